What follows belongs to an exercise in optimizing a design on an open flow for small area, a short achievable clock period and few clock cycles; a production flow would make more cautious choices.
At most, simulation tests tie the RTL to the original design; equivalence was not proved.
Runs are listed by start time; runs that overlapped did not see each other's results, and the first one shown may already differ from the original design.
Some runs may be left out. An edit can pass the tests and still lose a function that they never use.
Function not checked in runs 2 to 4 and 7: the RTL went through the layout flow alone.
Power is estimated from default activity; no workload was simulated.

==> design/flow/design.v <==
package ppu_tile_pkg;
  typedef logic [16-1:0] pattern_t;  
  typedef logic [4-1:0] row_id_t;  
  typedef logic [5-1:0] popcount_t;  
  typedef logic [16-1:0] subset_vec_t;  
  function automatic popcount_t count_ones(input pattern_t pat);
    popcount_t n;
    n = '0;
    for (int i = 0; i < 16; i++) begin
      n = n + {{(5-1){1'b0}}, pat[i]};
    end
    count_ones = n;
  endfunction
endpackage
`timescale 1ns/10ps
module tcam_tile_store (
  input  logic      clk,
  input  logic      rst_n,
  input  logic      tile_wr_en,
  input  logic [4-1:0]   tile_wr_addr,
  input  logic [16-1:0]  tile_wr_data,
  input  logic [4-1:0]   tile_rd_addr,
  output logic [16-1:0]  tile_rd_data,
  output logic [5-1:0] popcount_rd_data,
  output logic [16-1:0][16-1:0] row_patterns,
  output logic [16-1:0][5-1:0]   row_popcounts
);
  always_ff @(posedge clk) begin
    if (!rst_n) begin
      for (int r = 0; r < 16; r++) begin
        row_patterns[r]  <= '0;
        row_popcounts[r] <= '0;
      end
    end else if (tile_wr_en) begin
      row_patterns[tile_wr_addr]  <= tile_wr_data;
      row_popcounts[tile_wr_addr] <= ppu_tile_pkg::count_ones(tile_wr_data);  
    end
  end
  always_ff @(posedge clk) begin
    tile_rd_data     <= row_patterns[tile_rd_addr];
    popcount_rd_data <= row_popcounts[tile_rd_addr];
  end
endmodule
`timescale 1ns/10ps
module subset_detector (
  input  logic        clk,
  input  logic        rst_n,
  input  logic        issue_valid,
  input  logic [4-1:0]     issue_row_id,
  input  logic [16-1:0][16-1:0] row_patterns,
  input  logic [16-1:0][5-1:0]   row_popcounts,
  output logic        det_valid,
  output logic [4-1:0]     det_row_id,
  output logic [16-1:0]    det_pattern,
  output logic [16-1:0] det_subset
);
  logic [16-1:0]    query_pat;  
  logic [16-1:0] match;  
  assign query_pat = row_patterns[issue_row_id];
  always_comb begin
    for (int r = 0; r < 16; r++) begin
      match[r] = (r < {28'd0, issue_row_id})  
                 && (row_popcounts[r] != '0)  
                 && ((row_patterns[r] & ~query_pat) == '0);  
    end
  end
  always_ff @(posedge clk) begin
    if (!rst_n) begin
      det_valid <= 1'b0;
    end else begin
      det_valid <= issue_valid;
    end
  end
  always_ff @(posedge clk) begin
    if (issue_valid) begin
      det_row_id  <= issue_row_id;
      det_pattern <= query_pat;
      det_subset  <= match;
    end
  end
endmodule
`timescale 1ns/10ps
module prefix_pruner (
  input  logic        clk,
  input  logic        rst_n,
  input  logic        det_valid,
  input  logic [4-1:0]     det_row_id,
  input  logic [16-1:0]    det_pattern,
  input  logic [16-1:0] det_subset,
  input  logic [16-1:0][16-1:0] row_patterns,
  input  logic [16-1:0][5-1:0]   row_popcounts,
  output logic        prn_valid,
  output logic [4-1:0]     prn_row_id,
  output logic        prn_root,
  output logic [4-1:0]     prn_prefix_id,
  output logic [16-1:0]    prn_residual,
  output logic [5-1:0]   prn_residual_pc
);
  logic      best_found;  
  logic [4-1:0]   best_id;
  logic [5-1:0] best_pc;
  logic [16-1:0]  prefix_pat;  
  logic [16-1:0]  residual;
  always_comb begin
    best_found = 1'b0;
    best_id    = '0;
    best_pc    = '0;
    for (int r = 0; r < 16; r++) begin
      if (det_subset[r] && (!best_found || (row_popcounts[r] > best_pc))) begin
        best_found = 1'b1;
        best_id    = r[4-1:0];
        best_pc    = row_popcounts[r];
      end
    end
  end
  assign prefix_pat = best_found ? row_patterns[best_id] : '0;
  assign residual   = det_pattern ^ prefix_pat;  
  always_ff @(posedge clk) begin
    if (!rst_n) begin
      prn_valid <= 1'b0;
    end else begin
      prn_valid <= det_valid;
    end
  end
  always_ff @(posedge clk) begin
    if (det_valid) begin
      prn_row_id      <= det_row_id;
      prn_root        <= !best_found;
      prn_prefix_id   <= best_id;  
      prn_residual    <= residual;
      prn_residual_pc <= ppu_tile_pkg::count_ones(residual);
    end
  end
endmodule
`timescale 1ns/10ps
module task_dispatcher (
  input  logic      clk,
  input  logic      rst_n,
  input  logic      issue_valid,  
  input  logic      prn_valid,
  input  logic [4-1:0]   prn_row_id,
  input  logic      prn_root,
  input  logic [4-1:0]   prn_prefix_id,
  input  logic [16-1:0]  prn_residual,
  input  logic [5-1:0] prn_residual_pc,
  output logic      issue_allow,
  input  logic      task_ready,
  output logic      task_valid,
  output logic [4-1:0]   task_row_id,
  output logic [4-1:0]   task_prefix_id,
  output logic      task_root,
  output logic [16-1:0]  task_pattern,
  output logic [5-1:0] task_popcount,
  output logic      tile_done
);
  localparam int PTR_W = $clog2(4);
  localparam int CNT_W = $clog2(4 + 1);
  localparam logic [$clog2(4 + 1)-1:0] DEPTH_C = 4;
  logic [4-1:0]   fifo_row [4];
  logic [4-1:0]   fifo_prefix [4];
  logic      fifo_root [4];
  logic [16-1:0]  fifo_pat [4];
  logic [5-1:0] fifo_pc [4];
  logic [PTR_W:0] wr_ptr;  
  logic [PTR_W:0] rd_ptr;
  logic [$clog2(4 + 1)-1:0]    res_count;  
  logic           xfer;
  assign xfer        = task_valid && task_ready;
  assign issue_allow = res_count < DEPTH_C;
  always_ff @(posedge clk) begin
    if (prn_valid) begin
      fifo_row[wr_ptr[PTR_W-1:0]]    <= prn_row_id;
      fifo_prefix[wr_ptr[PTR_W-1:0]] <= prn_prefix_id;
      fifo_root[wr_ptr[PTR_W-1:0]]   <= prn_root;
      fifo_pat[wr_ptr[PTR_W-1:0]]    <= prn_residual;
      fifo_pc[wr_ptr[PTR_W-1:0]]     <= prn_residual_pc;
    end
  end
  always_ff @(posedge clk) begin
    if (!rst_n) begin
      wr_ptr    <= '0;
      rd_ptr    <= '0;
      res_count <= '0;
    end else begin
      if (prn_valid) wr_ptr <= wr_ptr + 1'b1;
      if (xfer) rd_ptr <= rd_ptr + 1'b1;
      res_count <= res_count + {{(CNT_W-1){1'b0}}, issue_valid}
                             - {{(CNT_W-1){1'b0}}, xfer};
    end
  end
  assign task_valid     = wr_ptr != rd_ptr;
  assign task_row_id    = fifo_row[rd_ptr[PTR_W-1:0]];
  assign task_prefix_id = fifo_prefix[rd_ptr[PTR_W-1:0]];
  assign task_root      = fifo_root[rd_ptr[PTR_W-1:0]];
  assign task_pattern   = fifo_pat[rd_ptr[PTR_W-1:0]];
  assign task_popcount  = fifo_pc[rd_ptr[PTR_W-1:0]];
  always_ff @(posedge clk) begin
    if (!rst_n) begin
      tile_done <= 1'b0;
    end else begin
      tile_done <= xfer && (task_row_id == {4{1'b1}});  
    end
  end
endmodule
`timescale 1ns/10ps
module tile_sequencer (
  input  logic    clk,
  input  logic    rst_n,
  input  logic    tile_start,
  input  logic    cfg_auto_repeat,
  input  logic    issue_allow,  
  input  logic    tile_done,
  output logic    issue_valid,
  output logic [4-1:0] issue_row_id,
  output logic    ppu_busy
);
  localparam logic [1:0] IDLE    = 2'd0;  
  localparam logic [1:0] PROCESS = 2'd1;  
  localparam logic [1:0] DRAIN   = 2'd2;  
  logic [1:0] state;
  logic [1:0] state_nxt;
  logic [4-1:0]    row_cnt;  
  logic       last_row;
  assign issue_valid  = (state == PROCESS) && issue_allow;
  assign issue_row_id = row_cnt;
  assign ppu_busy     = state != IDLE;
  assign last_row     = row_cnt == {4{1'b1}};  
  always_comb begin
    state_nxt = state;
    case (state)
      IDLE:    if (tile_start) state_nxt = PROCESS;
      PROCESS: if (issue_valid && last_row) state_nxt = DRAIN;
      DRAIN: begin
        if (tile_done) state_nxt = cfg_auto_repeat ? PROCESS : IDLE;
      end
      default: state_nxt = IDLE;
    endcase
  end
  always_ff @(posedge clk) begin
    if (!rst_n) begin
      state   <= IDLE;
      row_cnt <= '0;
    end else begin
      state <= state_nxt;
      if (state != PROCESS) begin
        row_cnt <= '0;  
      end else if (issue_valid) begin
        row_cnt <= row_cnt + 1'b1;
      end
    end
  end
endmodule
`timescale 1ns/10ps
module ppu_top (
  input  logic                   clk,
  input  logic                   rst_n,
  input  logic                   tile_wr_en,
  input  logic [4-1:0]  tile_wr_addr,
  input  logic [16-1:0] tile_wr_data,
  input  logic [4-1:0]  tile_rd_addr,
  output logic [16-1:0] tile_rd_data,
  output logic [5-1:0]   popcount_rd_data,
  input  logic                   tile_start,
  input  logic                   cfg_auto_repeat,
  output logic                   ppu_busy,
  output logic                   tile_done,
  output logic                   task_valid,
  input  logic                   task_ready,
  output logic [4-1:0]  task_row_id,
  output logic [4-1:0]  task_prefix_id,
  output logic                   task_root,
  output logic [16-1:0] task_pattern,
  output logic [5-1:0]   task_popcount
);
  logic [16-1:0][16-1:0] row_patterns;
  logic [16-1:0][5-1:0]   row_popcounts;
  logic                  issue_valid;
  logic                  issue_allow;
  logic [4-1:0] issue_row_id;
  logic                   det_valid;  
  logic [4-1:0]  det_row_id;
  logic [16-1:0] det_pattern;
  logic [16-1:0]   det_subset;
  logic                   prn_valid;  
  logic [4-1:0]  prn_row_id;
  logic                   prn_root;
  logic [4-1:0]  prn_prefix_id;
  logic [16-1:0] prn_residual;
  logic [5-1:0]   prn_residual_pc;
  tcam_tile_store u_store (
    .clk              (clk),
    .rst_n            (rst_n),
    .tile_wr_en       (tile_wr_en),
    .tile_wr_addr     (tile_wr_addr),
    .tile_wr_data     (tile_wr_data),
    .tile_rd_addr     (tile_rd_addr),
    .tile_rd_data     (tile_rd_data),
    .popcount_rd_data (popcount_rd_data),
    .row_patterns     (row_patterns),
    .row_popcounts    (row_popcounts)
  );
  tile_sequencer u_sequencer (
    .clk             (clk),
    .rst_n           (rst_n),
    .tile_start      (tile_start),
    .cfg_auto_repeat (cfg_auto_repeat),
    .issue_allow     (issue_allow),
    .tile_done       (tile_done),
    .issue_valid     (issue_valid),
    .issue_row_id    (issue_row_id),
    .ppu_busy        (ppu_busy)
  );
  subset_detector u_detector (
    .clk           (clk),
    .rst_n         (rst_n),
    .issue_valid   (issue_valid),
    .issue_row_id  (issue_row_id),
    .row_patterns  (row_patterns),
    .row_popcounts (row_popcounts),
    .det_valid     (det_valid),
    .det_row_id    (det_row_id),
    .det_pattern   (det_pattern),
    .det_subset    (det_subset)
  );
  prefix_pruner u_pruner (
    .clk             (clk),
    .rst_n           (rst_n),
    .det_valid       (det_valid),
    .det_row_id      (det_row_id),
    .det_pattern     (det_pattern),
    .det_subset      (det_subset),
    .row_patterns    (row_patterns),
    .row_popcounts   (row_popcounts),
    .prn_valid       (prn_valid),
    .prn_row_id      (prn_row_id),
    .prn_root        (prn_root),
    .prn_prefix_id   (prn_prefix_id),
    .prn_residual    (prn_residual),
    .prn_residual_pc (prn_residual_pc)
  );
  task_dispatcher u_dispatcher (
    .clk             (clk),
    .rst_n           (rst_n),
    .issue_valid     (issue_valid),
    .prn_valid       (prn_valid),
    .prn_row_id      (prn_row_id),
    .prn_root        (prn_root),
    .prn_prefix_id   (prn_prefix_id),
    .prn_residual    (prn_residual),
    .prn_residual_pc (prn_residual_pc),
    .issue_allow     (issue_allow),
    .task_ready      (task_ready),
    .task_valid      (task_valid),
    .task_row_id     (task_row_id),
    .task_prefix_id  (task_prefix_id),
    .task_root       (task_root),
    .task_pattern    (task_pattern),
    .task_popcount   (task_popcount),
    .tile_done       (tile_done)
  );
endmodule
==> design/flow/run.sh <==
#!/bin/bash
# synth_recipe.tcl (not shown) runs the flow's synth.tcl, then flattens the netlist and writes it again
# the make line also repeats each setting of config.mk as NAME=value (left out here)
make -C /OpenROAD-flow-scripts/flow DESIGN_CONFIG=/design/flow/config.mk WORK_HOME=/design/flow/orfs CLKGATE_MAP_FILE= SYNTH_SCRIPT=/design/flow/synth_recipe.tcl finish
==> design/flow/config.mk <==
export PLATFORM = sky130hd
export DESIGN_NAME = ppu_top
export DESIGN_NICKNAME = ppu_top
export VERILOG_FILES = /design/flow/design.v
export SDC_FILE = /design/flow/constraint.sdc
export NUM_CORES = 4
export LEC_CHECK = 0
export CAP_MARGIN = 20
export CORE_MARGIN = 2
export CORE_UTILIZATION = 40
export SLEW_MARGIN = 20
==> design/flow/constraint.sdc <==
create_clock -name core_clock -period 30.0 [get_ports {clk}]
set_input_delay 6.0000 -clock core_clock [delete_from_list [all_inputs] [get_ports {clk}]]
set_output_delay 6.0000 -clock core_clock [all_outputs]
set_load 0.01 [all_outputs]
==> flow_summary.json, run 1 <==
{
  "synth_top_area_cell": "dfxtp_1",
  "path_common_cell": "ha_1",
  "worstRegToRegCells": 137,
  "antenna_found_initial": 4,
  "area_growth_pct": 14.1,
  "drt_first_pass_iters": 7,
  "start_util": 0.404,
  "clkTransAtPathRegs_ps": 60,
  "hold_viol": 0,
  "synth_area_um2": 33100,
  "end_kind": "flop",
  "die_w_um": 292,
  "final_nets": 3441,
  "crit_slowest_cell": "or4b_1",
  "wl_um": 127000,
  "coreArea_um2": 82100,
  "hold_end": "u_pruner.prn_row_id[3]",
  "cts_tree": "built",
  "setup_viol": 0,
  "rrSetupSlack_ps": 1690,
  "dpl_worst_slack_ps": -175,
  "ys_ff_latch": 562,
  "dp.cells": 4285,
  "async_flop_share": 0,
  "status": "finished clean",
  "avgSynthCellArea_um2": 10.1,
  "cts_max_path_buffers": 3,
  "wl_per_cell_um": 28.6,
  "fin_ws_ps": 1690,
  "hp-start": "u_detector.det_row_id[3]",
  "grt_usage": 0.290,
  "first_global_vias": 26700,
  "htree_levels": 2,
  "synth-edff-count": 185,
  "period_needed_ps": 28310,
  "r2r-end": "u_pruner.prn_residual_pc[4]",
  "crit_fanout": 19,
  "fmax_ghz": 0.0353,
  "required_ps": 30410,
  "clock_sinks": 562,
  "holdCritPathClass": "flop to flop",
  "viasPerCell": 6.43,
  "timing.critical_path.arrival_ps": 28720,
  "synth_area_leaders": "dfxtp_1 23%, edfxtp_1 17%, mux4_2 14%",
  "worstMarginPinSlew_ps": 1230,
  "cts_buffers": 61,
  "maxCapViolCount": 0,
  "timing.slew.headroom": 0.176,
  "drt_iter0_drc": 4214,
  "synth_top_area_frac": 0.228,
  "cts_root_buf": "clkbuf_16",
  "ioPinCount": 84,
  "clk_latency_ps": 680,
  "timing.setup.tns_ps": 0,
  "num_rows": 105,
  "critPathMaxStageDelay_ps": 550,
  "synth-seq-area-share": 0.395,
  "synthCells": 3277,
  "grt_pass1_wl_um": 184000,
  "finClkSkew_ps": 40.9,
  "slew_violations": 0,
  "drcViolationCount": 0,
  "io_buffers": 83,
  "synthesis.nets": 3415,
  "period_share": 0.944,
  "synth_flop_cell": "dfxtp_1",
  "grt.overflow.total": 0,
  "synth_cell_types": 96,
  "postRouteAntennaNets": 0,
  "routabilityCongestion": 1.03,
  "die_h_um": 292,
  "final_cells": 4426,
  "grt_max_degree": 174,
  "fp.dieArea_um2": 85200,
  "worstHoldPathCells": 0,
  "crit_path_start_kind": "flop",
  "fin_util": 0.461,
  "synth_warnings": 5,
  "crit_type": "flop to flop",
  "drive_above_1_share": 0.163,
  "r2r-start": "u_detector.det_subset[0]",
  "hpwl_um": 90300,
  "vias": 28500
}
## state kept, by name, indices dropped and copies added, names as in the netlist, 16 cells and up, named ones only
signal and count:
u_detector.det_pattern 16, u_dispatcher.fifo_pat 64, u_dispatcher.fifo_pc 20, u_dispatcher.fifo_prefix 16
u_dispatcher.fifo_row 16, u_pruner.prn_residual 16, u_store.row_patterns 256, u_store.row_popcounts 80
u_store.tile_rd_data 16
## final cells by class
type | instances | area [µm²]
antenna | 1 | 2.50
clock buffer | 85 | 1730
clock inverter | 30 | 542
fill | 7587 | 44300
inverter | 134 | 509
multi-input combinational | 2349 | 18900
sequential | 562 | 13100
tap | 1070 | 1340
timing repair buffer | 195 | 1690
## what timing repair did
item / 4_1_cts / 5_1_grt
hold buffers: 0 / 0
cloned: 0 / 2
pin swaps: 0 / 14
resized for setup: 5 / 64
setup buffers: 0 / 23
endpoints found under the setup margin: 4 / 5
## Yosys cell counts (5+ instances only)
cell type  instances
nand2_1          525
dfxtp_1          377
mux4_2           199
a21boi_0         186
edfxtp_1         185
clkbuf_1         182
nor2b_1          171
a22oi_1          148
inv_1            131
nor2_1           114
ha_1              87
a21oi_1           79
mux2i_1           79
o21ai_0           61
nand3_1           60
a211oi_1          51
a221oi_1          45
nor3_1            44
o211ai_1          36
and2_1            35
mux2_2            34
buf_1             29
xnor2_1           28
a31oi_1           27
o21ai_1           25
and3_1            24
nor4_1            24
a22o_1            23
fa_1              21
nand4_1           20
a222oi_1          14
nand2b_1          13
o2bb2ai_1         12
xor2_1            12
a21o_1            11
buf_2             11
o21a_1            11
or3_1              9
a211o_1            8
buf_6              7
a2111oi_0          6
or2_2              6
buf_4              5
nand3b_1           5
## cells in the final DEF, fill, tap and decap left out, types with 36 or more instances in the layout
| cell type | netlist | final |
|---|---|---|
| a221oi_1 | 45 | 45 |
| mux2i_1 | 79 | 78 |
| ha_1 | 87 | 87 |
| clkbuf_16 | 0 | 62 |
| o21ai_0 | 61 | 52 |
| o211ai_1 | 36 | 36 |
| a21boi_0 | 186 | 186 |
| a22oi_1 | 148 | 148 |
| edfxtp_1 | 185 | 185 |
| buf_4 | 5 | 108 |
| nor2b_1 | 171 | 171 |
| clkdlybuf4s50_1 | 0 | 78 |
| nor3_1 | 44 | 41 |
| a211oi_1 | 51 | 51 |
| a21oi_1 | 79 | 74 |
| nand2_1 | 525 | 522 |
| nor2_1 | 114 | 106 |
| dfxtp_1 | 377 | 372 |
| inv_1 | 131 | 130 |
| nand3_1 | 60 | 59 |
| mux4_2 | 199 | 199 |
## worst max path at each step
stage                                              to  slack (ps)                      from  cells past startpoint
after floorplan           u_pruner.prn_residual_pc[4]        1470  u_detector.det_subset[0]                    146
after global placement    u_pruner.prn_residual_pc[4]         270  u_detector.det_subset[0]                    139
after detailed placement  u_pruner.prn_residual_pc[4]        -180  u_detector.det_subset[0]                    139
after CTS                 u_pruner.prn_residual_pc[4]          50  u_detector.det_subset[0]                    138
after global routing      u_pruner.prn_residual_pc[4]        -150  u_detector.det_subset[0]                    140
final                     u_pruner.prn_residual_pc[4]        1690  u_detector.det_subset[0]                    137
## kinds of logic (layout without fill, tap and decap cells)
group | Yosys count | in the layout | share of synthesized area
AND/OR/NAND/NOR | 1070 | 1071 | 0.152
AO/OA/AOI/OAI | 812 | 813 | 0.180
flip-flops | 562 | 562 | 0.395
buffers and inverters | 368 | 444 | 0.0442
multiplexers | 316 | 316 | 0.172
adder cells (fa/ha/maj) | 109 | 109 | 0.0458
XOR/XNOR | 40 | 40 | 0.0106
other | 0 | 1 | 0
## stage by stage
step                hold slack, ps  area [µm²]
floorplan                      400       33100
global placement               403       35100
detailed placement             406       35100
CTS                            419       37400
global route                   433       37800
finish                         421       37800
## routing by layer
layer	vias up	wire length, µm	global-route usage
li1	12300	-	-
met2	1872	54100	0.432
met3	441	14200	0.0719
met1	13900	50600	0.391
met4	6	7780	0.148
met5	-	35	0
## critical path: cells and delay by family (launching register included)
| kind | cells | cell delay (ps) |
|---|---|---|
| adder cells (fa/ha/maj) | 22 | 6890 |
| XOR/XNOR | 1 | 310 |
| buffers and inverters | 13 | 1280 |
| flip-flops | 1 | 470 |
| AND/OR/NAND/NOR | 36 | 5720 |
| AO/OA/AOI/OAI | 56 | 10810 |
| multiplexers | 9 | 2570 |
Testbench counts, summed over its fixed seeds: cycles 15,409.
Power of run 1 is not shown: default switching activity piles up to over one toggle a cycle in this logic, so the estimate is an artifact.
==> run 2: changes to the inputs <==
==> design/flow/design.v (replaced) <==
package ppu_tile_pkg;
  typedef logic [16-1:0] pattern_t;  
  typedef logic [4-1:0] row_id_t;  
  typedef logic [5-1:0] popcount_t;  
  typedef logic [16-1:0] subset_vec_t;  
  function automatic popcount_t count_ones(input pattern_t pat);
    popcount_t n;
    n = '0;
    for (int i = 0; i < 16; i++) begin
      n = n + {{(5-1){1'b0}}, pat[i]};
    end
    count_ones = n;
  endfunction
endpackage
`timescale 1ns/10ps
module ppu_top (
  input  logic                   clk,
  input  logic                   rst_n,
  input  logic                   tile_wr_en,
  input  logic [4-1:0]  tile_wr_addr,
  input  logic [16-1:0] tile_wr_data,
  input  logic [4-1:0]  tile_rd_addr,
  output logic [16-1:0] tile_rd_data,
  output logic [5-1:0]   popcount_rd_data,
  input  logic                   tile_start,
  input  logic                   cfg_auto_repeat,
  output logic                   ppu_busy,
  output logic                   tile_done,
  output logic                   task_valid,
  input  logic                   task_ready,
  output logic [4-1:0]  task_row_id,
  output logic [4-1:0]  task_prefix_id,
  output logic                   task_root,
  output logic [16-1:0] task_pattern,
  output logic [5-1:0]   task_popcount
);
  localparam int R = 16;
  localparam int S = 16;
  localparam int RW = 4;
  localparam int PW = 5;
  logic [R-1:0][S-1:0]  row_pat;
  logic [R-1:0][PW-1:0] row_pc;
  logic          wr_v;
  logic [RW-1:0] wr_a;
  logic [S-1:0]  wr_d;
  logic [PW-1:0] wr_pc;
  assign wr_pc = ppu_tile_pkg::count_ones(wr_d);
  always_ff @(posedge clk) begin
    if (!rst_n) begin
      wr_v <= 1'b0;
    end else begin
      wr_v <= tile_wr_en;
    end
    wr_a <= tile_wr_addr;
    wr_d <= tile_wr_data;
  end
  always_ff @(posedge clk) begin
    if (!rst_n) begin
      row_pat <= '0;
      row_pc  <= '0;
    end else begin
      if (tile_wr_en) row_pat[tile_wr_addr] <= tile_wr_data;
      if (wr_v) row_pc[wr_a] <= wr_pc;
    end
  end
  always_ff @(posedge clk) begin
    tile_rd_data     <= row_pat[tile_rd_addr];
    popcount_rd_data <= (wr_v && wr_a == tile_rd_addr) ? wr_pc : row_pc[tile_rd_addr];
  end
  logic [RW-1:0] nrow;  
  logic [S-1:0]  q_pat;
  logic [PW-1:0] q_pc;
  logic [R-1:0]  cand;  
  logic [R-1:0]  keep [PW+1];
  logic [PW-1:0] best_pc;
  logic [R-1:0]  win;  
  logic [S-1:0]  pre_pat;
  logic [RW-1:0] pre_id;
  logic          found;
  assign q_pat = row_pat[nrow];
  assign q_pc  = (wr_v && wr_a == nrow) ? wr_pc : row_pc[nrow];
  always_comb begin
    for (int r = 0; r < R; r++) begin
      cand[r] = (r < {28'd0, nrow}) && (row_pat[r] != '0)
                && ((row_pat[r] & ~q_pat) == '0);
    end
  end
  always_comb begin
    keep[PW] = cand;
    for (int b = PW-1; b >= 0; b--) begin
      logic [R-1:0] hit;
      for (int r = 0; r < R; r++) hit[r] = keep[b+1][r] && row_pc[r][b];
      best_pc[b] = |hit;
      keep[b]    = best_pc[b] ? hit : keep[b+1];
    end
  end
  always_comb begin
    logic seen;
    seen = 1'b0;
    for (int r = 0; r < R; r++) begin
      win[r] = keep[0][r] && !seen;
      seen   = seen || keep[0][r];
    end
  end
  always_comb begin
    pre_pat = '0;
    pre_id  = '0;
    for (int r = 0; r < R; r++) begin
      pre_pat = pre_pat | (row_pat[r] & {S{win[r]}});
      pre_id  = pre_id | (r[RW-1:0] & {RW{win[r]}});
    end
  end
  assign found = |cand;
  logic busy;
  logic xfer;
  logic last;
  logic start;
  logic load;
  assign xfer  = task_valid && task_ready;
  assign last  = task_row_id == {RW{1'b1}};
  assign start = tile_start && !busy;
  assign load  = start || (xfer && !(last && !cfg_auto_repeat));
  always_ff @(posedge clk) begin
    if (!rst_n) begin
      busy       <= 1'b0;
      task_valid <= 1'b0;
      tile_done  <= 1'b0;
      nrow       <= '0;
    end else begin
      tile_done <= xfer && last;
      if (start) busy <= 1'b1;
      else if (tile_done && !task_valid) busy <= 1'b0;
      if (load) begin
        task_valid <= 1'b1;
        nrow       <= nrow + 1'b1;
      end else if (xfer) begin
        task_valid <= 1'b0;
      end
    end
  end
  always_ff @(posedge clk) begin
    if (load) begin
      task_row_id    <= nrow;
      task_prefix_id <= pre_id;
      task_root      <= !found;
      task_pattern   <= q_pat ^ pre_pat;
      task_popcount  <= q_pc - best_pc;
    end
  end
  assign ppu_busy = busy;
endmodule
==> flow_summary.json, run 2 <==
{
  "status": "finished clean",
  "crit_type": "flop to flop",
  "mostFrequentLayoutCell": "nand2_1",
  "top_register": "row_pat",
  "start_util": 0.405,
  "grt_pass1_wl_um": 254000,
  "crit_slowest_cell": "a21oi_2",
  "cts_max_path_buffers": 3,
  "vias": 32100,
  "drt_iter0_drc": 5209,
  "r2r-end": "task_pattern[5]",
  "clock_sinks": 415,
  "die_w_um": 273,
  "ir_drop_mv": 0.0607,
  "p_leak_nw": 11.1,
  "worstRegToRegCells": 28,
  "synth-edff-count": 30,
  "end_kind": "flop",
  "timing.setup.tns_ps": 0,
  "place_area_um2": 31000,
  "fin_util": 0.457,
  "synth-seq-area-share": 0.297,
  "synthCells": 3217,
  "holdCritPathClass": "flop to flop",
  "yosysMostFrequentCell": "nand2_1",
  "drt_first_pass_iters": 8,
  "path_common_cell": "buf_4",
  "cts-resized-gates": 0,
  "wl_per_cell_um": 44.1,
  "yosys.area_share.xor_xnor": 0.00574,
  "crit_buf_inv": 3,
  "drive_above_1_share": 0.155,
  "hp-start": "tile_done",
  "hold_buffers": 0,
  "postRouteAntennaNets": 0,
  "rrSetupSlack_ps": 17580,
  "routabilityCongestion": 1.17,
  "fp.dieArea_um2": 74700,
  "final_nets": 3298,
  "crit_path_start_kind": "flop",
  "worstMarginPinSlew_ps": 1390,
  "synth_comb_area_leader": "compound AO/OA/AOI/OAI gates",
  "timing.slew.headroom": 0.0758,
  "grt_use_met2": 0.700,
  "finClkSkew_ps": 24.3,
  "period_needed_ps": 12420,
  "synthesis.nets": 3275,
  "maxCapViolCount": 0,
  "critPathMaxStageDelay_ps": 1040,
  "grt_max_degree": 112,
  "r2r-start": "nrow[1]",
  "grt_most_used_layer": "met2",
  "muxShareOfSynthArea": 0.181,
  "num_rows": 98,
  "final_cell_area_um2": 32700,
  "period_share": 0.414,
  "largest_reg_flops": 256,
  "cts_buffers": 48,
  "crit_fanout": 56,
  "wl_um": 187000,
  "setup_viol": 0,
  "synth_cell_types": 118,
  "hold_end": "busy",
  "synth_top_area_cell": "dfxtp_1",
  "clkTransAtPathRegs_ps": 60,
  "final_cell_mix": "410 x nand2_1, 381 x dfxtp_1, 220 x a22oi_1",
  "required_ps": 30390,
  "synth_warnings": 2,
  "cts_tree": "built",
  "avgSynthCellArea_um2": 9.01,
  "synth-compound-area-share": 0.253,
  "grt_util_met3": 0.216,
  "yosys.area_share.simple": 0.190,
  "synthTopCellsByCount": "410 x nand2_1, 385 x dfxtp_1, 220 x a22oi_1",
  "synth_flop_cell": "dfxtp_1",
  "fmax_ghz": 0.0805,
  "critical_path.top_delay_family": "compound AO/OA/AOI/OAI gates",
  "synth_area_um2": 29000,
  "worstHoldPathCells": 1,
  "die_h_um": 273,
  "async_flop_share": 0,
  "p_per_area_nw_per_um2": 47.8,
  "io_buffers": 83,
  "drcViolationCount": 0,
  "first_global_vias": 29600,
  "rsz0062_at_grt": "no",
  "fillers": 7013,
  "timing.critical_path.arrival_ps": 12810,
  "antenna_found_initial": 33,
  "cts_root_buf": "clkbuf_16",
  "coreArea_um2": 71600,
  "met1_usage": 0.558,
  "clk_latency_ps": 640,
  "synthAdderAreaFrac": 0.0149,
  "viasPerCell": 7.55,
  "hpwl_um": 133000,
  "synth_area_leaders": "dfxtp_1 27%, mux4_2 11%, mux2i_1 6.4%",
  "ioPinCount": 84,
  "ys_ff_latch": 415,
  "area_growth_pct": 12.9,
  "grt_usage": 0.491,
  "slew_violations": 0,
  "grt.overflow.total": 0,
  "postCtsSetupBuffers": 0,
  "htree_levels": 2,
  "synth_top_area_frac": 0.266,
  "hold_viol": 0
}
run 2: metrics by stage:
step           hold WS (ps)  total power, mW  std cells  setup WS [ps]
4_1_cts                 461             1.55       4229          18250
5_1_grt                 479             1.59       4231          17550
3_5_place_dp            448            0.936       4139          18310
2_1_floorplan           406            0.779       3217          21500
6_report                457             1.56       4247          17580
3_3_place_gp            440            0.938       4139          18300
run 2: cell type report:
class	instances	area [µm²]	share of cell area
antenna	17	42.5	0.00130
inverter	110	415	0.0127
timing repair buffer	239	1970	0.0602
tap	950	1190	0.0363
clock inverter	26	270	0.00825
multi-input combinational	2426	18800	0.576
clock buffer	64	1390	0.0425
sequential	415	8620	0.263
run 2: worst reg2reg max path: cells and delay by family, from the launching register on:
family	cells	cell delay (ps)
flip-flops	1	560
buffers and inverters	3	1780
multiplexers	1	630
AND/OR/NAND/NOR	11	4590
AO/OA/AOI/OAI	13	4650
run 2: kinds of logic after synthesis:
group,after synthesis
simple gates,1054
compound gates,977
flops,415
buf+inv,376
mux,348
fa+ha+maj,28
xor+xnor,19
run 2: how the worst max path moves through the flow:
stage,slack [ps],depth (start not counted),end,startpoint
finish,17580,28,task_pattern[5],nrow[1]
global placement,18300,28,task_pattern[2],nrow[1]
global route,17550,28,task_pattern[0],nrow[1]
floorplan,21500,6,popcount_rd_data[0],tile_rd_addr[0]
CTS,18250,28,task_pattern[5],nrow[1]
detailed placement,18310,28,task_pattern[5],nrow[1]
run 2: per-layer routing:
metal,vias up,part of all wire
met4,30,0.11
li1,12400,-
met1,15600,0.35
met2,2960,0.40
met3,1131,0.14
met5,-,0.0012
run 2: report_power, final:
part           total [mW]  internal, mW  switching, mW
combinational       0.347         0.102          0.245
clock               0.616         0.349          0.267
sequential          0.602         0.574         0.0281
==> run 3: changes to the inputs <==
--- a/design/flow/design.v
+++ b/design/flow/design.v
@@ -56,9 +56,10 @@
   end
+  logic [S-1:0]  pat_wdata;
+  logic [PW-1:0] pc_wdata;
+  assign pat_wdata = tile_wr_data & {S{rst_n}};
+  assign pc_wdata  = wr_pc & {PW{rst_n}};
   always_ff @(posedge clk) begin
-    if (!rst_n) begin
-      row_pat <= '0;
-      row_pc  <= '0;
-    end else begin
-      if (tile_wr_en) row_pat[tile_wr_addr] <= tile_wr_data;
-      if (wr_v) row_pc[wr_a] <= wr_pc;
+    for (int r = 0; r < R; r++) begin
+      if (!rst_n || (tile_wr_en && tile_wr_addr == r[RW-1:0])) row_pat[r] <= pat_wdata;
+      if (!rst_n || (wr_v && wr_a == r[RW-1:0])) row_pc[r] <= pc_wdata;
     end
@@ -69,6 +70,36 @@
   end
+  logic          busy;
+  logic          xfer;
+  logic          last;
+  logic          start;
+  logic          load;
+  logic          idle_a;  
   logic [RW-1:0] nrow;  
   logic [S-1:0]  q_pat;
-  logic [PW-1:0] q_pc;
-  logic [R-1:0]  cand;  
+  logic [R-1:0]  cand_n;
+  logic [R-1:0]  a_cand;  
+  logic [S-1:0]  a_pat;
+  assign xfer   = task_valid && task_ready;
+  assign last   = task_row_id == {RW{1'b1}};
+  assign start  = tile_start && !busy;
+  assign load   = start || (xfer && !(last && !cfg_auto_repeat));
+  assign idle_a = !busy && !tile_start;
+  assign q_pat = row_pat[nrow];
+  always_comb begin
+    for (int r = 0; r < R; r++) begin
+      cand_n[r] = (r < {28'd0, nrow}) && ((row_pat[r] & ~q_pat) == '0);
+    end
+  end
+  always_ff @(posedge clk) begin
+    if (!rst_n) begin
+      a_cand <= '0;
+      a_pat  <= '0;
+    end else if (idle_a) begin
+      a_cand <= '0;
+      a_pat  <= (tile_wr_en && tile_wr_addr == '0) ? tile_wr_data : row_pat[0];
+    end else if (load) begin
+      a_cand <= cand_n;
+      a_pat  <= q_pat;
+    end
+  end
   logic [R-1:0]  keep [PW+1];
@@ -78,13 +109,6 @@
   logic [RW-1:0] pre_id;
-  logic          found;
-  assign q_pat = row_pat[nrow];
-  assign q_pc  = (wr_v && wr_a == nrow) ? wr_pc : row_pc[nrow];
+  logic          root;
+  logic [PW-1:0] a_pc;
   always_comb begin
-    for (int r = 0; r < R; r++) begin
-      cand[r] = (r < {28'd0, nrow}) && (row_pat[r] != '0)
-                && ((row_pat[r] & ~q_pat) == '0);
-    end
-  end
-  always_comb begin
-    keep[PW] = cand;
+    keep[PW] = a_cand;
     for (int b = PW-1; b >= 0; b--) begin
@@ -112,12 +136,4 @@
   end
-  assign found = |cand;
-  logic busy;
-  logic xfer;
-  logic last;
-  logic start;
-  logic load;
-  assign xfer  = task_valid && task_ready;
-  assign last  = task_row_id == {RW{1'b1}};
-  assign start = tile_start && !busy;
-  assign load  = start || (xfer && !(last && !cfg_auto_repeat));
+  assign root = best_pc == '0;
+  assign a_pc = ppu_tile_pkg::count_ones(a_pat);
   always_ff @(posedge clk) begin
@@ -127,3 +143,3 @@
       tile_done  <= 1'b0;
-      nrow       <= '0;
+      nrow       <= 4'd1;
     end else begin
@@ -142,7 +158,7 @@
     if (load) begin
-      task_row_id    <= nrow;
-      task_prefix_id <= pre_id;
-      task_root      <= !found;
-      task_pattern   <= q_pat ^ pre_pat;
-      task_popcount  <= q_pc - best_pc;
+      task_row_id    <= nrow - 1'b1;
+      task_prefix_id <= root ? '0 : pre_id;
+      task_root      <= root;
+      task_pattern   <= a_pat ^ pre_pat;  
+      task_popcount  <= a_pc - best_pc;
     end
==> design/flow/flow/run.sh (new file) <==
#!/bin/bash
# Standard layout, with timing repair aimed well below the 30 ns clock:
# repair_timing works until every path has this much setup slack.
set -euo pipefail
export SETUP_SLACK_MARGIN=23
bash standard.sh > standard.log 2>&1
==> design/flow/standard.sh (new file) <==
#!/bin/bash
# synth_recipe.tcl (not shown) runs the flow's synth.tcl, then flattens the netlist and writes it again
# the make line also repeats each setting of config.mk as NAME=value (left out here)
make -C /OpenROAD-flow-scripts/flow DESIGN_CONFIG=/design/flow/config.mk WORK_HOME=/design/flow/orfs CLKGATE_MAP_FILE= SYNTH_SCRIPT=/design/flow/synth_recipe.tcl "${@:-finish}"
--- a/design/flow/config.mk
+++ b/design/flow/config.mk
@@ -9,3 +9,3 @@
 export CORE_MARGIN = 2
-export CORE_UTILIZATION = 40
+export CORE_UTILIZATION = 35
 export SLEW_MARGIN = 20
removed: design/flow/run.sh
==> flow_summary.json, run 3 <==
{
  "async_flop_share": 0,
  "final_cells": 3120,
  "grt_pass1_wl_um": 167000,
  "period_share": 0.245,
  "synth-compound-area-share": 0.172,
  "status": "finished clean",
  "holdCritPathClass": "flop to flop",
  "synth_flop_cell": "edfxtp_1",
  "top_register": "row_pat",
  "fp.dieArea_um2": 75800,
  "vias": 21800,
  "coreArea_um2": 73000,
  "crit_path_start_kind": "flop",
  "fin_util": 0.434,
  "maxCapViolCount": 0,
  "finClkSkew_ps": 32.7,
  "rsz0062_at_grt": "yes",
  "drcViolationCount": 0,
  "avgSynthCellArea_um2": 13.1,
  "worstHoldPathCells": 2,
  "slew_violations": 0,
  "synth_comb_area_leader": "compound AO/OA/AOI/OAI gates",
  "final_nets": 2189,
  "drive_above_1_share": 0.345,
  "synthesis.nets": 2036,
  "synth_top_area_frac": 0.427,
  "synth_warnings": 2,
  "htree_levels": 2,
  "io_buffers": 83,
  "drt_iter0_drc": 3706,
  "synthTopCellsByCount": "366 x edfxtp_1, 171 x mux4_2, 102 x inv_1",
  "wl_um": 122000,
  "p_per_area_nw_per_um2": 66.2,
  "grt.overflow.total": 0,
  "grt_max_degree": 52,
  "routabilityCongestion": 1.04,
  "final_cell_mix": "366 x edfxtp_1, 171 x mux4_2, 98 x inv_1",
  "clkTransAtPathRegs_ps": 70,
  "ys_ff_latch": 446,
  "die_w_um": 275,
  "worstMarginPinSlew_ps": 1220,
  "first_global_vias": 20400,
  "clk_latency_ps": 630,
  "ioPinCount": 84,
  "clock_sinks": 446,
  "yosys.area_share.simple": 0.0924,
  "fin_ws_ps": 22640,
  "synth-seq-area-share": 0.489,
  "cts_max_path_buffers": 3,
  "cts_root_buf": "clkbuf_16",
  "wl_per_cell_um": 39.1,
  "hold_viol": 0,
  "postRouteAntennaNets": 0,
  "ir_drop_mv": 0.0527,
  "viasPerCell": 6.98,
  "period_needed_ps": 7360,
  "num_rows": 99,
  "timing.slew.headroom": 0.189,
  "dp.cells": 2916,
  "crit_type": "flop to flop",
  "synth-edff-count": 366,
  "cts_tree": "built",
  "antenna_found_initial": 6,
  "dpl_worst_slack_ps": 21100,
  "power.total_mw": 2.09,
  "die_h_um": 275,
  "muxShareOfSynthArea": 0.171,
  "synth_area_um2": 25800,
  "start_util": 0.353,
  "grt_usage": 0.317,
  "synth_cell_types": 101,
  "setup_viol": 0,
  "p_leak_nw": 11.1,
  "required_ps": 30360,
  "end_kind": "flop",
  "largest_reg_flops": 256,
  "synthAdderAreaFrac": 0.0260,
  "yosysMostFrequentCell": "edfxtp_1",
  "drt_first_pass_iters": 9,
  "fmax_ghz": 0.136,
  "timing.setup.tns_ps": 0,
  "synthCells": 1965,
  "area_growth_pct": 22.8,
  "timing.critical_path.arrival_ps": 7720,
  "worstRegToRegCells": 26,
  "crit_fanout": 6,
  "synth_top_area_cell": "edfxtp_1",
  "mostFrequentLayoutCell": "edfxtp_1",
  "synth_area_leaders": "edfxtp_1 43%, mux4_2 15%, dfxtp_1 6.2%",
  "yosys.area_share.xor_xnor": 0.0109,
  "hpwl_um": 83200,
  "cts_buffers": 50
}
-- run 3: power by group --
| part | switching (mW) | internal (mW) | leakage, nW | total, mW |
|---|---|---|---|---|
| clock network | 0.281 | 0.376 | 0.839 | 0.656 |
| registers | 0.163 | 0.790 | 4.23 | 0.953 |
| logic | 0.273 | 0.210 | 6.07 | 0.483 |
| total | 0.717 | 1.38 | 11.1 | 2.09 |
-- run 3: cell families (layout without fill, tap and decap cells) --
kind of cell | Yosys count | in the layout
other | 0 | 2
AO/OA/AOI/OAI | 554 | 555
flip-flops | 446 | 446
buffers and inverters | 239 | 426
XOR/XNOR | 32 | 32
AND/OR/NAND/NOR | 431 | 437
adder cells (fa/ha/maj) | 41 | 41
multiplexers | 222 | 222
-- run 3: stage by stage --
stage	hold slack [ps]	area [µm²]
after detailed placement	473	27800
after CTS	545	31100
final	539	31600
after global placement	447	27800
after global routing	568	31600
after floorplan	463	26300
-- run 3: layer usage --
| layer | global-route usage | part of all wire | up-vias |
|---|---|---|---|
| met4 | 0.134 | 0.052 | 6 |
| met1 | 0.425 | 0.37 | 11100 |
| li1 | - | - | 8408 |
| met5 | 0 | 0.00034 | - |
| met3 | 0.102 | 0.15 | 351 |
| met2 | 0.472 | 0.43 | 1944 |
-- run 3: worst max-delay path, cell delays in order (launching register included) --
cell,delay [ps]
dfxtp_1,460
a22oi_1,150
and3_4,190
and2_4,200
o211a_1,250
nor4_2,310
and4_4,410
clkbuf_16,190
o21bai_1,100
o211a_2,300
o2bb2ai_2,160
or4_4,460
or3_4,430
nand2_8,100
clkinv_8,60
ha_4,210
fa_1,540
fa_1,450
fa_1,500
fa_1,500
inv_2,40
ha_4,150
fa_2,340
a21o_1,180
a21oi_2,180
xnor2_2,130
xnor2_1,70
-- run 3: repair_timing --
item                                    in CTS  in global routing
cloned                                      20                  6
hold buffers                                 0                  0
endpoints found under the setup margin     673                188
setup buffers                               60                 23
pin swaps                                   38                 30
gates resized for setup                    432                 77
-- run 3: final cells by class --
type	instances	area, µm²
Clock inverter	38	429
Sequential cell	446	12700
Fill cell	6490	41300
Clock buffer	55	1290
Antenna cell	2	5.00
Timing Repair Buffer	229	2620
Multi-Input combinational cell	1287	13000
Tap cell	959	1200
Inverter	104	415
-- run 3: worst paths after layout --
kind                                start               end  slack [ps]
worst max register to register  a_cand[0]  task_popcount[4]       22640
worst max-delay path            a_cand[0]  task_popcount[4]       22640
worst min-delay path            tile_done              busy         540
worst min register to register  tile_done              busy         540
==> run 4: changes to the inputs <==
--- a/design/flow/design.v
+++ b/design/flow/design.v
@@ -70,36 +70,6 @@
   end
-  logic          busy;
-  logic          xfer;
-  logic          last;
-  logic          start;
-  logic          load;
-  logic          idle_a;  
   logic [RW-1:0] nrow;  
   logic [S-1:0]  q_pat;
-  logic [R-1:0]  cand_n;
-  logic [R-1:0]  a_cand;  
-  logic [S-1:0]  a_pat;
-  assign xfer   = task_valid && task_ready;
-  assign last   = task_row_id == {RW{1'b1}};
-  assign start  = tile_start && !busy;
-  assign load   = start || (xfer && !(last && !cfg_auto_repeat));
-  assign idle_a = !busy && !tile_start;
-  assign q_pat = row_pat[nrow];
-  always_comb begin
-    for (int r = 0; r < R; r++) begin
-      cand_n[r] = (r < {28'd0, nrow}) && ((row_pat[r] & ~q_pat) == '0);
-    end
-  end
-  always_ff @(posedge clk) begin
-    if (!rst_n) begin
-      a_cand <= '0;
-      a_pat  <= '0;
-    end else if (idle_a) begin
-      a_cand <= '0;
-      a_pat  <= (tile_wr_en && tile_wr_addr == '0) ? tile_wr_data : row_pat[0];
-    end else if (load) begin
-      a_cand <= cand_n;
-      a_pat  <= q_pat;
-    end
-  end
+  logic [PW-1:0] q_pc;
+  logic [R-1:0]  cand;  
   logic [R-1:0]  keep [PW+1];
@@ -109,6 +79,13 @@
   logic [RW-1:0] pre_id;
-  logic          root;
-  logic [PW-1:0] a_pc;
+  logic          found;
+  assign q_pat = row_pat[nrow];
+  assign q_pc  = ppu_tile_pkg::count_ones(q_pat);
   always_comb begin
-    keep[PW] = a_cand;
+    for (int r = 0; r < R; r++) begin
+      cand[r] = (r < {28'd0, nrow}) && (row_pat[r] != '0)
+                && ((row_pat[r] & ~q_pat) == '0);
+    end
+  end
+  always_comb begin
+    keep[PW] = cand;
     for (int b = PW-1; b >= 0; b--) begin
@@ -136,4 +113,12 @@
   end
-  assign root = best_pc == '0;
-  assign a_pc = ppu_tile_pkg::count_ones(a_pat);
+  assign found = |cand;
+  logic busy;
+  logic xfer;
+  logic last;
+  logic start;
+  logic load;
+  assign xfer  = task_valid && task_ready;
+  assign last  = task_row_id == {RW{1'b1}};
+  assign start = tile_start && !busy;
+  assign load  = start || (xfer && !(last && !cfg_auto_repeat));
   always_ff @(posedge clk) begin
@@ -143,3 +128,3 @@
       tile_done  <= 1'b0;
-      nrow       <= 4'd1;
+      nrow       <= '0;
     end else begin
@@ -158,7 +143,7 @@
     if (load) begin
-      task_row_id    <= nrow - 1'b1;
-      task_prefix_id <= root ? '0 : pre_id;
-      task_root      <= root;
-      task_pattern   <= a_pat ^ pre_pat;  
-      task_popcount  <= a_pc - best_pc;
+      task_row_id    <= nrow;
+      task_prefix_id <= pre_id;
+      task_root      <= !found;
+      task_pattern   <= q_pat ^ pre_pat;
+      task_popcount  <= q_pc - best_pc;
     end
==> flow_summary.json, run 4 <==
{
  "muxShareOfSynthArea": 0.153,
  "timing.setup.tns_ps": 0,
  "drive_above_1_share": 0.393,
  "num_rows": 98,
  "clock_sinks": 415,
  "synth-edff-count": 366,
  "ys_ff_latch": 415,
  "period_needed_ps": 9870,
  "largest_reg_flops": 256,
  "rsz0062_at_grt": "yes",
  "final_cells": 3400,
  "timing.critical_path.arrival_ps": 10240,
  "clkTransAtPathRegs_ps": 60,
  "routabilityCongestion": 1.01,
  "antenna_found_initial": 8,
  "timing.hold.ws_ps": 550,
  "io_buffers": 83,
  "cts_root_buf": "clkbuf_16",
  "yosys.area_share.simple": 0.122,
  "p_leak_nw": 12.3,
  "synth-seq-area-share": 0.478,
  "crit_path_start_kind": "flop",
  "hold_buffers": 0,
  "finClkSkew_ps": 22.2,
  "ir_drop_mv": 0.100,
  "place_area_um2": 27500,
  "cts_buffers": 50,
  "dp.cells": 3041,
  "drcViolationCount": 0,
  "crit_fanout": 8,
  "synth_flop_cell": "edfxtp_1",
  "wl_per_cell_um": 48.0,
  "slew_violations": 0,
  "first_global_vias": 23100,
  "synthCells": 2060,
  "crit_type": "flop to flop",
  "fmax_ghz": 0.101,
  "viasPerCell": 7.34,
  "clk_latency_ps": 630,
  "cts_max_path_buffers": 3,
  "synth_area_leaders": "edfxtp_1 44%, mux4_2 10%, mux2i_1 4.9%",
  "fin_util": 0.487,
  "critPathMaxStageDelay_ps": 570,
  "fp.dieArea_um2": 73800,
  "synthAdderAreaFrac": 0.0263,
  "drt_iter0_drc": 4612,
  "setup_viol": 0,
  "vias": 25000,
  "mostFrequentLayoutCell": "edfxtp_1",
  "grt_usage": 0.430,
  "final_nets": 2476,
  "htree_levels": 2,
  "synth_top_area_cell": "edfxtp_1",
  "yosysMostFrequentCell": "edfxtp_1",
  "avgSynthCellArea_um2": 12.2,
  "p_per_area_nw_per_um2": 69.6,
  "cts_tree": "built",
  "yosys.area_share.xor_xnor": 0.00489,
  "final_cell_area_um2": 34700,
  "die_h_um": 272,
  "worstMarginPinSlew_ps": 1210,
  "coreArea_um2": 71200,
  "top_register": "row_pat",
  "synth_top_area_frac": 0.439,
  "async_flop_share": 0,
  "period_share": 0.329,
  "wl_um": 163000,
  "grt_pass1_wl_um": 214000,
  "hold_viol": 0,
  "area_growth_pct": 38.6,
  "grt.overflow.total": 0,
  "start_util": 0.352,
  "synthesis.nets": 2130,
  "fillers": 6283,
  "drt_first_pass_iters": 10,
  "synth-compound-area-share": 0.172,
  "grt_max_degree": 62,
  "maxCapViolCount": 0,
  "synth_comb_area_leader": "compound AO/OA/AOI/OAI gates",
  "holdCritPathClass": "flop to flop",
  "timing.slew.headroom": 0.184,
  "synth_area_um2": 25100,
  "synthTopCellsByCount": "366 x edfxtp_1, 122 x inv_1, 122 x mux2i_1",
  "ioPinCount": 84,
  "end_kind": "flop",
  "path_common_cell": "nor4_4",
  "final_cell_mix": "366 x edfxtp_1, 184 x buf_4, 116 x inv_1",
  "postRouteAntennaNets": 0,
  "synth_warnings": 2,
  "die_w_um": 272,
  "synth_cell_types": 100,
  "status": "finished clean",
  "required_ps": 30370,
  "hpwl_um": 109000,
  "crit_slowest_cell": "fa_1"
}
==> run 4: area by class of cell <==
type / count / area [µm²] / share of cell area
Antenna cell: 2 / 5.00 / 0.000144
Clock buffer: 63 / 1420 / 0.0408
Clock inverter: 31 / 360 / 0.0104
Inverter: 127 / 508 / 0.0146
Multi-Input combinational cell: 1403 / 14500 / 0.417
Sequential cell: 415 / 12000 / 0.346
Tap cell: 950 / 1190 / 0.0342
Timing Repair Buffer: 409 / 4760 / 0.137
==> run 4: logic make-up after synthesis <==
logic type / after synthesis
AND/OR/NAND/NOR: 530
multiplexers: 243
flip-flops: 415
adder cells (fa/ha/maj): 40
XOR/XNOR: 14
buffers and inverters: 251
AO/OA/AOI/OAI: 567
==> run 4: timing repair <==
action / 4_1_cts / 5_1_grt
pin swaps: 91 / 77
cloned: 38 / 4
setup buffers: 159 / 62
resized for setup: 704 / 113
endpoints found under the setup margin: 745 / 225
==> run 4: worst paths after layout <==
path	startpoint	end	slack [ps]	cells past startpoint
worst min register to register	tile_done	busy	550	2
worst max register to register	nrow[0]	task_popcount[4]	20130	43
worst max-delay path	nrow[0]	task_popcount[4]	20130	43
worst min-delay path	tile_done	busy	550	2
==> run 4: critical path: cells and delay by family (launching register included) <==
family	cells	cell delay [ps]
muxes	1	360
adders and majority gates	7	2680
and+or+nand+nor	11	2180
DFF	1	470
buffers and inverters	13	1700
xor gates and xnor gates	2	300
AOI/OAI and AO/OA	9	1910
==> run 4: routing by layer <==
metal,vias to the layer above,wire length [µm],global-route usage
li1,9240,-,-
met1,12900,66100,0.615
met2,2322,63800,0.585
met3,487,23100,0.147
met4,6,10300,0.188
met5,-,40,0
==> run 4: per-stage QoR <==
stage,total power [mW],setup WS (ps)
global route,2.47,20060
detailed placement,1.54,17590
global placement,1.54,17760
finish,2.42,20130
CTS,2.35,20390
floorplan,1.20,21210
==> run 4: report_power, final <==
group	switching, mW	internal [mW]
clock	0.273	0.390
combinational	0.447	0.365
sequential	0.185	0.757
total	0.905	1.51
==> run 5: changes to the inputs <==
--- a/design/flow/design.v
+++ b/design/flow/design.v
@@ -12,2 +12,24 @@
     count_ones = n;
+  endfunction
+  function automatic logic [1:0] fa(input logic a, input logic b, input logic c);
+    fa = {(a & b) | (c & (a ^ b)), a ^ b ^ c};
+  endfunction
+  function automatic popcount_t count_ones_tree(input pattern_t p);
+    logic [1:0] s0 [5];  
+    logic [1:0] t0, t1, u0, u1, v0, v1, w0;
+    logic       b0;
+    logic [1:0] c1, c2, c3, d1, d2;
+    for (int i = 0; i < 5; i++) s0[i] = fa(p[3*i], p[3*i+1], p[3*i+2]);
+    t0 = fa(s0[0][0], s0[1][0], s0[2][0]);
+    t1 = fa(s0[3][0], s0[4][0], p[15]);
+    u0 = fa(t0[0], t1[0], 1'b0);
+    b0 = u0[0];
+    c1 = fa(s0[0][1], s0[1][1], s0[2][1]);
+    c2 = fa(s0[3][1], s0[4][1], t0[1]);
+    c3 = fa(t1[1], u0[1], 1'b0);
+    d1 = fa(c1[0], c2[0], c3[0]);
+    v0 = fa(c1[1], c2[1], c3[1]);
+    v1 = fa(v0[0], d1[1], 1'b0);
+    w0 = fa(v0[1], v1[1], 1'b0);
+    count_ones_tree = {w0[1], w0[0], v1[0], d1[0], b0};
   endfunction
@@ -70,6 +92,40 @@
   end
+  logic          busy;
+  logic          xfer;
+  logic          last;
+  logic          start;
+  logic          load;
+  logic          idle_a;  
+  logic          go;      
+  logic          pend;    
+  logic          row0_wr;  
   logic [RW-1:0] nrow;  
   logic [S-1:0]  q_pat;
-  logic [PW-1:0] q_pc;
-  logic [R-1:0]  cand;  
+  logic [R-1:0]  cand_n;
+  logic [R-1:0]  a_cand;  
+  logic [S-1:0]  a_pat;
+  assign xfer   = task_valid && task_ready;
+  assign last   = task_row_id == {RW{1'b1}};
+  assign start  = tile_start && !busy;
+  assign go     = (start && !row0_wr) || pend;
+  assign load   = go || (xfer && !(last && !cfg_auto_repeat));
+  assign idle_a = !busy && !go;
+  assign q_pat = row_pat[nrow];
+  always_comb begin
+    for (int r = 0; r < R; r++) begin
+      cand_n[r] = (r < {28'd0, nrow}) && ((row_pat[r] & ~q_pat) == '0);
+    end
+  end
+  always_ff @(posedge clk) begin
+    if (!rst_n) begin
+      a_cand <= '0;
+      a_pat  <= '0;
+    end else if (idle_a) begin
+      a_cand <= '0;
+      a_pat  <= row_pat[0];
+    end else if (load) begin
+      a_cand <= cand_n;
+      a_pat  <= q_pat;
+    end
+  end
   logic [R-1:0]  keep [PW+1];
@@ -79,13 +135,6 @@
   logic [RW-1:0] pre_id;
-  logic          found;
-  assign q_pat = row_pat[nrow];
-  assign q_pc  = ppu_tile_pkg::count_ones(q_pat);
+  logic          root;
+  logic [PW-1:0] a_pc;
   always_comb begin
-    for (int r = 0; r < R; r++) begin
-      cand[r] = (r < {28'd0, nrow}) && (row_pat[r] != '0)
-                && ((row_pat[r] & ~q_pat) == '0);
-    end
-  end
-  always_comb begin
-    keep[PW] = cand;
+    keep[PW] = a_cand;
     for (int b = PW-1; b >= 0; b--) begin
@@ -113,12 +162,4 @@
   end
-  assign found = |cand;
-  logic busy;
-  logic xfer;
-  logic last;
-  logic start;
-  logic load;
-  assign xfer  = task_valid && task_ready;
-  assign last  = task_row_id == {RW{1'b1}};
-  assign start = tile_start && !busy;
-  assign load  = start || (xfer && !(last && !cfg_auto_repeat));
+  assign root = best_pc == '0;
+  assign a_pc = ppu_tile_pkg::count_ones_tree(a_pat);
   always_ff @(posedge clk) begin
@@ -126,7 +167,11 @@
       busy       <= 1'b0;
+      pend       <= 1'b0;
+      row0_wr    <= 1'b0;
       task_valid <= 1'b0;
       tile_done  <= 1'b0;
-      nrow       <= '0;
+      nrow       <= 4'd1;
     end else begin
       tile_done <= xfer && last;
+      pend      <= start && row0_wr;
+      row0_wr   <= tile_wr_en && tile_wr_addr == '0;
       if (start) busy <= 1'b1;
@@ -143,7 +188,7 @@
     if (load) begin
-      task_row_id    <= nrow;
-      task_prefix_id <= pre_id;
-      task_root      <= !found;
-      task_pattern   <= q_pat ^ pre_pat;
-      task_popcount  <= q_pc - best_pc;
+      task_row_id    <= nrow - 1'b1;
+      task_prefix_id <= root ? '0 : pre_id;
+      task_root      <= root;
+      task_pattern   <= a_pat ^ pre_pat;  
+      task_popcount  <= a_pc - best_pc;
     end
--- a/design/flow/flow/run.sh
+++ b/design/flow/flow/run.sh
@@ -4,3 +4,3 @@
 set -euo pipefail
-export SETUP_SLACK_MARGIN=23
+export SETUP_SLACK_MARGIN=22.6
 bash standard.sh > standard.log 2>&1
==> flow_summary.json, run 5 <==
{
  "hold_viol": 0,
  "routabilityCongestion": 1.03,
  "grt_usage": 0.308,
  "vias": 20200,
  "area_growth_pct": 19.1,
  "grt_pass1_wl_um": 158000,
  "required_ps": 24000,
  "clkTransAtPathRegs_ps": 60,
  "crit_chain": "dlygate4sd2_1",
  "synth_top_area_frac": 0.444,
  "period_needed_ps": 7390,
  "seqCellArea_um2": 12700,
  "worstMarginPinSlew_ps": 1220,
  "drt_first_pass_iters": 6,
  "wl_met2_um": 48000,
  "hold_buffers": 0,
  "drcViolationCount": 0,
  "synthTopCellsByCount": "366 x edfxtp_1, 169 x mux4_2, 105 x nand2_1",
  "ir_drop_mv": 0.0440,
  "wl_um": 114000,
  "wl_met1_um": 42800,
  "synth_cell_types": 84,
  "p_leak_nw": 10.2,
  "top_register": "row_pat",
  "slew_violations": 0,
  "route.met3.wl_um": 16100,
  "cts_max_path_buffers": 3,
  "final_nets": 2007,
  "p_per_area_nw_per_um2": 71.3,
  "synth_top_area_cell": "edfxtp_1",
  "hp-start": "tile_done",
  "antenna_found_initial": 5,
  "hpwl_um": 77600,
  "crit_slowest_cell": "dfxtp_2",
  "cp-startpoint": "tile_rd_data[12]",
  "fillers": 6455,
  "yosysMostFrequentCell": "edfxtp_1",
  "die_w_um": 270,
  "fp.dieArea_um2": 72800,
  "cts_buffers": 51,
  "holdCritPathClass": "flop to flop",
  "maxCapViolCount": 0,
  "crit_path_start_kind": "flop",
  "first_global_vias": 19600,
  "avgSynthCellArea_um2": 13.4,
  "finClkSkew_ps": 41.3,
  "synthCells": 1842,
  "topRoutingLayerUsed": "met5",
  "ys_ff_latch": 448,
  "timing.slew.headroom": 0.179,
  "viasPerCell": 6.93,
  "synthesis.nets": 1910,
  "final_cell_mix": "366 x edfxtp_1, 169 x mux4_2, 99 x nand2_1",
  "die_h_um": 270,
  "crit_fanout": 1,
  "clock_sinks": 448,
  "period_share": 0.246,
  "postRouteAntennaNets": 0,
  "fmax_ghz": 0.135,
  "synth_area_leaders": "edfxtp_1 44%, mux4_2 15%, dfxtp_1 6.6%",
  "drt_iter0_drc": 3586,
  "crit_type": "flop to primary output",
  "fin_util": 0.420,
  "synth_warnings": 3,
  "ioPinCount": 84,
  "synth-edff-count": 366,
  "largest_reg_flops": 256,
  "mostFrequentLayoutCell": "edfxtp_1",
  "clk_latency_ps": 640,
  "grt.overflow.total": 0,
  "status": "finished clean",
  "cts_root_buf": "clkbuf_16",
  "r2r-start": "row_pc[9]",
  "htree_levels": 2,
  "synth_flop_cell": "edfxtp_1",
  "critical_path.top_delay_family": "flip-flops",
  "num_rows": 97,
  "rsz0062_at_grt": "no",
  "critPathMaxStageDelay_ps": 420,
  "multiInputGateArea_um2": 11900,
  "coreArea_um2": 70000,
  "drive_above_1_share": 0.245,
  "synth-seq-area-share": 0.511,
  "wl_per_cell_um": 39.0,
  "start_util": 0.353,
  "io_buffers": 83,
  "synth_area_um2": 24700,
  "setup_viol": 0,
  "crit_buf_inv": 1,
  "async_flop_share": 0,
  "timing.critical_path.arrival_ps": 1390,
  "end_kind": "primary output",
  "timing.setup.tns_ps": 0,
  "grt_max_degree": 67,
  "cts_tree": "built"
}
-- run 5: area by class of cell --
type / count / share of cell area
Timing Repair Buffer: 172 / 0.0575
Clock inverter: 24 / 0.0102
Clock buffer: 71 / 0.0501
Multi-Input combinational cell: 1199 / 0.403
Tap cell: 940 / 0.0399
Sequential cell: 448 / 0.430
Antenna cell: 2 / 0.000170
Inverter: 67 / 0.00901
-- run 5: what timing repair did --
item                       in CTS  in global routing
pin swaps                      18                  7
setup endpoints to repair     460                112
gates resized for setup       119                 25
cloned                          5                  0
setup buffers                  22                  9
-- run 5: path summary, 6_finish.rpt --
path                                    endpoint  slack [ps]  cells past startpoint
worst max-delay path            tile_rd_data[12]       22610                      1
worst min-delay path                        busy         470                      1
worst max register to register  task_pattern[12]       22740                     25
worst min register to register              busy         470                      1
-- run 5: logic make-up (layout without fill, tap and decap cells) --
family,after synthesis,count (layout),share of synthesized area
adders and majority gates,38,38,0.0259
and+or+nand+nor,395,395,0.0873
other,0,2,0
AOI/OAI and AO/OA,527,529,0.162
buffers and inverters,197,334,0.0327
muxes,206,206,0.170
xor gates and xnor gates,31,31,0.0110
DFF,448,448,0.511
-- run 5: routing by layer --
layer,track usage,up-vias
met5,0,-
met4,0.145,4
met3,0.108,401
met2,0.449,1809
met1,0.409,10200
li1,-,7812
-- run 5: metrics by stage --
step                setup WS (ps)  hold WS [ps]  cells  power [mW]  instance area, µm²
floorplan                   22290           449   1842        1.16               25200
global placement            20950           452   2789        1.42               27000
detailed placement          21000           473   2790        1.42               27000
CTS                         22600           469   2912        2.08               29300
global route                22560           493   2921        2.16               29400
finish                      22610           467   2923        2.10               29400
-- run 5: where the power goes --
part	internal (mW)	switching (mW)
registers	0.796	0.143
clock network	0.389	0.274
logic	0.204	0.293
Testbench counts for the RTL of run 5, summed over its fixed seeds: cycles 13,663.
==> run 6: changes to the inputs <==
--- a/design/flow/flow/run.sh
+++ b/design/flow/flow/run.sh
@@ -4,3 +4,3 @@
 set -euo pipefail
-export SETUP_SLACK_MARGIN=22.6
+export SETUP_SLACK_MARGIN=23
 bash standard.sh > standard.log 2>&1
==> flow_summary.json, run 6 <==
{
  "first_global_vias": 20000,
  "synth_warnings": 3,
  "status": "finished clean",
  "postRouteAntennaNets": 0,
  "crit_type": "flop to primary output",
  "timing.setup.tns_ps": 0,
  "cts_root_buf": "clkbuf_16",
  "finClkSkew_ps": 23.1,
  "clockPowerShare": 0.299,
  "synth_area_leaders": "edfxtp_1 44%, mux4_2 15%, dfxtp_1 6.6%",
  "hpwl_um": 81900,
  "grt_pass1_wl_um": 164000,
  "drt_iter0_drc": 3535,
  "synth-seq-area-share": 0.511,
  "num_rows": 97,
  "holdCritPathClass": "flop to flop",
  "ioPinCount": 84,
  "clock_sinks": 448,
  "wl_per_cell_um": 40.5,
  "crit_end": "task_prefix_id[3]",
  "period_needed_ps": 7230,
  "worstMarginPinSlew_ps": 1240,
  "start_util": 0.353,
  "drcViolationCount": 0,
  "fmax_ghz": 0.138,
  "required_ps": 24000,
  "synth_flop_cell": "edfxtp_1",
  "worstRegToRegCells": 23,
  "slew_violations": 0,
  "async_flop_share": 0,
  "synth-edff-count": 366,
  "crit_fanout": 1,
  "ys_ff_latch": 448,
  "avgSynthCellArea_um2": 13.4,
  "synth_area_um2": 24700,
  "synthCells": 1842,
  "drt_first_pass_iters": 9,
  "die_h_um": 270,
  "fillers": 6363,
  "cts_max_path_buffers": 3,
  "cp-startpoint": "task_prefix_id[3]",
  "grt_usage": 0.322,
  "synthesis.nets": 1910,
  "ir_drop_mv": 0.0488,
  "setup_viol": 0,
  "final_cell_mix": "366 x edfxtp_1, 169 x mux4_2, 98 x nand2_1",
  "crit_chain": "buf_6",
  "p_int_mw": 1.37,
  "hold_viol": 0,
  "routabilityCongestion": 1.06,
  "synth_top_area_cell": "edfxtp_1",
  "critPathMaxStageDelay_ps": 450,
  "path_depth": 1,
  "crit_buf_inv": 1,
  "antenna_found_initial": 7,
  "final_nets": 2032,
  "clkTransAtPathRegs_ps": 60,
  "cts_buffers": 51,
  "clk_latency_ps": 630,
  "cts_tree": "built",
  "synth_cell_types": 84,
  "mostFrequentLayoutCell": "edfxtp_1",
  "rsz0062_at_grt": "yes",
  "grt.overflow.total": 0,
  "drive_above_1_share": 0.314,
  "coreArea_um2": 70000,
  "combPwrFrac": 0.247,
  "timing.critical_path.arrival_ps": 1230,
  "end_kind": "primary output",
  "synth_top_area_frac": 0.444,
  "p_leak_nw": 10.4,
  "yosysMostFrequentCell": "edfxtp_1",
  "die_w_um": 270,
  "seqPwrFrac": 0.454,
  "fp.dieArea_um2": 72800,
  "largest_reg_flops": 256,
  "htree_levels": 2,
  "timing.slew.headroom": 0.171,
  "crit_slowest_cell": "edfxtp_1",
  "p_per_area_nw_per_um2": 69.4,
  "synthTopCellsByCount": "366 x edfxtp_1, 169 x mux4_2, 105 x nand2_1",
  "maxCapViolCount": 0,
  "rrSetupSlack_ps": 23120,
  "switching_share": 0.343,
  "p_sw_mw": 0.717,
  "critical_path.top_delay_family": "flip-flops",
  "viasPerCell": 7.03,
  "hold_buffers": 0,
  "vias": 20700,
  "io_buffers": 83,
  "r2r-start": "a_cand[3]",
  "crit_path_start_kind": "flop",
  "r2r-end": "task_pattern[8]",
  "top_register": "row_pat",
  "wl_um": 120000,
  "area_growth_pct": 21.7,
  "final_cell_area_um2": 30100,
  "period_share": 0.241,
  "grt_max_degree": 53,
  "place_area_um2": 27000
}
run 6: metal layers:
layer	global-route usage	wire length, µm	vias to the layer above	part of all wire
met2	0.493	52600	1857	0.44
li1	-	-	7883	-
met3	0.0877	14500	488	0.12
met1	0.399	41800	10500	0.35
met4	0.214	10600	4	0.088
met5	0	28	-	0.00023
run 6: through the flow:
stage / total power [mW] / hold WS (ps) / instances / worst slack, ps / utilization
3_3_place_gp: 1.43 / 445 / 2787 / 20910 / 0.386
3_5_place_dp: 1.43 / 453 / 2788 / 20870 / 0.386
6_report: 2.09 / 460 / 2951 / 22770 / 0.430
5_1_grt: 2.14 / 474 / 2946 / 22750 / 0.430
2_1_floorplan: 1.16 / 449 / 1842 / 22290 / -
4_1_cts: 2.07 / 450 / 2934 / 22750 / 0.425
run 6: how the worst min path moves through the flow:
stage,cells after the start,to,from,slack (ps)
2_1_floorplan,2,a_cand[10],a_cand[10],450
3_3_place_gp,1,busy,tile_done,440
3_5_place_dp,1,busy,tile_done,450
4_1_cts,1,busy,tile_done,450
5_1_grt,1,busy,tile_done,470
6_report,1,busy,tile_done,460
run 6: repair_timing:
| item | in CTS | in global routing |
|---|---|---|
| setup buffers | 37 | 11 |
| pin swaps | 29 | 20 |
| cloned | 14 | 1 |
| endpoints found under the setup margin | 671 | 366 |
| gates resized for setup | 400 | 60 |
run 6: power by group through the flow:
stage / clock network (mW) / logic, mW / registers, mW
after floorplan: 0 / 0.298 / 0.867
after global placement: 0 / 0.480 / 0.947
after detailed placement: 0 / 0.482 / 0.946
after CTS: 0.631 / 0.499 / 0.937
after global routing: 0.654 / 0.540 / 0.948
final: 0.624 / 0.517 / 0.948
run 6: layout make-up:
class,count,area [µm²],area share
inverters,67,275,0.00915
repair inverters,1,7.51,0.000249
multi-input cells,1199,12100,0.403
flip-flops and latches,448,12700,0.422
clock inverters,28,273,0.00906
repair buffers,196,2140,0.0710
diodes,5,12.5,0.000416
well taps,940,1180,0.0391
clock buffers,67,1380,0.0458
run 6: logic make-up after synthesis:
family	synth area share
AND/OR/NAND/NOR	0.0873
XOR/XNOR	0.0110
AO/OA/AOI/OAI	0.162
multiplexers	0.170
buffers and inverters	0.0327
flip-flops	0.511
adder cells (fa/ha/maj)	0.0259
==> run 7: changes to the inputs <==
--- a/design/flow/design.v
+++ b/design/flow/design.v
@@ -88,5 +88,17 @@
   end
-  always_ff @(posedge clk) begin
-    tile_rd_data     <= row_pat[tile_rd_addr];
-    popcount_rd_data <= (wr_v && wr_a == tile_rd_addr) ? wr_pc : row_pc[tile_rd_addr];
+  logic [R-1:0]  rd_sel;  
+  logic [S-1:0]  rd_pat;
+  logic [PW-1:0] rd_pc;
+  always_comb begin
+    rd_pat = '0;
+    rd_pc  = '0;
+    for (int r = 0; r < R; r++) begin
+      rd_sel[r] = tile_rd_addr == r[RW-1:0];
+      rd_pat    = rd_pat | (row_pat[r] & {S{rd_sel[r]}});
+      rd_pc     = rd_pc | (row_pc[r] & {PW{rd_sel[r]}});
+    end
+  end
+  always_ff @(posedge clk) begin
+    tile_rd_data     <= rd_pat;
+    popcount_rd_data <= (wr_v && wr_a == tile_rd_addr) ? wr_pc : rd_pc;
   end
@@ -102,2 +114,3 @@
   logic [RW-1:0] nrow;  
+  logic [R-1:0]  nrow_oh;  
   logic [S-1:0]  q_pat;
@@ -112,3 +125,6 @@
   assign idle_a = !busy && !go;
-  assign q_pat = row_pat[nrow];
+  always_comb begin
+    q_pat = '0;
+    for (int r = 0; r < R; r++) q_pat = q_pat | (row_pat[r] & {S{nrow_oh[r]}});
+  end
   always_comb begin
@@ -172,2 +188,3 @@
       nrow       <= 4'd1;
+      nrow_oh    <= 16'd2;
     end else begin
@@ -181,2 +198,3 @@
         nrow       <= nrow + 1'b1;
+        nrow_oh    <= {nrow_oh[R-2:0], nrow_oh[R-1]};
       end else if (xfer) begin
--- a/design/flow/config.mk
+++ b/design/flow/config.mk
@@ -7,5 +7,5 @@
 export LEC_CHECK = 0
-export CAP_MARGIN = 20
+export CAP_MARGIN = 10
 export CORE_MARGIN = 2
 export CORE_UTILIZATION = 35
-export SLEW_MARGIN = 20
+export SLEW_MARGIN = 10
==> flow_summary.json, run 7 <==
{
  "r2r-start": "row_pc[9]",
  "maxCapViolCount": 0,
  "crit_fanout": 2,
  "hp-start": "tile_done",
  "async_flop_share": 0,
  "status": "finished clean",
  "ys_ff_latch": 464,
  "r2r-end": "task_pattern[8]",
  "largest_reg_flops": 256,
  "final_cell_mix": "366 x edfxtp_1, 167 x a22oi_1, 165 x a22o_1",
  "first_global_vias": 21700,
  "crit_slowest_cell": "edfxtp_1",
  "synth_top_area_cell": "edfxtp_1",
  "cts_buffers": 50,
  "fin_util": 0.447,
  "synth_top_area_frac": 0.459,
  "worstRegToRegCells": 22,
  "synth-compound-area-share": 0.272,
  "muxShareOfSynthArea": 0.00230,
  "top_register": "row_pat",
  "final_cell_area_um2": 30200,
  "grt_util_met3": 0.174,
  "critical_path.top_delay_family": "flip-flops",
  "rrSetupSlack_ps": 22870,
  "vias": 23700,
  "fp.dieArea_um2": 70500,
  "timing.hold.ws_ps": 466,
  "synth-seq-area-share": 0.541,
  "cts_tree": "built",
  "rsz0062_at_grt": "yes",
  "fmax_ghz": 0.138,
  "coreArea_um2": 67500,
  "yosys.area_share.simple": 0.106,
  "period_needed_ps": 7240,
  "routabilityCongestion": 1.06,
  "die_h_um": 266,
  "synth_flop_cell": "edfxtp_1",
  "synth_cell_types": 80,
  "mostFrequentLayoutCell": "edfxtp_1",
  "die_w_um": 266,
  "synth_comb_area_leader": "compound AO/OA/AOI/OAI gates",
  "ir_drop_mv": 0.0389,
  "grt_usage": 0.381,
  "slew_violations": 0,
  "synthAdderAreaFrac": 0.0267,
  "ioPinCount": 84,
  "place_area_um2": 26500,
  "critPathMaxStageDelay_ps": 440,
  "clock_sinks": 464,
  "cts_root_buf": "clkbuf_16",
  "grt_pass1_wl_um": 185000,
  "synth_area_leaders": "edfxtp_1 46%, dfxtp_1 8.2%, a22o_1 6.0%",
  "finClkSkew_ps": 33.4,
  "met1_usage": 0.501,
  "area_growth_pct": 26.0,
  "wl_um": 139000,
  "dp.cells": 2958,
  "cts_max_path_buffers": 3,
  "viasPerCell": 7.46,
  "p_per_area_nw_per_um2": 67.7,
  "hold_buffers": 0,
  "clk_latency_ps": 640,
  "synthCells": 2099,
  "drcViolationCount": 0,
  "fillers": 6103,
  "setup_viol": 0,
  "fin_ws_ps": 22760,
  "holdCritPathClass": "flop to flop",
  "final_nets": 2319,
  "wl_per_cell_um": 44.0,
  "period_share": 0.241,
  "num_rows": 95,
  "timing.critical_path.arrival_ps": 1240,
  "io_buffers": 83,
  "grt_most_used_layer": "met2",
  "synth_area_um2": 24000,
  "crit_buf_inv": 1,
  "hpwl_um": 89400,
  "crit_path_start_kind": "flop",
  "timing.setup.tns_ps": 0,
  "final_cells": 3169,
  "grt_max_degree": 59,
  "drt_first_pass_iters": 10,
  "timing.slew.headroom": 0.191,
  "avgSynthCellArea_um2": 11.4,
  "yosys.area_share.xor_xnor": 0.0110,
  "synth-edff-count": 366,
  "hold_end": "busy",
  "start_util": 0.355,
  "crit_type": "flop to primary output",
  "synth_warnings": 3,
  "synthesis.nets": 2167,
  "synthTopCellsByCount": "366 x edfxtp_1, 167 x a22oi_1, 165 x a22o_1",
  "worstMarginPinSlew_ps": 1210,
  "drt_iter0_drc": 4635,
  "antenna_found_initial": 7,
  "hold_viol": 0,
  "grt_use_met2": 0.529,
  "grt.overflow.total": 0,
  "worstHoldPathCells": 1,
  "p_leak_nw": 10.9,
  "postRouteAntennaNets": 0,
  "yosysMostFrequentCell": "edfxtp_1",
  "crit_chain": "buf_2",
  "clkTransAtPathRegs_ps": 60,
  "required_ps": 24000,
  "seqCellArea_um2": 13000,
  "drive_above_1_share": 0.249,
  "end_kind": "primary output",
  "htree_levels": 2,
  "dpl_worst_slack_ps": 21230,
  "power.total_mw": 2.04,
  "multiInputGateArea_um2": 11300
}
==> run 7: changes by cell type in the layout (fill, tap and decap cells not counted), moves of 29 or more <==
cell      previous run  this run
nor2_1              38        67
a221oi_1            22        85
nand4_1             34        72
a22oi_1             94       167
buf_4               66        99
a221oi_2             2        39
a22o_1              22       165
mux4_2             169         0
a21oi_1             54        93
==> run 7: where the power goes <==
part           total, mW  internal [mW]  switching [mW]
sequential         0.998          0.816           0.182
combinational      0.365          0.140           0.226
clock              0.679          0.393           0.287
total               2.04           1.35           0.694
==> run 7: repair_timing <==
action	4_1_cts	5_1_grt
gates cloned	15	3
resized for setup	392	80
endpoints found under the setup margin	818	180
setup buffers	63	33
pin swaps	34	25
==> run 7: layer usage <==
layer,vias to the layer above,part of all wire
li1,8934,-
met1,11700,0.38
met2,2405,0.40
met3,573,0.16
met4,6,0.060
met5,-,0.00073
==> run 7: final cells by class <==
type | count | share of cell area
Clock buffer | 59 | 0.0453
Tap cell | 873 | 0.0362
Sequential cell | 464 | 0.431
Antenna cell | 3 | 0.000249
Inverter | 81 | 0.0109
Timing Repair Buffer | 248 | 0.0883
Timing Repair inverter | 2 | 0.000581
Multi-Input combinational cell | 1404 | 0.373
Clock inverter | 35 | 0.0146
==> run 7: worst max-delay path by stage <==
| stage | start | endpoint | slack [ps] | depth (start not counted) |
|---|---|---|---|---|
| 3_5_place_dp | tile_start | a_cand[13] | 21230 | 11 |
| 3_3_place_gp | tile_start | a_cand[13] | 21280 | 11 |
| 2_1_floorplan | tile_rd_addr[1] | popcount_rd_data[0] | 22720 | 8 |
| 5_1_grt | task_popcount[2] | task_popcount[2] | 22740 | 1 |
| 6_report | task_row_id[2] | task_row_id[2] | 22760 | 1 |
| 4_1_cts | task_popcount[2] | task_popcount[2] | 22720 | 1 |
==> run 7: logic make-up (layout without fill, tap and decap cells) <==
kind of cell / count (synthesis) / in the layout
muxes: 5 / 5
xor gates and xnor gates: 30 / 30
AOI/OAI and AO/OA: 823 / 823
buffers and inverters: 241 / 425
and+or+nand+nor: 498 / 508
other: 0 / 3
adders and majority gates: 38 / 38
DFF: 464 / 464
==> run 8: changes to the inputs <==
--- a/design/flow/design.v
+++ b/design/flow/design.v
@@ -88,17 +88,5 @@
   end
-  logic [R-1:0]  rd_sel;  
-  logic [S-1:0]  rd_pat;
-  logic [PW-1:0] rd_pc;
-  always_comb begin
-    rd_pat = '0;
-    rd_pc  = '0;
-    for (int r = 0; r < R; r++) begin
-      rd_sel[r] = tile_rd_addr == r[RW-1:0];
-      rd_pat    = rd_pat | (row_pat[r] & {S{rd_sel[r]}});
-      rd_pc     = rd_pc | (row_pc[r] & {PW{rd_sel[r]}});
-    end
-  end
   always_ff @(posedge clk) begin
-    tile_rd_data     <= rd_pat;
-    popcount_rd_data <= (wr_v && wr_a == tile_rd_addr) ? wr_pc : rd_pc;
+    tile_rd_data     <= row_pat[tile_rd_addr];
+    popcount_rd_data <= (wr_v && wr_a == tile_rd_addr) ? wr_pc : row_pc[tile_rd_addr];
   end
@@ -114,3 +102,2 @@
   logic [RW-1:0] nrow;  
-  logic [R-1:0]  nrow_oh;  
   logic [S-1:0]  q_pat;
@@ -125,6 +112,3 @@
   assign idle_a = !busy && !go;
-  always_comb begin
-    q_pat = '0;
-    for (int r = 0; r < R; r++) q_pat = q_pat | (row_pat[r] & {S{nrow_oh[r]}});
-  end
+  assign q_pat = row_pat[nrow];
   always_comb begin
@@ -188,3 +172,2 @@
       nrow       <= 4'd1;
-      nrow_oh    <= 16'd2;
     end else begin
@@ -198,3 +181,2 @@
         nrow       <= nrow + 1'b1;
-        nrow_oh    <= {nrow_oh[R-2:0], nrow_oh[R-1]};
       end else if (xfer) begin
--- a/design/flow/flow/run.sh
+++ b/design/flow/flow/run.sh
@@ -4,3 +4,3 @@
 set -euo pipefail
-export SETUP_SLACK_MARGIN=23
+export SETUP_SLACK_MARGIN=22.85
 bash standard.sh > standard.log 2>&1
--- a/design/flow/config.mk
+++ b/design/flow/config.mk
@@ -7,5 +7,5 @@
 export LEC_CHECK = 0
-export CAP_MARGIN = 10
+export CAP_MARGIN = 20
 export CORE_MARGIN = 2
 export CORE_UTILIZATION = 35
-export SLEW_MARGIN = 10
+export SLEW_MARGIN = 20
==> flow_summary.json, run 8 <==
{
  "yosys.area_share.simple": 0.0873,
  "yosys.area_share.xor_xnor": 0.0110,
  "antenna_found_initial": 6,
  "wl_per_cell_um": 38.9,
  "synth-seq-area-share": 0.511,
  "wl_um": 115000,
  "critical_path.top_delay_family": "flip-flops",
  "timing.critical_path.arrival_ps": 1220,
  "cts_tree": "built",
  "grt_max_degree": 70,
  "p_int_mw": 1.38,
  "period_needed_ps": 7220,
  "combPwrFrac": 0.240,
  "crit_path_start_kind": "flop",
  "synth_comb_area_leader": "multiplexers",
  "final_cell_mix": "366 x edfxtp_1, 169 x mux4_2, 97 x nand2_1",
  "final_cells": 2957,
  "r2r-start": "a_cand[4]",
  "p_sw_mw": 0.703,
  "postRouteAntennaNets": 0,
  "htree_levels": 2,
  "cts_root_buf": "clkbuf_16",
  "drt_first_pass_iters": 9,
  "drcViolationCount": 0,
  "drt_iter0_drc": 3915,
  "clock_sinks": 448,
  "switching_share": 0.338,
  "area_growth_pct": 20.2,
  "clockPowerShare": 0.309,
  "ys_ff_latch": 448,
  "vias": 20600,
  "end_kind": "primary output",
  "slew_violations": 0,
  "synthCells": 1842,
  "p_per_area_nw_per_um2": 70.0,
  "fmax_ghz": 0.139,
  "mostFrequentLayoutCell": "edfxtp_1",
  "muxShareOfSynthArea": 0.170,
  "seqPwrFrac": 0.451,
  "period_share": 0.241,
  "synth_area_leaders": "edfxtp_1 44%, mux4_2 15%, dfxtp_1 6.6%",
  "crit_buf_inv": 1,
  "ir_drop_mv": 0.0412,
  "die_h_um": 270,
  "required_ps": 24000,
  "fin_util": 0.425,
  "synth_area_um2": 24700,
  "synth_top_area_cell": "edfxtp_1",
  "synthAdderAreaFrac": 0.0259,
  "grt.overflow.total": 0,
  "power.total_mw": 2.08,
  "dp.cells": 2788,
  "clkTransAtPathRegs_ps": 60,
  "start_util": 0.353,
  "p_leak_nw": 10.3,
  "synth-compound-area-share": 0.162,
  "fp.dieArea_um2": 72800,
  "ioPinCount": 84,
  "critPathMaxStageDelay_ps": 440,
  "async_flop_share": 0,
  "synth-edff-count": 366,
  "crit_fanout": 1,
  "synthTopCellsByCount": "366 x edfxtp_1, 169 x mux4_2, 105 x nand2_1",
  "coreArea_um2": 70000,
  "final_nets": 2040,
  "place_area_um2": 27000,
  "avgSynthCellArea_um2": 13.4,
  "fillers": 6414,
  "largest_reg_flops": 256,
  "hold_viol": 0,
  "timing.setup.tns_ps": 0,
  "first_global_vias": 19600,
  "cp-startpoint": "task_prefix_id[3]",
  "clk_latency_ps": 630,
  "hpwl_um": 77300,
  "synth_flop_cell": "edfxtp_1",
  "synthesis.nets": 1910,
  "yosysMostFrequentCell": "edfxtp_1",
  "die_w_um": 270,
  "grt_pass1_wl_um": 157000,
  "grt_usage": 0.307,
  "finClkSkew_ps": 36.7,
  "io_buffers": 83,
  "status": "finished clean",
  "timing.slew.headroom": 0.161,
  "synth_cell_types": 84,
  "crit_type": "flop to primary output",
  "num_rows": 97,
  "top_register": "row_pat",
  "rsz0062_at_grt": "yes",
  "routabilityCongestion": 0.995,
  "hp-start": "tile_done",
  "worstMarginPinSlew_ps": 1260,
  "cts_max_path_buffers": 3,
  "synth_warnings": 3,
  "setup_viol": 0,
  "crit_slowest_cell": "edfxtp_1",
  "holdCritPathClass": "flop to flop",
  "final_cell_area_um2": 29700,
  "cts_buffers": 52,
  "viasPerCell": 6.97,
  "synth_top_area_frac": 0.444,
  "drive_above_1_share": 0.294,
  "maxCapViolCount": 0,
  "hold_buffers": 0,
  "crit_chain": "buf_6"
}
==> run 8: cell types whose count changed in the layout (fill, tap and decap cells not counted), sizes merged, moves of 20 or more <==
cell    before  now
buf        219  171
o211ai      11   36
a21oi       96   58
a221oi     125   24
nand4       72   34
a22oi      167   94
a22o       165   22
nor3        30   10
mux4         0  169
nand3       77   52
o21ai       46   82
and2        29   54
nor2       111   46
inv         89   66
==> run 8: final timing paths <==
path / endpoint / slack, ps / depth (start not counted)
worst max-delay path: task_prefix_id[3] / 22780 / 1
worst min-delay path: busy / 440 / 1
worst max register to register: task_pattern[9] / 22920 / 22
worst min register to register: busy / 440 / 1
==> run 8: layout make-up <==
cell class / instances / area [µm²] / share of cell area
Antenna cell: 2 / 5.00 / 0.000168
Clock buffer: 61 / 1340 / 0.0449
Clock inverter: 36 / 364 / 0.0122
Inverter: 67 / 275 / 0.00926
Multi-Input combinational cell: 1201 / 12000 / 0.404
Sequential cell: 448 / 12700 / 0.426
Tap cell: 940 / 1180 / 0.0396
Timing Repair Buffer: 201 / 1890 / 0.0634
Timing Repair inverter: 1 / 7.51 / 0.000252
==> run 8: per-stage QoR <==
stage                     setup slack, ps  hold slack, ps
after floorplan                     22290             449
after global placement              20720             452
after CTS                           22730             447
after detailed placement            20690             464
final                               22780             444
after global routing                22740             480
==> run 8: routing by layer <==
metal	GRT usage	up-vias	wire (µm)
li1	-	7888	-
met1	0.419	10400	43600
met2	0.440	1872	48200
met3	0.102	397	16300
met4	0.138	4	7020
met5	0.00789	-	90
==> run 8: power by group through the flow <==
stage / Clock [mW] / Sequential [mW] / Combinational [mW]
CTS: 0.647 / 0.927 / 0.489
detailed placement: 0 / 0.938 / 0.479
floorplan: 0 / 0.867 / 0.296
global placement: 0 / 0.940 / 0.475
finish: 0.643 / 0.939 / 0.499
global route: 0.673 / 0.941 / 0.529
==> run 8: what timing repair did <==
action	CTS	global route
setup buffers	43	15
setup endpoints to repair	473	81
resized for setup	334	40
endpoints found under the hold margin	0	0
gates cloned	10	2
pin swaps	22	16
==> run 8: kinds of logic (layout without fill, tap and decap cells) <==
group / Yosys count / count (layout)
AOI/OAI and AO/OA: 527 / 530
DFF: 448 / 448
muxes: 206 / 206
and+or+nand+nor: 395 / 396
xor gates and xnor gates: 31 / 31
buffers and inverters: 197 / 366
adders and majority gates: 38 / 38
other: 0 / 2
Testbench counts for the RTL of run 8, summed over its fixed seeds: cycles 13,663.
==> run 9: changes to the inputs <==
--- a/design/flow/config.mk
+++ b/design/flow/config.mk
@@ -11 +11,2 @@
 export SLEW_MARGIN = 20
+export TNS_END_PERCENT = 0
==> flow_summary.json, run 9 <==
{
  "hpwl_um": 74400,
  "area_growth_pct": 18.1,
  "num_rows": 97,
  "cts_root_buf": "clkbuf_16",
  "cts_buffers": 51,
  "wl_per_cell_um": 36.1,
  "synth_flop_cell": "edfxtp_1",
  "clock_sinks": 448,
  "dpl_worst_slack_ps": 20650,
  "hold_viol": 0,
  "cp-startpoint": "tile_wr_en",
  "worstRegToRegCells": 24,
  "grt_pass1_wl_um": 148000,
  "synthCells": 1842,
  "met1_usage": 0.382,
  "setup_viol": 0,
  "period_share": 0.244,
  "period_needed_ps": 7310,
  "final_cells": 2909,
  "drcViolationCount": 0,
  "hp-start": "tile_done",
  "synth_warnings": 3,
  "rrSetupSlack_ps": 22910,
  "viasPerCell": 6.84,
  "fillers": 6391,
  "timing.setup.tns_ps": 0,
  "grt_most_used_layer": "met2",
  "htree_levels": 2,
  "coreArea_um2": 70000,
  "synthesis.nets": 1910,
  "postRouteAntennaNets": 0,
  "slew_violations": 0,
  "drt_iter0_drc": 3393,
  "cts_tree": "built",
  "fin_ws_ps": 22690,
  "timing.slew.headroom": 0.190,
  "synth_cell_types": 84,
  "async_flop_share": 0,
  "fp.dieArea_um2": 72800,
  "die_w_um": 270,
  "crit_path_start_kind": "input pin",
  "synthTopCellsByCount": "366 x edfxtp_1, 169 x mux4_2, 105 x nand2_1",
  "grt_util_met3": 0.103,
  "required_ps": 30270,
  "mostFrequentLayoutCell": "edfxtp_1",
  "maxCapViolCount": 0,
  "finClkSkew_ps": 20.8,
  "routabilityCongestion": 1.03,
  "synth_top_area_frac": 0.444,
  "vias": 19900,
  "ir_drop_mv": 0.0391,
  "die_h_um": 270,
  "synth_area_um2": 24700,
  "ioPinCount": 84,
  "worstMarginPinSlew_ps": 1220,
  "final_nets": 1995,
  "synth_top_area_cell": "edfxtp_1",
  "synth-edff-count": 366,
  "grt_max_degree": 80,
  "synth-seq-area-share": 0.511,
  "drive_above_1_share": 0.243,
  "top_register": "row_pat",
  "r2r-start": "a_cand[8]",
  "hold_end": "busy",
  "wl_um": 105000,
  "crit_fanout": 16,
  "hold_buffers": 0,
  "clk_latency_ps": 600,
  "drt_first_pass_iters": 8,
  "grt.overflow.total": 0,
  "fin_util": 0.417,
  "dp.cells": 2786,
  "largest_reg_flops": 256,
  "cts_max_path_buffers": 3,
  "r2r-end": "task_pattern[0]",
  "holdCritPathClass": "flop to flop",
  "antenna_found_initial": 10,
  "yosysMostFrequentCell": "edfxtp_1",
  "p_leak_nw": 9.98,
  "status": "finished clean",
  "worstHoldPathCells": 1,
  "clkTransAtPathRegs_ps": 60,
  "p_per_area_nw_per_um2": 70.1,
  "timing.hold.ws_ps": 470,
  "grt_usage": 0.281,
  "final_cell_mix": "366 x edfxtp_1, 169 x mux4_2, 99 x nand2_1",
  "grt_use_met2": 0.408,
  "rsz0062_at_grt": "yes",
  "timing.critical_path.arrival_ps": 7570,
  "fmax_ghz": 0.137,
  "end_kind": "flop",
  "synth_area_leaders": "edfxtp_1 44%, mux4_2 15%, dfxtp_1 6.6%",
  "first_global_vias": 19200,
  "ys_ff_latch": 448,
  "avgSynthCellArea_um2": 13.4,
  "io_buffers": 83,
  "start_util": 0.353,
  "crit_type": "input pin to flop"
}
run 9: cell type report:
| type | count | area, µm² | area share |
|---|---|---|---|
| Sequential cell | 448 | 12700 | 0.434 |
| Tap cell | 940 | 1180 | 0.0403 |
| Inverter | 67 | 265 | 0.00908 |
| Antenna cell | 1 | 2.50 | 0.0000857 |
| Clock inverter | 27 | 272 | 0.00930 |
| Timing Repair inverter | 1 | 7.51 | 0.000257 |
| Multi-Input combinational cell | 1198 | 11900 | 0.406 |
| Timing Repair Buffer | 160 | 1600 | 0.0548 |
| Clock buffer | 67 | 1370 | 0.0468 |
run 9: cell families (layout without fill, tap and decap cells):
| kind of cell | Yosys count | after routing | share of synthesized area |
|---|---|---|---|
| flip-flops | 448 | 448 | 0.511 |
| other | 0 | 1 | 0 |
| AO/OA/AOI/OAI | 527 | 528 | 0.162 |
| adder cells (fa/ha/maj) | 38 | 38 | 0.0259 |
| XOR/XNOR | 31 | 31 | 0.0110 |
| AND/OR/NAND/NOR | 395 | 395 | 0.0873 |
| multiplexers | 206 | 206 | 0.170 |
| buffers and inverters | 197 | 322 | 0.0327 |
run 9: routing by layer:
| metal | wire length (µm) | part of all wire | vias to the layer above |
|---|---|---|---|
| li1 | - | - | 7792 |
| met1 | 39200 | 0.37 | 10000 |
| met2 | 44200 | 0.42 | 1731 |
| met3 | 15900 | 0.15 | 338 |
| met4 | 5700 | 0.054 | 12 |
| met5 | 80 | 0.00076 | - |
run 9: timing repair:
action | 4_1_cts | 5_1_grt
endpoints found under the hold margin | 0 | 0
gates cloned | 3 | 2
setup buffers | 15 | 8
pin swaps | 13 | 7
resized for setup | 117 | 61
setup endpoints to repair | 725 | 425
run 9: how the worst max path moves through the flow:
stage | to | slack, ps | depth (start not counted)
6_report | row_pat[124] | 22690 | 4
5_1_grt | task_pattern[14] | 22680 | 24
4_1_cts | task_pattern[10] | 22660 | 1
3_5_place_dp | a_cand[8] | 20650 | 10
3_3_place_gp | a_cand[8] | 20810 | 10
2_1_floorplan | a_cand[12] | 22280 | 9
run 9: report_power, final:
| group | total, mW | switching [mW] | internal [mW] |
|---|---|---|---|
| logic | 0.483 | 0.279 | 0.204 |
| clock network | 0.627 | 0.264 | 0.363 |
| registers | 0.936 | 0.139 | 0.797 |
run 9: through the flow:
| step | total power [mW] | area (µm²) |
|---|---|---|
| final | 2.05 | 29200 |
| after global routing | 2.11 | 29200 |
| after CTS | 2.04 | 28900 |
| after detailed placement | 1.41 | 26900 |
| after global placement | 1.40 | 26800 |
| after floorplan | 1.16 | 25000 |
run 9: critical path, stage by stage:
cell	delay, ps
clkdlybuf4s50_1	630
nand2_2	310
o31ai_4	310
buf_6	310
==> run 10: changes to the inputs <==
==> design/flow/flow/run.sh (replaced) <==
#!/bin/bash
# Standard layout, with timing repair aimed well below the 30 ns clock:
# repair_timing works until every path has this much setup slack. The
# floorplan's repair, on the unplaced netlist, keeps the plain target; the
# repairs after placement, CTS and global routing use the tighter one.
set -euo pipefail
bash standard.sh floorplan > standard_floorplan.log 2>&1
export SETUP_SLACK_MARGIN=22.85
bash standard.sh > standard.log 2>&1
--- a/design/flow/config.mk
+++ b/design/flow/config.mk
@@ -11,2 +11 @@
 export SLEW_MARGIN = 20
-export TNS_END_PERCENT = 0
==> flow_summary.json, run 10 <==
{
  "num_rows": 97,
  "p_per_area_nw_per_um2": 72.2,
  "hold_viol": 0,
  "crit_slowest_cell": "edfxtp_1",
  "drt_first_pass_iters": 7,
  "clockPowerShare": 0.310,
  "synthesis.nets": 1910,
  "fmax_ghz": 0.138,
  "htree_levels": 2,
  "final_nets": 1999,
  "final_cell_mix": "366 x edfxtp_1, 169 x mux4_2, 100 x nand2_1",
  "timing.setup.tns_ps": 0,
  "synth_warnings": 3,
  "dpl_worst_slack_ps": 20990,
  "antenna_found_initial": 7,
  "viasPerCell": 6.88,
  "synth-seq-area-share": 0.511,
  "ioPinCount": 84,
  "status": "finished clean",
  "crit_fanout": 1,
  "yosys.area_share.simple": 0.0873,
  "routabilityCongestion": 1.02,
  "grt_max_degree": 80,
  "slew_violations": 0,
  "io_buffers": 83,
  "synth_top_area_frac": 0.444,
  "yosysMostFrequentCell": "edfxtp_1",
  "period_needed_ps": 7230,
  "die_h_um": 270,
  "period_share": 0.241,
  "wl_per_cell_um": 38.8,
  "cts_tree": "built",
  "worstRegToRegCells": 22,
  "first_global_vias": 19300,
  "area_growth_pct": 19.2,
  "crit_path_start_kind": "flop",
  "top_register": "row_pat",
  "clock_sinks": 448,
  "coreArea_um2": 70000,
  "seqPwrFrac": 0.443,
  "crit_chain": "buf_6",
  "ir_drop_mv": 0.0409,
  "p_int_mw": 1.40,
  "muxShareOfSynthArea": 0.170,
  "synth_cell_types": 84,
  "timing.slew.headroom": 0.182,
  "drt_iter0_drc": 3393,
  "fin_ws_ps": 22770,
  "synthCells": 1842,
  "clk_latency_ps": 630,
  "crit_buf_inv": 1,
  "vias": 20100,
  "synthTopCellsByCount": "366 x edfxtp_1, 169 x mux4_2, 105 x nand2_1",
  "p_leak_nw": 10.1,
  "critPathMaxStageDelay_ps": 450,
  "drcViolationCount": 0,
  "wl_um": 113000,
  "synth-compound-area-share": 0.162,
  "synth_flop_cell": "edfxtp_1",
  "clkTransAtPathRegs_ps": 60,
  "worstMarginPinSlew_ps": 1230,
  "combPwrFrac": 0.247,
  "end_kind": "primary output",
  "synth_comb_area_leader": "multiplexers",
  "synth_area_um2": 24700,
  "async_flop_share": 0,
  "setup_viol": 0,
  "synth_area_leaders": "edfxtp_1 44%, mux4_2 15%, dfxtp_1 6.6%",
  "ys_ff_latch": 448,
  "cts_buffers": 52,
  "fp.dieArea_um2": 72800,
  "cts_max_path_buffers": 3,
  "start_util": 0.353,
  "synth-edff-count": 366,
  "die_w_um": 270,
  "mostFrequentLayoutCell": "edfxtp_1",
  "largest_reg_flops": 256,
  "timing.critical_path.arrival_ps": 1230,
  "avgSynthCellArea_um2": 13.4,
  "p_sw_mw": 0.732,
  "hpwl_um": 80200,
  "critical_path.top_delay_family": "flip-flops",
  "drive_above_1_share": 0.279,
  "rsz0062_at_grt": "yes",
  "worstHoldPathCells": 1,
  "finClkSkew_ps": 31.8,
  "path_depth": 1,
  "grt.overflow.total": 0,
  "switching_share": 0.344,
  "grt_pass1_wl_um": 156000,
  "fin_util": 0.421,
  "maxCapViolCount": 0,
  "yosys.area_share.xor_xnor": 0.0110,
  "postRouteAntennaNets": 0,
  "grt_usage": 0.303,
  "holdCritPathClass": "flop to flop",
  "required_ps": 24000,
  "cts_root_buf": "clkbuf_16",
  "synthAdderAreaFrac": 0.0259,
  "crit_type": "flop to primary output",
  "synth_top_area_cell": "edfxtp_1"
}
## run 10: timing repair
item,in CTS,in global routing
pin swaps,16,9
gates resized for setup,352,42
setup buffers,15,7
gates cloned,7,1
endpoints found under the setup margin,547,229
hold buffers,0,0
## run 10: cell type report
type	count	area, µm²
Antenna cell	1	2.50
Clock buffer	71	1430
Clock inverter	27	312
Fill cell	6435	40500
Inverter	67	262
Multi-Input combinational cell	1198	12000
Sequential cell	448	12700
Tap cell	940	1180
Timing Repair Buffer	164	1610
## run 10: power groups by stage
stage / Combinational, mW / Sequential (mW) / Clock, mW
6_report: 0.525 / 0.944 / 0.661
5_1_grt: 0.550 / 0.945 / 0.691
4_1_cts: 0.515 / 0.934 / 0.666
3_5_place_dp: 0.507 / 0.944 / 0
3_3_place_gp: 0.503 / 0.946 / 0
2_1_floorplan: 0.287 / 0.867 / 0
## run 10: path summary, 6_finish.rpt
| kind | start | endpoint | slack [ps] |
|---|---|---|---|
| max | task_pattern[14] | task_pattern[14] | 22770 |
| max reg2reg | a_cand[4] | task_pattern[7] | 23050 |
| min | tile_done | busy | 450 |
| min reg2reg | tile_done | busy | 450 |
## run 10: layer usage
layer,up-vias,GRT usage,routed length (µm)
li1,7807,-,-
met1,10300,0.410,43600
met2,1672,0.449,49000
met3,267,0.107,15700
met4,10,0.111,4750
met5,-,0,69
## run 10: kinds of logic after synthesis
kind of cell	count (synthesis)
AND/OR/NAND/NOR	395
XOR/XNOR	31
multiplexers	206
buffers and inverters	197
adder cells (fa/ha/maj)	38
flip-flops	448
AO/OA/AOI/OAI	527
## run 10: through the flow
stage                     power (mW)  hold WS, ps  cells  area, µm²
final                           2.13          446   2916      29500
after global placement          1.45          451   2785      26800
after detailed placement        1.45          448   2786      26800
after CTS                       2.12          442   2906      29200
after floorplan                 1.15          445   1842      24700
after global routing            2.19          478   2915      29500
==> run 11: changes to the inputs <==
--- a/design/flow/design.v
+++ b/design/flow/design.v
@@ -88,5 +88,17 @@
   end
-  always_ff @(posedge clk) begin
-    tile_rd_data     <= row_pat[tile_rd_addr];
-    popcount_rd_data <= (wr_v && wr_a == tile_rd_addr) ? wr_pc : row_pc[tile_rd_addr];
+  logic [R-1:0]  rd_sel;  
+  logic [S-1:0]  rd_pat;
+  logic [PW-1:0] rd_pc;
+  always_comb begin
+    rd_pat = '0;
+    rd_pc  = '0;
+    for (int r = 0; r < R; r++) begin
+      rd_sel[r] = tile_rd_addr == r[RW-1:0];
+      rd_pat    = rd_pat | (row_pat[r] & {S{rd_sel[r]}});
+      rd_pc     = rd_pc | (row_pc[r] & {PW{rd_sel[r]}});
+    end
+  end
+  always_ff @(posedge clk) begin
+    tile_rd_data     <= rd_pat;
+    popcount_rd_data <= (wr_v && wr_a == tile_rd_addr) ? wr_pc : rd_pc;
   end
==> flow_summary.json, run 11 <==
{
  "grt_max_degree": 58,
  "synth-seq-area-share": 0.524,
  "multiInputGateArea_um2": 11500,
  "num_rows": 96,
  "hold_viol": 0,
  "cts_tree": "built",
  "fillers": 6206,
  "p_leak_nw": 10.1,
  "status": "finished clean",
  "die_h_um": 266,
  "clk_latency_ps": 630,
  "grt_usage": 0.348,
  "mostFrequentLayoutCell": "edfxtp_1",
  "synthTopCellsByCount": "366 x edfxtp_1, 118 x a221oi_1, 107 x nand2_1",
  "ys_ff_latch": 448,
  "power.total_mw": 2.10,
  "crit_type": "input pin to flop",
  "viasPerCell": 7.44,
  "timing.setup.tns_ps": 0,
  "setup_viol": 0,
  "synthesis.nets": 2003,
  "antenna_found_initial": 10,
  "cts_max_path_buffers": 3,
  "final_nets": 2129,
  "drive_above_1_share": 0.253,
  "timing.slew.headroom": 0.144,
  "period_needed_ps": 7220,
  "vias": 22200,
  "io_buffers": 83,
  "required_ps": 30490,
  "synth_top_area_cell": "edfxtp_1",
  "start_util": 0.352,
  "fmax_ghz": 0.139,
  "cts_buffers": 49,
  "hpwl_um": 84200,
  "synth_warnings": 3,
  "grt.overflow.total": 0,
  "worstHoldPathCells": 1,
  "end_kind": "flop",
  "muxShareOfSynthArea": 0.0758,
  "crit_fanout": 10,
  "synthCells": 1935,
  "fp.dieArea_um2": 70900,
  "drt_first_pass_iters": 14,
  "synth_cell_types": 88,
  "p_per_area_nw_per_um2": 71.9,
  "yosys.area_share.xor_xnor": 0.0113,
  "grt_pass1_wl_um": 171000,
  "worstRegToRegCells": 22,
  "top_register": "row_pat",
  "final_cell_mix": "366 x edfxtp_1, 111 x a221oi_1, 101 x nand2_1",
  "crit_path_start_kind": "input pin",
  "synth_flop_cell": "edfxtp_1",
  "fin_util": 0.427,
  "rsz0062_at_grt": "yes",
  "synth-compound-area-share": 0.237,
  "synth-edff-count": 366,
  "area_growth_pct": 21.2,
  "dpl_worst_slack_ps": 21380,
  "yosysMostFrequentCell": "edfxtp_1",
  "hold_buffers": 0,
  "synth_area_leaders": "edfxtp_1 46%, dfxtp_1 6.8%, mux4_2 6.0%",
  "period_share": 0.241,
  "fin_ws_ps": 22780,
  "maxCapViolCount": 0,
  "worstMarginPinSlew_ps": 1280,
  "clock_sinks": 448,
  "holdCritPathClass": "flop to flop",
  "async_flop_share": 0,
  "drcViolationCount": 0,
  "seqCellArea_um2": 12700,
  "wl_um": 127000,
  "slew_violations": 0,
  "htree_levels": 2,
  "routabilityCongestion": 1.03,
  "clkTransAtPathRegs_ps": 60,
  "avgSynthCellArea_um2": 12.4,
  "largest_reg_flops": 256,
  "wl_per_cell_um": 42.5,
  "place_area_um2": 26100,
  "yosys.area_share.simple": 0.0927,
  "postRouteAntennaNets": 0,
  "final_cell_area_um2": 29200,
  "cts_root_buf": "clkbuf_16",
  "die_w_um": 266,
  "first_global_vias": 20600,
  "synth_area_um2": 24100,
  "ioPinCount": 84,
  "final_cells": 2991,
  "drt_iter0_drc": 4112,
  "dp.cells": 2807,
  "synthAdderAreaFrac": 0.0266,
  "timing.critical_path.arrival_ps": 7710,
  "finClkSkew_ps": 42.8,
  "coreArea_um2": 68300,
  "timing.hold.ws_ps": 447,
  "synth_top_area_frac": 0.456,
  "synth_comb_area_leader": "compound AO/OA/AOI/OAI gates",
  "ir_drop_mv": 0.0399
}
-- run 11: final timing paths --
kind                        start                to  slack (ps)
hold reg to reg         tile_done              busy         450
hold / removal          tile_done              busy         450
setup reg to reg       row_pc[14]  task_pattern[12]       23010
setup / recovery  tile_rd_addr[3]  tile_rd_data[12]       22780
-- run 11: cells by family after synthesis --
kind of cell               after synthesis
AOI/OAI and AO/OA                      705
DFF                                    448
xor gates and xnor gates                31
muxes                                  100
adders and majority gates               38
and+or+nand+nor                        428
buffers and inverters                  185
-- run 11: power by group --
group | switching, mW | internal [mW]
combinational | 0.273 | 0.176
clock | 0.265 | 0.392
sequential | 0.198 | 0.796
total | 0.736 | 1.36
-- run 11: worst max-delay path: stages --
cell	delay, ps
buf_4	170
nand2b_4	190
buf_4	170
buf_4	150
nor2_4	540
a221oi_1	200
nand4_1	270
-- run 11: timing repair --
item,in CTS,in global routing
setup buffers,53,19
gates resized for setup,340,64
endpoints found under the setup margin,556,195
gates cloned,11,2
pin swaps,27,25
-- run 11: layout make-up --
cell class                      count  share of cell area
Antenna cell                        7            0.000600
Clock buffer                       64              0.0478
Clock inverter                     28              0.0126
Inverter                           50             0.00656
Multi-Input combinational cell   1313               0.395
Sequential cell                   448               0.434
Tap cell                          882              0.0378
Timing Repair Buffer              199              0.0653
-- run 11: layer usage --
layer  global-route usage  wire (µm)  up-vias
met1                0.457      48400    11100
met3                0.149      18800      565
li1                     -          -     8358
met5               0.0104        220        -
met2                0.492      51900     2175
met4                0.164       7680       14
Testbench counts for the RTL of run 11, summed over its fixed seeds: cycles 13,663.

[separate check: timing with driven ports]
How much do the figures lean on ideal ports? The routed layouts below were timed once more, with nothing changed but the port constraints. Step 1 assumes that a clkbuf_16 drives the clock port and a buf_2 every other input. Step 2 adds t to the input delays and takes it off the output delays; t is the mean of the earliest and latest rising clock arrival at the registers after step 1. Input paths then give back, and output paths get back, about the clock's delay inside the block. Three values: ideal, step 1, step 2; two values: the first two.
run	t (ns)	setup slack, ns	slew at the worst register clock pin (ns)	worst slew at a driven data input, ns
run 1	0.738	1.689 / 1.689 / 1.689	0.07 / 0.07	0.03
run 2	0.700	17.578 / 17.578 / 17.578	0.07 / 0.07	0.04
run 3	0.677	22.639 / 22.639 / 21.997	0.07 / 0.07	0.29
run 4	0.677	20.131 / 20.131 / 20.131	0.07 / 0.07	0.37
run 5	0.679	22.611 / 22.469 / 21.789	0.07 / 0.07	0.28
run 6	0.683	22.774 / 22.577 / 21.894	0.07 / 0.07	0.52
run 7	0.689	22.758 / 22.690 / 22.268	0.07 / 0.07	0.07
run 8	0.674	22.784 / 22.668 / 21.993	0.07 / 0.07	0.30
run 9	0.655	22.694 / 22.642 / 21.987	0.07 / 0.07	0.25
run 10	0.675	22.773 / 22.655 / 21.979	0.07 / 0.07	0.28
run 11	0.668	22.782 / 22.787 / 22.130	0.07 / 0.07	0.08
After both steps setup and hold are still met in every run listed. For run 6, which loses most, drivers alone change the setup slack by -0.197 ns; drivers and shift together by -0.880 ns.
